From an optimization exercise on the open Yosys and OpenROAD flow, aimed at small area; shortcuts taken in it are not production practice.
Where RTL was checked, it was by simulation tests only, not by an equivalence proof against the original.
The runs stand in the order in which they began. Some may have run side by side, so a run need not build on the results above it, and the first need not be the original design.
Some runs may be left out. An edit can pass the tests and still lose a function that they never use.
Only the layout flow was run in runs 2 and 5; the RTL was not checked for function there.
Power figures rest on the tool's default switching activity, not on a simulated workload.

===== design.v =====
module regfile_sb #(
  parameter int XLEN     = 32,
  parameter int NREGS    = 32,
  parameter int NRD      = 2,
  parameter int ZERO_REG = 1,
  parameter int BYPASS   = 1,
  parameter int AW       = $clog2(NREGS)
) (
  input  logic                 clk_i,
  input  logic                 reset_i,
  input  logic                 wen_i,
  input  logic [AW-1:0]        rd_idx_i,
  input  logic [XLEN-1:0]      rd_data_i,
  input  logic                 reserve_i,
  input  logic [AW-1:0]        reserve_idx_i,
  input  logic                 flush_i,
  input  logic [NRD*AW-1:0]    rs_idx_i,
  output logic [NRD*XLEN-1:0]  rs_data_o,
  output logic [NRD-1:0]       rs_busy_o,
  output logic [NREGS-1:0]     busy_o
);
  localparam logic ZR_EN = (ZERO_REG != 0);
  localparam logic BP_EN = (BYPASS != 0);
  logic [XLEN-1:0]     regs_r [NREGS];
  logic [NREGS-1:0]    busy_r;
  logic [NREGS-1:0]    busy_nxt_s;
  logic                wr_ok_s;
  logic                res_ok_s;
  logic [AW-1:0]       ridx_s;
  logic                zero_hit_s;
  logic                byp_hit_s;
  logic [NRD*XLEN-1:0] rs_data_s;
  logic [NRD-1:0]      rs_busy_s;
  assign wr_ok_s  = wen_i && !(ZR_EN && (rd_idx_i == {AW{1'b0}}));
  assign res_ok_s = reserve_i && !(ZR_EN && (reserve_idx_i == {AW{1'b0}}));
  always_ff @(posedge clk_i or negedge reset_i) begin
    if (!reset_i) begin
      for (int i = 0; i < NREGS; i++) begin
        regs_r[i] <= {XLEN{1'b0}};
      end
    end else if (wr_ok_s) begin
      regs_r[rd_idx_i] <= rd_data_i;
    end
  end
  always_comb begin
    busy_nxt_s = busy_r;
    if (flush_i) begin
      busy_nxt_s = {NREGS{1'b0}};
    end else begin
      if (wr_ok_s) begin
        busy_nxt_s[rd_idx_i] = 1'b0;
      end else begin
        busy_nxt_s = busy_nxt_s;
      end
      if (res_ok_s) begin
        busy_nxt_s[reserve_idx_i] = 1'b1;
      end else begin
        busy_nxt_s = busy_nxt_s;
      end
    end
  end
  always_ff @(posedge clk_i or negedge reset_i) begin
    if (!reset_i) begin
      busy_r <= {NREGS{1'b0}};
    end else begin
      busy_r <= busy_nxt_s;
    end
  end
  always_comb begin
    rs_data_s  = {(NRD*XLEN){1'b0}};
    rs_busy_s  = {NRD{1'b0}};
    ridx_s     = {AW{1'b0}};
    zero_hit_s = 1'b0;
    byp_hit_s  = 1'b0;
    for (int k = 0; k < NRD; k++) begin
      ridx_s     = rs_idx_i[k*AW +: AW];
      zero_hit_s = ZR_EN && (ridx_s == {AW{1'b0}});
      byp_hit_s  = BP_EN && wr_ok_s && (rd_idx_i == ridx_s);
      if (!reset_i || zero_hit_s) begin
        rs_data_s[k*XLEN +: XLEN] = {XLEN{1'b0}};
        rs_busy_s[k]              = 1'b0;
      end else if (byp_hit_s) begin
        rs_data_s[k*XLEN +: XLEN] = rd_data_i;
        rs_busy_s[k]              = 1'b0;
      end else begin
        rs_data_s[k*XLEN +: XLEN] = regs_r[ridx_s];
        rs_busy_s[k]              = busy_r[ridx_s];
      end
    end
  end
  assign rs_data_o = rs_data_s;
  assign rs_busy_o = rs_busy_s;
  assign busy_o    = busy_r;
endmodule

===== run.sh =====
#!/bin/bash
# synth_recipe.tcl (not shown) runs the flow's synth.tcl, then flattens the netlist and writes it again
# the make line also repeats each setting of config.mk as NAME=value (left out here)
make -C /OpenROAD-flow-scripts/flow DESIGN_CONFIG=/design/flow/config.mk WORK_HOME=/design/flow/orfs CLKGATE_MAP_FILE= SYNTH_SCRIPT=/design/flow/synth_recipe.tcl finish

===== config.mk =====
export PLATFORM = sky130hd
export DESIGN_NAME = regfile_sb
export DESIGN_NICKNAME = regfile_sb
export VERILOG_FILES = /design/flow/design.v
export SDC_FILE = /design/flow/constraint.sdc
export NUM_CORES = 4
export LEC_CHECK = 0
export CAP_MARGIN = 20
export CORE_MARGIN = 2
export CORE_UTILIZATION = 40
export SLEW_MARGIN = 20

===== constraint.sdc =====
create_clock -name core_clock -period 8.0 [get_ports {clk_i}]
set_input_delay 1.6000 -clock core_clock [delete_from_list [all_inputs] [get_ports {clk_i}]]
set_output_delay 1.6000 -clock core_clock [all_outputs]
set_load 0.01 [all_outputs]

==> results of run 1 <==
-- metal layers --
| metal | part of all wire [%] | up-vias | GRT usage, % |
|---|---|---|---|
| met3 | 16 | 1577 | 18.0 |
| met5 | 0.11 | - | 0.748 |
| li1 | - | 17800 | - |
| met2 | 39 | 5088 | 53.9 |
| met1 | 36 | 24200 | 50.2 |
| met4 | 8.7 | 22 | 27.2 |
-- final timing paths --
kind	startpoint	endpoint	slack [ns]	depth (start not counted)
max reg2reg	busy_r[28]	busy_r[28]	7.10	2
min	regs_r[16][19]	regs_r[16][19]	0.53	1
min in group asynchronous	reset_i	regs_r[20][29]	0.78	1
max	rd_idx_i[0]	rs_data_o[14]	0.40	14
min reg2reg	regs_r[16][19]	regs_r[16][19]	0.53	1
max in group asynchronous	reset_i	regs_r[2][5]	3.37	5
-- registers in the layout (all words and copies together), names as in the netlist --
signal  count
busy_r     32
regs_r    992
-- synthesized netlist by cell type, types with 58 or more instances --
cell	n	area (um2)
sky130_fd_sc_hd__mux2_2	983	11100
sky130_fd_sc_hd__nor2_1	89	334
sky130_fd_sc_hd__o21ai_0	105	526
sky130_fd_sc_hd__nand3_1	82	410
sky130_fd_sc_hd__and3_1	80	500
sky130_fd_sc_hd__a22oi_1	724	5440
sky130_fd_sc_hd__a221oi_1	58	508
sky130_fd_sc_hd__dfrtp_1	1024	25600
sky130_fd_sc_hd__a22o_1	82	718
sky130_fd_sc_hd__a21oi_1	95	475
sky130_fd_sc_hd__buf_2	203	1020
sky130_fd_sc_hd__nand4_1	107	669
sky130_fd_sc_hd__nand2_1	245	920
sky130_fd_sc_hd__clkbuf_1	157	589
-- per-stage QoR --
step	power (mW)	util (%)
CTS	14.9	46.7
global placement	9.17	43.6
detailed placement	9.25	43.7
global route	15.4	46.7
floorplan	8.16	-
finish	15.0	46.8
-- worst reg2reg max path, cell delays in order (launching register included) --
cell and delay (ns):
sky130_fd_sc_hd__dfrtp_1 0.44, sky130_fd_sc_hd__o21ai_0 0.13, sky130_fd_sc_hd__a21oi_1 0.23
-- area by class of cell --
| type | count | area (um2) |
|---|---|---|
| tap | 1755 | 2200 |
| timing repair buffer | 424 | 3850 |
| fill | 11900 | 70000 |
| antenna | 23 | 57.6 |
| clock inverter | 55 | 719 |
| inverter | 16 | 60.1 |
| clock buffer | 154 | 3260 |
| multi-input combinational | 3077 | 25800 |
| sequential | 1024 | 25600 |
-- report_power, final --
group / internal [mW] / switching (mW)
combinational: 1.07 / 1.09
sequential: 6.17 / 0.987
clock: 3.36 / 2.35
total: 10.6 / 4.43
-- logic make-up after synthesis --
group	synth area share [%]
AOI/OAI and AO/OA	16.4
xor gates and xnor gates	0.297
adders and majority gates	0.235
buffers and inverters	4.29
DFF	48.2
muxes	22.3
and+or+nand+nor	8.25
==> results.py, run 1 <==
metrics = {
    "run_status": {
        "outcome": "timing/DRC/antenna clean",
    },
    "yosys": {
        "synthesis.area_per_instance_um2": 11.6,
        "synth_edf_count": 0,
        "netlist_instances": 4570,
        "synth-main-ff-cell": "sky130_fd_sc_hd__dfrtp_1",
        "post_synth_instance_area_um2": 53100,
        "seq_total_area_yosys_pct": 48.2,
        "yosysUniqueCellTypes": 77,
        "ys_warn_count": 2,
        "synthArstFlopShare_pct": 100,
        "synth.ff_latch_count": 1024,
    },
    "finish": {
        "fin_nets": 4722,
        "post_route_cells_drive_above_1_share_pct": 33.9,
        "most_common_cell_after_layout_fill_and_taps_aside": "sky130_fd_sc_hd__dfrtp_1",
        "layout-area-overhead-vs-synth_pct": 15.9,
        "most_used_cells_in_the_layout_excluding_fill_and_tap_cells": "1024 x sky130_fd_sc_hd__dfrtp_1, 983 x sky130_fd_sc_hd__mux2_2, 724 x sky130_fd_sc_hd__a22oi_1, 245 x sky130_fd_sc_hd__buf_4, 230 x sky130_fd_sc_hd__nand2_1",
        "final_cell_count_no_fill": 6528,
        "post_layout_instance_area_um2": 61600,
    },
    "timing": {
        "finClkSkew_ns": 0,
        "timing.final.setup_violations": 0,
        "worst_slew_pin_slew_ns": 1.30,
        "rsz0062_at_grt": "no",
        "final.setup.worst_slack_ns": 0.396,
        "timing.final.crit_share_pct": 95.0,
        "max_freq_mhz": 132,
        "setup-tns-final_ns": 0,
        "timing.hold.ws_ns": 0.531,
        "finalMaxSlewViolations": 0,
        "post-route-min-period_ns": 7.60,
        "timing.max_slew.rel_slack_pct": 13.1,
        "hold_viol": 0,
    },
    "global_route": {
        "first_pass_grt_wire_length_um": 378000,
        "overall_global_routing_resource_usage_pct": 39.8,
        "grt_max_degree": 169,
        "gr-total-overflow": 0,
        "grt_pass1_vias": 46400,
        "antenna_violations_before_repair": 23,
    },
    "critical_path": {
        "crit_arrival_ns": 6.00,
        "timing.setup.critical_path_class": "in2out",
        "cpMostUsedCell": "sky130_fd_sc_hd__nor2b_1",
        "cp_cell_instances": "clkdlybuf4s50_1 -> buf_4 -> inv_1 -> ha_1 -> nor2b_1 -> nor2b_1 -> ha_1 -> nor2b_1 -> nand2_1 -> nor2_1 -> a21oi_1 -> and3_1 -> a21oi_1 -> clkdlybuf4s50_1",
        "worst-endpoint-required_ns": 6.40,
        "critical_path.endpoint_type": "output port",
        "cp.buffers_inverters": 4,
        "critical_path.max_stage_delay_ns": 0.65,
        "cp_top_family": "simple AND/OR/NAND/NOR gates",
        "timing.critical_path.fanout_max": 8,
        "worst_path_max_delay_cell": "sky130_fd_sc_hd__clkdlybuf4s50_1",
        "setup.worst_path.start_class": "input port",
    },
    "clocking": {
        "post-cts-setup-buffers": 0,
        "worst_setup_hold_path_clk_slew_ns": 0.06,
        "hold_buffers": 0,
        "cts_root_buf": "sky130_fd_sc_hd__clkbuf_16",
        "cts_repair_resize_count": 0,
        "cts.sinks": 1024,
        "cts.htree.levels": 3,
        "tritoncts": "built",
        "cts_max_path_buffers": 3,
        "clkLatencyLatePin_ns": 0.73,
        "tritoncts.num_buffers": 112,
    },
    "power_and_ir_drop": {
        "p_leak_nw": 26.7,
        "cellPowerDensity_nw_per_um2": 244,
        "irDropWorstVdd_mv": 0.194,
    },
    "floorplan": {
        "initial_standard_cell_utilization_of_the_core_pct": 40.4,
        "die_w_um": 369,
        "core_region_area_um2": 132000,
        "total_number_of_placement_rows": 133,
        "dieArea_um2": 136000,
        "io_pins": 155,
        "fp.dieH_um": 369,
    },
    "detailed_routing": {
        "detail_route.drc_violations": 0,
        "vias_per_cell": 7.45,
        "detail_route.first_pass.iterations": 8,
        "drt_first_iter_violations": 10100,
        "antenna_violating_nets_post_route": 0,
        "totalWireLength_um": 277000,
        "detail_route.wl_per_cell_um": 42.5,
        "routed-via-count": 48700,
    },
    "worst_hold_path": {
        "timing.hold.worst.class": "reg2reg",
    },
    "place": {
        "gp_routability_congestion": 0.988,
        "place_ws_ns": 0.651,
        "final_hpwl_from_detailed_placement_um": 169000,
        "cell_total_after_placement": 6293,
        "placement.cell_area_um2": 57500,
        "place.port_buffers": 154,
    },
    "run": {
        "maxCapViolations": 0,
    },
}
==> inputs of run 2 (changes only) <==
==> design.v (replaced) <==
module regfile_sb #(
  parameter int XLEN     = 32,
  parameter int NREGS    = 32,
  parameter int NRD      = 2,
  parameter int ZERO_REG = 1,
  parameter int BYPASS   = 1,
  parameter int AW       = $clog2(NREGS)
) (
  input  logic                 clk_i,
  input  logic                 reset_i,
  input  logic                 wen_i,
  input  logic [AW-1:0]        rd_idx_i,
  input  logic [XLEN-1:0]      rd_data_i,
  input  logic                 reserve_i,
  input  logic [AW-1:0]        reserve_idx_i,
  input  logic                 flush_i,
  input  logic [NRD*AW-1:0]    rs_idx_i,
  output logic [NRD*XLEN-1:0]  rs_data_o,
  output logic [NRD-1:0]       rs_busy_o,
  output logic [NREGS-1:0]     busy_o
);
  logic [XLEN-1:0]  data_r [1:NREGS-1];
  logic [NREGS-1:1] valid_r;
  logic [NREGS-1:1] busy_r;
  logic [NREGS-1:1] wdec_s;
  logic [NREGS-1:1] rdec_s;
  always_comb begin
    for (int i = 1; i < NREGS; i++) begin
      wdec_s[i] = wen_i && (rd_idx_i == AW'(i));
      rdec_s[i] = reserve_i && (reserve_idx_i == AW'(i));
    end
  end
  always_ff @(posedge clk_i) begin
    for (int i = 1; i < NREGS; i++) begin
      if (wdec_s[i]) data_r[i] <= rd_data_i;
    end
  end
  always_ff @(posedge clk_i or negedge reset_i) begin
    if (!reset_i) begin
      valid_r <= '0;
    end else begin
      valid_r <= valid_r | wdec_s;
    end
  end
  always_ff @(posedge clk_i or negedge reset_i) begin
    if (!reset_i) begin
      busy_r <= '0;
    end else begin
      busy_r <= {(NREGS-1){!flush_i}} & ((busy_r & ~wdec_s) | rdec_s);
    end
  end
  for (genvar k = 0; k < NRD; k++) begin : g_rd
    logic [AW-1:0]    idx_s;
    logic             byp_s;
    logic             bsel_s;
    logic [NREGS-1:1] sel_s;
    assign idx_s  = rs_idx_i[k*AW +: AW];
    assign byp_s  = wen_i && (rd_idx_i == idx_s) && (idx_s != '0);
    assign bsel_s = reset_i && byp_s;
    always_comb begin
      for (int i = 1; i < NREGS; i++)
        sel_s[i] = reset_i && !byp_s && valid_r[i] && (idx_s == AW'(i));
    end
    for (genvar b = 0; b < XLEN; b++) begin : g_bit
      logic [NREGS-1:0] col_s;
      for (genvar i = 1; i < NREGS; i++) begin : g_col
        assign col_s[i] = data_r[i][b];
      end
      assign col_s[0] = rd_data_i[b];
      regfile_sb_aor32 u_mux (
        .sel_i ({sel_s, bsel_s}),
        .dat_i (col_s),
        .y_o   (rs_data_o[k*XLEN + b])
      );
    end
    logic bsy_s;
    always_comb begin
      bsy_s = 1'b0;
      for (int i = 1; i < NREGS; i++)
        bsy_s = bsy_s | (reset_i && !byp_s && (idx_s == AW'(i)) && busy_r[i]);
    end
    assign rs_busy_o[k] = bsy_s;
  end
  assign busy_o = {busy_r, 1'b0};
endmodule
module regfile_sb_aor32 (
  input  logic [31:0] sel_i,
  input  logic [31:0] dat_i,
  output logic        y_o
);
  logic [10:0] n_s;
  for (genvar g = 0; g < 10; g++) begin : g_aoi
    regfile_sb_aoi222 u_aoi (
      .a_i (sel_i[3*g +: 3]),
      .b_i (dat_i[3*g +: 3]),
      .y_o (n_s[g])
    );
  end
  regfile_sb_aoi22 u_aoi_last (
    .a_i (sel_i[31:30]),
    .b_i (dat_i[31:30]),
    .y_o (n_s[10])
  );
  logic [2:0] o_s;
  regfile_sb_nand4 u_n0 (.a_i(n_s[3:0]),           .y_o(o_s[0]));
  regfile_sb_nand4 u_n1 (.a_i(n_s[7:4]),           .y_o(o_s[1]));
  regfile_sb_nand3 u_n2 (.a_i(n_s[10:8]),          .y_o(o_s[2]));
  regfile_sb_or3   u_o  (.a_i(o_s),                .y_o(y_o));
endmodule
module regfile_sb_aoi222 (
  input  logic [2:0] a_i,
  input  logic [2:0] b_i,
  output logic       y_o
);
  assign y_o = !((a_i[0] && b_i[0]) || (a_i[1] && b_i[1]) || (a_i[2] && b_i[2]));
endmodule
module regfile_sb_aoi22 (
  input  logic [1:0] a_i,
  input  logic [1:0] b_i,
  output logic       y_o
);
  assign y_o = !((a_i[0] && b_i[0]) || (a_i[1] && b_i[1]));
endmodule
module regfile_sb_nand4 (
  input  logic [3:0] a_i,
  output logic       y_o
);
  assign y_o = !(&a_i);
endmodule
module regfile_sb_nand3 (
  input  logic [2:0] a_i,
  output logic       y_o
);
  assign y_o = !(&a_i);
endmodule
module regfile_sb_or3 (
  input  logic [2:0] a_i,
  output logic       y_o
);
  assign y_o = |a_i;
endmodule
--- a/config.mk
+++ b/config.mk
@@ -7,5 +7,9 @@
 export LEC_CHECK = 0
 export CAP_MARGIN = 20
 export CORE_MARGIN = 2
-export CORE_UTILIZATION = 40
+export CORE_UTILIZATION = 65
+export CTS_BUF_LIST = sky130_fd_sc_hd__clkbuf_8 sky130_fd_sc_hd__clkbuf_4
+export PLACE_DENSITY = 0.75
 export SLEW_MARGIN = 20
+export SYNTH_HIERARCHICAL = 1
+export SYNTH_MINIMUM_KEEP_SIZE = 0
==> run 2 against run 1 <==
Net effect: sequential power is 13% lower; clock skew stayed put; setup slack worse by 0.10 ns; still clean on timing, DRC and antenna; largest cell class is now flip-flops and latches; fmax is 1.3% lower; hold slack worse by 0.051 ns; count of clock-buffer cells in the layout is 62 higher; critical path depth is 3 lower; clock power is 24% lower; final cell count is 40% lower; critical endpoint is now rs_data_o[13]; via count is 30% lower; critical path type unchanged.
==> results.py, run 2 <==
metrics = {
    "run_status": {
        "outcome": "timing/DRC/antenna clean",
    },
    "yosys": {
        "synth-main-ff-cell": "sky130_fd_sc_hd__edfxtp_1",
        "largest_family_of_logic_cells_by_synthesized_area": "compound AO/OA/AOI/OAI gates",
        "ys_warn_count": 8,
        "synthMostInstantiatedCell": "sky130_fd_sc_hd__edfxtp_1",
        "synth_mux_area_share_pct": 0.323,
        "seq_total_area_yosys_pct": 73.5,
        "synth_edf_count": 992,
        "synth_top_area_cell": "sky130_fd_sc_hd__edfxtp_1",
        "post_synth_most_frequent_cells": "992 x sky130_fd_sc_hd__edfxtp_1, 640 x sky130_fd_sc_hd__a222oi_1, 135 x sky130_fd_sc_hd__nand4_1",
        "yosys.area_share.simple_pct": 7.14,
        "synthArstFlopShare_pct": 5.88,
        "yosys.area_share.xor_xnor_pct": 0.164,
        "netlist_instances": 2457,
        "post_synth_instance_area_um2": 42600,
        "synth.ff_latch_count": 1054,
        "synth_top_cells_by_area": "sky130_fd_sc_hd__edfxtp_1 70%, sky130_fd_sc_hd__a222oi_1 15%, sky130_fd_sc_hd__dfrtp_1 3.6%",
        "synth_adder_area_share_pct": 0,
        "synthesized_area_fraction_occupied_by_ao_oa_aoi_and_oai_cells_pct": 18.3,
        "proportion_of_netlist_area_held_by_the_largest_area_contributor_pct": 69.9,
        "synthesis.area_per_instance_um2": 17.4,
        "yosysUniqueCellTypes": 62,
    },
    "power_and_ir_drop": {
        "comb_power_share_pct": 5.8,
        "cellPowerDensity_nw_per_um2": 225,
        "sequentialPowerShare_pct": 55.4,
        "proportion_of_power_drawn_by_the_clock_network_pct": 38.8,
        "netSwitchingPower_mw": 2.61,
        "irDropWorstVdd_mv": 0.210,
        "p_leak_nw": 16.3,
        "power.share.switching_pct": 23.3,
        "p_int_mw": 8.59,
    },
    "critical_path": {
        "timing.setup.critical_path_class": "in2out",
        "setup.worst_path.start_class": "input port",
        "timing.critical_path.fanout_max": 19,
        "depth_of_the_worst_register_to_register_path": 2,
        "crit_arrival_ns": 6.11,
        "worst_setup_path_endpoint": "rs_data_o[13]",
        "critical_path.endpoint_type": "output port",
        "reg2reg_to": "busy_r[20]",
        "critical_path.startpoint": "rs_idx_i[0]",
        "worst_r2r_startpoint": "busy_r[20]",
        "timing.reg2reg.setup_slack_ns": 7.01,
        "worst-endpoint-required_ns": 6.40,
    },
    "timing": {
        "timing.max_slew.rel_slack_pct": 16.5,
        "post-route-min-period_ns": 7.71,
        "worst_slew_pin_slew_ns": 1.25,
        "timing.final.setup_violations": 0,
        "timing.final.crit_share_pct": 96.3,
        "finalMaxSlewViolations": 0,
        "rsz0062_at_grt": "no",
        "finClkSkew_ns": 0,
        "hold_viol": 0,
        "setup-tns-final_ns": 0,
        "max_freq_mhz": 130,
    },
    "finish": {
        "largest_registers": "data_r (992), busy_r (31), valid_r (31)",
        "most_used_cells_in_the_layout_excluding_fill_and_tap_cells": "992 x sky130_fd_sc_hd__edfxtp_1, 640 x sky130_fd_sc_hd__a222oi_1, 164 x sky130_fd_sc_hd__clkbuf_8, 146 x sky130_fd_sc_hd__buf_4, 145 x sky130_fd_sc_hd__clkdlybuf4s50_1",
        "multiInputGateArea_um2": 11200,
        "most_common_cell_after_layout_fill_and_taps_aside": "sky130_fd_sc_hd__edfxtp_1",
        "num-fill-cells": 3773,
        "postLayoutCoreUtil_pct": 76.9,
        "flip_flop_count_of_the_largest_register_after_layout": 992,
        "layout-area-overhead-vs-synth_pct": 16.7,
        "layout.area.seq_um2": 31300,
        "registers.top_by_ff_count": "data_r",
        "fin_nets": 2964,
        "post_route_cells_drive_above_1_share_pct": 17.6,
    },
    "detailed_routing": {
        "totalWireLength_um": 163000,
        "antenna_violating_nets_post_route": 0,
        "detail_route.first_pass.iterations": 17,
        "vias_per_cell": 8.77,
        "detail_route.wl_per_cell_um": 42.0,
        "routed-via-count": 34200,
        "drt_first_iter_violations": 10000,
        "detail_route.drc_violations": 0,
    },
    "floorplan": {
        "dieArea_um2": 67700,
        "total_number_of_placement_rows": 93,
        "io_pins": 155,
        "core_region_area_um2": 64700,
        "fp.dieH_um": 260,
        "die_w_um": 260,
        "initial_standard_cell_utilization_of_the_core_pct": 65.9,
    },
    "clocking": {
        "clkLatencyLatePin_ns": 0.82,
        "tritoncts.num_buffers": 162,
        "cts_max_path_buffers": 3,
        "tritoncts": "built",
        "cts_root_buf": "sky130_fd_sc_hd__clkbuf_8",
        "hold_buffers": 0,
        "post-cts-setup-buffers": 0,
        "cts.sinks": 1054,
        "cts_repair_resize_count": 0,
        "cts.htree.levels": 4,
        "worst_setup_hold_path_clk_slew_ns": 0.05,
    },
    "place": {
        "gp_routability_congestion": 1.03,
        "place.port_buffers": 153,
        "final_hpwl_from_detailed_placement_um": 98900,
    },
    "global_route": {
        "grt_max_degree": 69,
        "first_pass_grt_wire_length_um": 229000,
        "overall_global_routing_resource_usage_pct": 48.1,
        "gr-total-overflow": 0,
        "grt_pass1_vias": 32700,
        "antenna_violations_before_repair": 17,
    },
    "worst_hold_path": {
        "timing.hold.worst.class": "reg2reg",
        "hold_depth": 1,
        "holdCritStartpoint": "valid_r[29]",
    },
    "run": {
        "maxCapViolations": 0,
    },
}
run 2: Yosys stat by module (local to each module, per instance), a selection:
module | times used | flip-flops and latches | area [um2] | cells inside
regfile_sb_nand4 | 128 | 0 | 6.26 | 1
regfile_sb_aoi222 | 640 | 0 | 10.0 | 1
regfile_sb_or3 | 64 | 0 | 6.26 | 1
regfile_sb | 1 | 1054 | 33900 | 1497
regfile_sb_aoi22 | 64 | 0 | 12.5 | 1
regfile_sb_nand3 | 64 | 0 | 5.00 | 1
run 2: worst max-delay path, cell delays in order:
cell,delay (ns)
sky130_fd_sc_hd__clkdlybuf4s50_1,0.71
sky130_fd_sc_hd__xnor2_1,0.19
sky130_fd_sc_hd__nand4_1,0.20
sky130_fd_sc_hd__o211ai_1,0.52
sky130_fd_sc_hd__nor3_1,0.18
sky130_fd_sc_hd__and3_1,0.45
sky130_fd_sc_hd__buf_4,0.39
sky130_fd_sc_hd__a222oi_1,0.51
sky130_fd_sc_hd__nand4_1,0.31
sky130_fd_sc_hd__or3_1,0.46
sky130_fd_sc_hd__clkdlybuf4s50_1,0.56
run 2: cells by family (layout without fill, tap and decap cells):
| logic type | Yosys count | after routing |
|---|---|---|
| AOI/OAI and AO/OA | 793 | 793 |
| other | 1 | 5 |
| xor gates and xnor gates | 8 | 8 |
| buffers and inverters | 54 | 634 |
| DFF | 1054 | 1054 |
| and+or+nand+nor | 534 | 534 |
| muxes | 13 | 13 |
run 2: area by class of cell:
cell class / count / area share (%)
tap: 855 / 2.15
multi-input combinational: 1349 / 22.5
antenna: 4 / 0.0201
clock buffer: 216 / 5.32
sequential: 1054 / 63.0
clock inverter: 78 / 0.903
inverter: 24 / 0.181
timing repair buffer: 316 / 5.92
run 2: how the worst min path moves through the flow:
stage | end | slack, ns
after floorplan | valid_r[10] | 0.44
after global placement | valid_r[14] | 0.46
after detailed placement | valid_r[14] | 0.46
after CTS | valid_r[14] | 0.48
after global routing | valid_r[18] | 0.50
final | valid_r[29] | 0.48
run 2: layer usage:
metal | part of all wire, % | global-route usage (%) | wire (um) | vias to the layer above
met5 | 0.054 | 0 | 88 | -
met4 | 6.3 | 22.7 | 10300 | 14
met3 | 20 | 20.7 | 32500 | 922
met2 | 42 | 69.3 | 69300 | 4128
met1 | 31 | 63.6 | 51200 | 16300
li1 | - | - | - | 12800
run 2: through the flow:
step / power [mW] / cells / setup slack, ns / hold slack (ns) / cell area, um2
3_3_place_gp: 6.90 / 3596 / 0.519 / 0.459 / 46600
2_1_floorplan: 6.51 / 2457 / 1.76 / 0.440 / 42600
5_1_grt: 11.4 / 3893 / 0.249 / 0.499 / 49700
6_report: 11.2 / 3896 / 0.295 / 0.480 / 49700
4_1_cts: 11.1 / 3890 / 0.503 / 0.475 / 49700
3_5_place_dp: 6.92 / 3596 / 0.507 / 0.458 / 46600
run 2: power by group through the flow:
stage / sequential, mW / clock (mW) / combinational (mW)
global placement: 6.30 / 0 / 0.598
detailed placement: 6.31 / 0 / 0.609
finish: 6.20 / 4.35 / 0.647
global route: 6.20 / 4.56 / 0.654
CTS: 6.20 / 4.33 / 0.612
floorplan: 6.29 / 0 / 0.222
==> inputs of run 3 (changes only) <==
--- a/design.v
+++ b/design.v
@@ -88,7 +88,7 @@
   input  logic [31:0] dat_i,
   output logic        y_o
 );
-  logic [10:0] n_s;
+  logic [11:0] n_s;
   for (genvar g = 0; g < 10; g++) begin : g_aoi
     regfile_sb_aoi222 u_aoi (
       .a_i (sel_i[3*g +: 3]),
@@ -96,16 +96,13 @@
       .y_o (n_s[g])
     );
   end
-  regfile_sb_aoi22 u_aoi_last (
-    .a_i (sel_i[31:30]),
-    .b_i (dat_i[31:30]),
-    .y_o (n_s[10])
-  );
+  regfile_sb_nand2 u_n30 (.a_i({sel_i[30], dat_i[30]}), .y_o(n_s[10]));
+  regfile_sb_nand2 u_n31 (.a_i({sel_i[31], dat_i[31]}), .y_o(n_s[11]));
   logic [2:0] o_s;
-  regfile_sb_nand4 u_n0 (.a_i(n_s[3:0]),           .y_o(o_s[0]));
-  regfile_sb_nand4 u_n1 (.a_i(n_s[7:4]),           .y_o(o_s[1]));
-  regfile_sb_nand3 u_n2 (.a_i(n_s[10:8]),          .y_o(o_s[2]));
-  regfile_sb_or3   u_o  (.a_i(o_s),                .y_o(y_o));
+  regfile_sb_nand4 u_n0 (.a_i(n_s[3:0]),  .y_o(o_s[0]));
+  regfile_sb_nand4 u_n1 (.a_i(n_s[7:4]),  .y_o(o_s[1]));
+  regfile_sb_nand4 u_n2 (.a_i(n_s[11:8]), .y_o(o_s[2]));
+  regfile_sb_or3   u_o  (.a_i(o_s),       .y_o(y_o));
 endmodule
 module regfile_sb_aoi222 (
   input  logic [2:0] a_i,
@@ -114,21 +111,14 @@
 );
   assign y_o = !((a_i[0] && b_i[0]) || (a_i[1] && b_i[1]) || (a_i[2] && b_i[2]));
 endmodule
-module regfile_sb_aoi22 (
+module regfile_sb_nand2 (
   input  logic [1:0] a_i,
-  input  logic [1:0] b_i,
-  output logic       y_o
-);
-  assign y_o = !((a_i[0] && b_i[0]) || (a_i[1] && b_i[1]));
-endmodule
-module regfile_sb_nand4 (
-  input  logic [3:0] a_i,
   output logic       y_o
 );
   assign y_o = !(&a_i);
 endmodule
-module regfile_sb_nand3 (
-  input  logic [2:0] a_i,
+module regfile_sb_nand4 (
+  input  logic [3:0] a_i,
   output logic       y_o
 );
   assign y_o = !(&a_i);
==> flow/run.sh (new file) <==
#!/bin/bash
set -o pipefail
eval "$(sed -n 's/^export \(CTS_BUF_LIST\|CTS_CLUSTER_SIZE\|CTS_CLUSTER_DIAMETER\) *= *\(.*\)$/\1="\2"/p' config.mk)"
grep -E "CTS_|MARGIN|UTIL" config.mk > cts_settings.log 2>&1
export BUFFER_PORTS_ARGS="-buffer_cell sky130_fd_sc_hd__buf_1"
export CTS_ARGS="-sink_clustering_enable -repair_clock_nets -dont_use_dummy_load -buf_list {${CTS_BUF_LIST}} -sink_clustering_size ${CTS_CLUSTER_SIZE} -sink_clustering_max_diameter ${CTS_CLUSTER_DIAMETER}"
echo "CTS_ARGS=$CTS_ARGS" >> cts_settings.log
bash standard.sh > standard_flow.log 2>&1
==> standard.sh (new file) <==
#!/bin/bash
# synth_recipe.tcl (not shown) runs the flow's synth.tcl, then flattens the netlist and writes it again
# the make line also repeats each setting of config.mk as NAME=value (left out here)
make -C /OpenROAD-flow-scripts/flow DESIGN_CONFIG=/design/flow/config.mk WORK_HOME=/design/flow/orfs CLKGATE_MAP_FILE= SYNTH_SCRIPT=/design/flow/synth_recipe.tcl "${@:-finish}"
==> config.mk (replaced) <==
export PLATFORM = sky130hd
export DESIGN_NAME = regfile_sb
export DESIGN_NICKNAME = regfile_sb
export VERILOG_FILES = /design/flow/design.v
export SDC_FILE = /design/flow/constraint.sdc
export NUM_CORES = 4
export LEC_CHECK = 0
export CAP_MARGIN = 10
export CORE_MARGIN = 2
export CORE_UTILIZATION = 50
export CTS_BUF_LIST = sky130_fd_sc_hd__clkbuf_8
export CTS_CLUSTER_DIAMETER = 50
export CTS_CLUSTER_SIZE = 16
export SLEW_MARGIN = 10
export SYNTH_HIERARCHICAL = 1
export SYNTH_MINIMUM_KEEP_SIZE = 0
removed: run.sh
==> run 3 against run 2 <==
Net effect: hold slack got worse by 0.0049 ns; largest power group unchanged; largest cell class unchanged; fmax is 8.3% higher; first-iteration DRC count is 24% lower; synthesized cell count is 2.6% higher; still clean.
==> results.py, run 3 <==
metrics = {
    "run_status": {
        "outcome": "timing/DRC/antenna clean",
    },
    "yosys": {
        "synthArstFlopShare_pct": 5.88,
        "synth-main-ff-cell": "sky130_fd_sc_hd__edfxtp_1",
        "seq_total_area_yosys_pct": 73.9,
        "post_synth_most_frequent_cells": "992 x sky130_fd_sc_hd__edfxtp_1, 640 x sky130_fd_sc_hd__a222oi_1, 199 x sky130_fd_sc_hd__nand4_1",
        "ys_warn_count": 8,
        "synth_top_cells_by_area": "sky130_fd_sc_hd__edfxtp_1 70%, sky130_fd_sc_hd__a222oi_1 15%, sky130_fd_sc_hd__dfrtp_1 3.7%",
        "synthesis.area_per_instance_um2": 16.8,
        "netlist_instances": 2521,
        "synthMostInstantiatedCell": "sky130_fd_sc_hd__edfxtp_1",
        "synth_top_area_cell": "sky130_fd_sc_hd__edfxtp_1",
        "post_synth_instance_area_um2": 42400,
        "synth_edf_count": 992,
        "yosysUniqueCellTypes": 61,
        "proportion_of_netlist_area_held_by_the_largest_area_contributor_pct": 70.3,
        "synth.ff_latch_count": 1054,
    },
    "floorplan": {
        "initial_standard_cell_utilization_of_the_core_pct": 50.6,
        "io_pins": 155,
        "die_w_um": 295,
        "dieArea_um2": 87100,
        "core_region_area_um2": 83800,
        "fp.dieH_um": 295,
        "total_number_of_placement_rows": 106,
    },
    "critical_path": {
        "depth_of_the_worst_register_to_register_path": 2,
        "timing.setup.critical_path_class": "in2out",
        "critical_path.endpoint_type": "output port",
        "worst_path_max_delay_cell": "sky130_fd_sc_hd__buf_1",
        "cp_top_family": "simple AND/OR/NAND/NOR gates",
        "setup.worst_path.start_class": "input port",
        "worst-endpoint-required_ns": 6.40,
        "timing.critical_path.fanout_max": 17,
        "cp_cell_instances": "buf_1 -> xnor2_1 -> nand4_1 -> o211ai_1 -> nor3_1 -> and3_2 -> buf_4 -> a222oi_1 -> nand4_1 -> or3_1 -> buf_1",
        "reg2reg_to": "busy_r[14]",
        "crit_arrival_ns": 5.52,
        "timing.reg2reg.setup_slack_ns": 7.08,
        "critical_path.max_stage_delay_ns": 0.63,
        "worst_r2r_startpoint": "busy_r[14]",
        "cp.buffers_inverters": 3,
    },
    "timing": {
        "post-route-min-period_ns": 7.12,
        "rsz0062_at_grt": "no",
        "timing.final.crit_share_pct": 89.0,
        "worst_slew_pin_slew_ns": 1.26,
        "timing.max_slew.rel_slack_pct": 15.8,
        "timing.final.setup_violations": 0,
        "setup-tns-final_ns": 0,
        "finClkSkew_ns": 0,
        "finalMaxSlewViolations": 0,
        "hold_viol": 0,
        "max_freq_mhz": 140,
        "timing.hold.ws_ns": 0.475,
    },
    "place": {
        "gp_routability_congestion": 0.988,
        "final_hpwl_from_detailed_placement_um": 89200,
        "place.port_buffers": 153,
        "placement.cell_area_um2": 45100,
    },
    "clocking": {
        "cts_root_buf": "sky130_fd_sc_hd__clkbuf_8",
        "tritoncts.num_buffers": 114,
        "cts_max_path_buffers": 3,
        "post-cts-setup-buffers": 0,
        "hold_buffers": 0,
        "clkLatencyLatePin_ns": 0.68,
        "tritoncts": "built",
        "cts.htree.levels": 3,
        "cts.sinks": 1054,
        "cts_repair_resize_count": 0,
        "worst_setup_hold_path_clk_slew_ns": 0.06,
    },
    "global_route": {
        "grt_pass1_vias": 30900,
        "first_pass_grt_wire_length_um": 221000,
        "antenna_violations_before_repair": 12,
        "overall_global_routing_resource_usage_pct": 36.0,
        "gr-total-overflow": 0,
        "grt_max_degree": 40,
    },
    "power_and_ir_drop": {
        "comb_power_share_pct": 5.6,
        "sequentialPowerShare_pct": 63.5,
        "proportion_of_power_drawn_by_the_clock_network_pct": 30.8,
        "power.share.switching_pct": 22.8,
        "netSwitchingPower_mw": 2.23,
        "p_int_mw": 7.52,
        "cellPowerDensity_nw_per_um2": 209,
        "irDropWorstVdd_mv": 0.130,
        "p_leak_nw": 14.7,
        "p_total_mw": 9.75,
    },
    "finish": {
        "most_used_cells_in_the_layout_excluding_fill_and_tap_cells": "992 x sky130_fd_sc_hd__edfxtp_1, 640 x sky130_fd_sc_hd__a222oi_1, 199 x sky130_fd_sc_hd__nand4_1, 168 x sky130_fd_sc_hd__nand2_1, 150 x sky130_fd_sc_hd__buf_1",
        "post_layout_instance_area_um2": 46700,
        "layout-area-overhead-vs-synth_pct": 10.2,
        "most_common_cell_after_layout_fill_and_taps_aside": "sky130_fd_sc_hd__edfxtp_1",
        "registers.top_by_ff_count": "data_r",
        "num-fill-cells": 6687,
        "post_route_cells_drive_above_1_share_pct": 10.7,
        "flip_flop_count_of_the_largest_register_after_layout": 992,
        "fin_nets": 2915,
        "largest_registers": "data_r (992), busy_r (31), valid_r (31)",
    },
    "detailed_routing": {
        "vias_per_cell": 7.97,
        "totalWireLength_um": 160000,
        "detail_route.wl_per_cell_um": 40.1,
        "detail_route.first_pass.iterations": 12,
        "drt_first_iter_violations": 7592,
        "antenna_violating_nets_post_route": 0,
        "routed-via-count": 31900,
        "detail_route.drc_violations": 0,
    },
    "worst_hold_path": {
        "holdCritStartpoint": "valid_r[28]",
        "hold-path-endpoint": "valid_r[28]",
        "hold_depth": 1,
        "timing.hold.worst.class": "reg2reg",
    },
    "run": {
        "maxCapViolations": 0,
    },
}
==> run 3: layer usage <==
layer / wire length [um] / vias up / GRT usage (%) / part of all wire (%)
met2: 70600 / 3049 / 54.1 / 44
met5: 38 / - / 0 / 0.024
met4: 6780 / 6 / 14.6 / 4.2
met1: 56000 / 15800 / 47.4 / 35
li1: - / 12500 / - / -
met3: 27100 / 514 / 13.7 / 17
==> run 3: worst max-delay path by stage <==
stage,cells after the start,slack (ns),from,end
6_report,11,0.88,rs_idx_i[2],rs_data_o[13]
3_5_place_dp,11,1.10,rs_idx_i[2],rs_data_o[13]
4_1_cts,11,1.09,rs_idx_i[2],rs_data_o[31]
5_1_grt,11,0.69,rs_idx_i[2],rs_data_o[27]
3_3_place_gp,11,1.18,rs_idx_i[2],rs_data_o[27]
2_1_floorplan,8,2.37,rd_idx_i[0],rs_data_o[32]
==> run 3: layout make-up <==
cell class | count | area, um2 | area share (%)
Sequential cell | 1054 | 31300 | 67.1
Timing Repair Buffer | 251 | 1310 | 2.81
Inverter | 24 | 90.1 | 0.193
Antenna cell | 8 | 20.0 | 0.0428
Tap cell | 1134 | 1420 | 3.04
Clock buffer | 114 | 1570 | 3.36
Multi-Input combinational cell | 1413 | 11000 | 23.5
==> run 3: cell families (layout without fill, tap and decap cells) <==
logic type,after synthesis,after routing,share of synthesized area (%)
AOI/OAI and AO/OA,729,729,16.5
xor gates and xnor gates,8,8,0.165
buffers and inverters,54,389,0.558
DFF,1054,1054,73.9
muxes,13,13,0.325
other,1,9,0.00884
and+or+nand+nor,662,662,8.50
==> run 3: per-stage QoR <==
| stage | util, % | setup slack [ns] | instances |
|---|---|---|---|
| finish | 55.8 | 0.882 | 3998 |
| global route | 55.7 | 0.688 | 3993 |
| CTS | 55.7 | 1.09 | 3990 |
| detailed placement | 53.9 | 1.10 | 3876 |
| global placement | 53.9 | 1.18 | 3876 |
| floorplan | - | 2.37 | 2521 |
==> run 3: power by group through the flow <==
stage | Combinational [mW] | Clock (mW) | Sequential (mW)
after detailed placement | 0.527 | 0 | 6.31
after CTS | 0.528 | 3.02 | 6.19
after global placement | 0.517 | 0 | 6.30
after floorplan | 0.219 | 0 | 6.29
final | 0.550 | 3.01 | 6.19
after global routing | 0.569 | 3.23 | 6.20
==> run 3: Yosys stat by module (local to each module, per instance), excerpt <==
module             cells inside  copies in the design
regfile_sb_or3                1                    64
regfile_sb_aoi222             1                   640
regfile_sb_nand2              1                   128
regfile_sb                 1497                     1
regfile_sb_nand4              1                   192
==> inputs of run 4 (changes only) <==
--- a/design.v
+++ b/design.v
@@ -24,11 +24,29 @@
   logic [NREGS-1:1] busy_r;
   logic [NREGS-1:1] wdec_s;
   logic [NREGS-1:1] rdec_s;
+  logic [NREGS-1:1] valid_d_s;
+  logic [NREGS-1:1] busy_d_s;
+  logic [3:0] wlo_s, rlo_n_s;
+  logic [7:0] whi_s, rhi_n_s;
+  logic [NREGS-1:1] wdec_n_s;
+  logic [NREGS-1:1] bz_s;
   always_comb begin
-    for (int i = 1; i < NREGS; i++) begin
-      wdec_s[i] = wen_i && (rd_idx_i == AW'(i));
-      rdec_s[i] = reserve_i && (reserve_idx_i == AW'(i));
-    end
+    for (int a = 0; a < 4; a++) begin
+      wlo_s[a]   = (rd_idx_i[1:0] == 2'(a));
+      rlo_n_s[a] = !(reserve_idx_i[1:0] == 2'(a));
+    end
+    for (int b = 0; b < 8; b++) begin
+      whi_s[b]   = wen_i && (rd_idx_i[4:2] == 3'(b));
+      rhi_n_s[b] = !(reserve_i && (reserve_idx_i[4:2] == 3'(b)));
+    end
+  end
+  for (genvar i = 1; i < NREGS; i++) begin : g_wr
+    regfile_sb_nand2 u_wdn  (.a_i({wlo_s[i%4], whi_s[i/4]}),     .y_o(wdec_n_s[i]));
+    regfile_sb_inv   u_wd   (.a_i(wdec_n_s[i]),                   .y_o(wdec_s[i]));
+    regfile_sb_nor2  u_rdec (.a_i({rlo_n_s[i%4], rhi_n_s[i/4]}), .y_o(rdec_s[i]));
+    regfile_sb_or2   u_vnxt (.a_i({valid_r[i], wdec_s[i]}),       .y_o(valid_d_s[i]));
+    regfile_sb_aoi21 u_bz   (.a_i({busy_r[i], wdec_n_s[i]}), .b_i(rdec_s[i]), .y_o(bz_s[i]));
+    regfile_sb_nor2  u_bnxt (.a_i({flush_i, bz_s[i]}),                        .y_o(busy_d_s[i]));
   end
   always_ff @(posedge clk_i) begin
     for (int i = 1; i < NREGS; i++) begin
@@ -38,28 +56,30 @@
   always_ff @(posedge clk_i or negedge reset_i) begin
     if (!reset_i) begin
       valid_r <= '0;
+      busy_r  <= '0;
     end else begin
-      valid_r <= valid_r | wdec_s;
-    end
-  end
-  always_ff @(posedge clk_i or negedge reset_i) begin
-    if (!reset_i) begin
-      busy_r <= '0;
-    end else begin
-      busy_r <= {(NREGS-1){!flush_i}} & ((busy_r & ~wdec_s) | rdec_s);
+      valid_r <= valid_d_s;
+      busy_r  <= busy_d_s;
     end
   end
   for (genvar k = 0; k < NRD; k++) begin : g_rd
     logic [AW-1:0]    idx_s;
     logic             byp_s;
     logic             bsel_s;
+    logic [3:0]       lo_s;
+    logic [7:0]       hi_s;
     logic [NREGS-1:1] sel_s;
     assign idx_s  = rs_idx_i[k*AW +: AW];
     assign byp_s  = wen_i && (rd_idx_i == idx_s) && (idx_s != '0);
     assign bsel_s = reset_i && byp_s;
     always_comb begin
-      for (int i = 1; i < NREGS; i++)
-        sel_s[i] = reset_i && !byp_s && valid_r[i] && (idx_s == AW'(i));
+      for (int a = 0; a < 4; a++)
+        lo_s[a] = (idx_s[1:0] == 2'(a));
+      for (int b = 0; b < 8; b++)
+        hi_s[b] = reset_i && !byp_s && (idx_s[4:2] == 3'(b));
+    end
+    for (genvar i = 1; i < NREGS; i++) begin : g_sel
+      regfile_sb_and3 u_sel (.a_i({lo_s[i%4], hi_s[i/4], valid_r[i]}), .y_o(sel_s[i]));
     end
     for (genvar b = 0; b < XLEN; b++) begin : g_bit
       logic [NREGS-1:0] col_s;
@@ -73,13 +93,13 @@
         .y_o   (rs_data_o[k*XLEN + b])
       );
     end
-    logic bsy_s;
-    always_comb begin
-      bsy_s = 1'b0;
-      for (int i = 1; i < NREGS; i++)
-        bsy_s = bsy_s | (reset_i && !byp_s && (idx_s == AW'(i)) && busy_r[i]);
-    end
-    assign rs_busy_o[k] = bsy_s;
+    logic [NREGS-1:0] bv_s;
+    logic [7:0]       grp_s;
+    assign bv_s = {busy_r, 1'b0};
+    for (genvar b = 0; b < 8; b++) begin : g_bgrp
+      regfile_sb_aor4 u_g (.sel_i(lo_s), .dat_i(bv_s[4*b +: 4]), .y_o(grp_s[b]));
+    end
+    regfile_sb_aor8 u_bsy (.sel_i(hi_s), .dat_i(grp_s), .y_o(rs_busy_o[k]));
   end
   assign busy_o = {busy_r, 1'b0};
 endmodule
@@ -129,3 +149,56 @@
 );
   assign y_o = |a_i;
 endmodule
+module regfile_sb_aor4 (
+  input  logic [3:0] sel_i,
+  input  logic [3:0] dat_i,
+  output logic       y_o
+);
+  logic [1:0] n_s;
+  regfile_sb_aoi222 u_a0 (.a_i(sel_i[2:0]), .b_i(dat_i[2:0]), .y_o(n_s[0]));
+  regfile_sb_nand2  u_a1 (.a_i({sel_i[3], dat_i[3]}),         .y_o(n_s[1]));
+  regfile_sb_nand2  u_n  (.a_i(n_s),                          .y_o(y_o));
+endmodule
+module regfile_sb_aor8 (
+  input  logic [7:0] sel_i,
+  input  logic [7:0] dat_i,
+  output logic       y_o
+);
+  logic [3:0] n_s;
+  regfile_sb_aoi222 u_a0 (.a_i(sel_i[2:0]), .b_i(dat_i[2:0]), .y_o(n_s[0]));
+  regfile_sb_aoi222 u_a1 (.a_i(sel_i[5:3]), .b_i(dat_i[5:3]), .y_o(n_s[1]));
+  regfile_sb_nand2  u_a2 (.a_i({sel_i[6], dat_i[6]}),         .y_o(n_s[2]));
+  regfile_sb_nand2  u_a3 (.a_i({sel_i[7], dat_i[7]}),         .y_o(n_s[3]));
+  regfile_sb_nand4  u_n  (.a_i(n_s),                          .y_o(y_o));
+endmodule
+module regfile_sb_nor2 (
+  input  logic [1:0] a_i,
+  output logic       y_o
+);
+  assign y_o = !(|a_i);
+endmodule
+module regfile_sb_or2 (
+  input  logic [1:0] a_i,
+  output logic       y_o
+);
+  assign y_o = |a_i;
+endmodule
+module regfile_sb_and3 (
+  input  logic [2:0] a_i,
+  output logic       y_o
+);
+  assign y_o = &a_i;
+endmodule
+module regfile_sb_inv (
+  input  logic a_i,
+  output logic y_o
+);
+  assign y_o = !a_i;
+endmodule
+module regfile_sb_aoi21 (
+  input  logic [1:0] a_i,
+  input  logic       b_i,
+  output logic       y_o
+);
+  assign y_o = !((a_i[0] && a_i[1]) || b_i);
+endmodule
==> config.mk (replaced) <==
export PLATFORM = sky130hd
export DESIGN_NAME = regfile_sb
export DESIGN_NICKNAME = regfile_sb
export VERILOG_FILES = /design/flow/design.v
export SDC_FILE = /design/flow/constraint.sdc
export NUM_CORES = 4
export LEC_CHECK = 0
export CAP_MARGIN = 20
export CORE_MARGIN = 2
export CORE_UTILIZATION = 50
export CTS_BUF_LIST = sky130_fd_sc_hd__clkbuf_8
export CTS_CLUSTER_DIAMETER = 100
export CTS_CLUSTER_SIZE = 16
export SLEW_MARGIN = 20
export SYNTH_HIERARCHICAL = 1
export SYNTH_MINIMUM_KEEP_SIZE = 0
==> run 4 against run 3 <==
Net effect: fmax up 2.6%; synthesized cell count shrank 1.5%; final cell count is 1.9% lower; global-route usage decreased by 0.84 points; setup slack improved by 0.18 ns; clock skew did not move; via count down 1.5%; total power is 5.5% lower; wire length is 3.0% lower; first-iteration DRC count increased by 2.9%; largest power group unchanged.
==> results.py, run 4 <==
metrics = {
    "run_status": {
        "outcome": "timing/DRC/antenna clean",
    },
    "yosys": {
        "synth_top_cells_by_area": "sky130_fd_sc_hd__edfxtp_1 71%, sky130_fd_sc_hd__a222oi_1 16%, sky130_fd_sc_hd__dfrtp_1 3.7%",
        "post_synth_most_frequent_cells": "992 x sky130_fd_sc_hd__edfxtp_1, 660 x sky130_fd_sc_hd__a222oi_1, 204 x sky130_fd_sc_hd__nand2_1",
        "synth.ff_latch_count": 1054,
        "synth_edf_count": 992,
        "post_synth_instance_area_um2": 42100,
        "synth-main-ff-cell": "sky130_fd_sc_hd__edfxtp_1",
        "synthesis.area_per_instance_um2": 17.0,
        "seq_total_area_yosys_pct": 74.4,
        "synthMostInstantiatedCell": "sky130_fd_sc_hd__edfxtp_1",
        "yosysUniqueCellTypes": 35,
        "synthArstFlopShare_pct": 5.88,
        "synth_top_area_cell": "sky130_fd_sc_hd__edfxtp_1",
        "ys_warn_count": 8,
        "proportion_of_netlist_area_held_by_the_largest_area_contributor_pct": 70.7,
        "netlist_instances": 2483,
    },
    "global_route": {
        "overall_global_routing_resource_usage_pct": 35.2,
        "first_pass_grt_wire_length_um": 216000,
        "gr-total-overflow": 0,
        "grt_pass1_vias": 30500,
        "antenna_violations_before_repair": 11,
        "grt_max_degree": 48,
    },
    "critical_path": {
        "setup.worst_path.start_class": "input port",
        "timing.reg2reg.setup_slack_ns": 7.22,
        "cp_cell_instances": "buf_1 -> inv_2 -> o2bb2ai_1 -> nor4_4 -> a211oi_1 -> and3_1 -> buf_4 -> a222oi_1 -> nand4_1 -> or3_1 -> buf_1",
        "timing.setup.critical_path_class": "in2out",
        "cp.buffers_inverters": 4,
        "cpMostUsedCell": "sky130_fd_sc_hd__buf_1",
        "timing.critical_path.fanout_max": 17,
        "crit_arrival_ns": 5.34,
        "cp_top_family": "simple AND/OR/NAND/NOR gates",
        "critical_path.max_stage_delay_ns": 0.56,
        "worst_path_max_delay_cell": "sky130_fd_sc_hd__and3_1",
        "worst-endpoint-required_ns": 6.40,
        "critical_path.endpoint_type": "output port",
    },
    "clocking": {
        "cts_max_path_buffers": 3,
        "hold_buffers": 0,
        "tritoncts.num_buffers": 76,
        "worst_setup_hold_path_clk_slew_ns": 0.07,
        "cts.sinks": 1054,
        "cts_repair_resize_count": 0,
        "clkLatencyLatePin_ns": 0.71,
        "cts_root_buf": "sky130_fd_sc_hd__clkbuf_8",
        "cts.htree.levels": 3,
        "tritoncts": "built",
        "post-cts-setup-buffers": 0,
    },
    "floorplan": {
        "core_region_area_um2": 83600,
        "io_pins": 155,
        "total_number_of_placement_rows": 106,
        "die_w_um": 294,
        "fp.dieH_um": 294,
        "dieArea_um2": 86600,
        "initial_standard_cell_utilization_of_the_core_pct": 50.4,
    },
    "finish": {
        "fin_nets": 2898,
        "flip_flop_count_of_the_largest_register_after_layout": 992,
        "post_route_cells_drive_above_1_share_pct": 11.3,
        "layout-area-overhead-vs-synth_pct": 9.55,
        "final_cell_count_no_fill": 3922,
        "most_used_cells_in_the_layout_excluding_fill_and_tap_cells": "992 x sky130_fd_sc_hd__edfxtp_1, 660 x sky130_fd_sc_hd__a222oi_1, 204 x sky130_fd_sc_hd__nand2_1, 195 x sky130_fd_sc_hd__nand4_1, 150 x sky130_fd_sc_hd__buf_1",
        "largest_registers": "data_r (992), busy_r (31), valid_r (31)",
        "most_common_cell_after_layout_fill_and_taps_aside": "sky130_fd_sc_hd__edfxtp_1",
        "registers.top_by_ff_count": "data_r",
    },
    "power_and_ir_drop": {
        "p_total_mw": 9.22,
        "irDropWorstVdd_mv": 0.122,
        "p_leak_nw": 14.7,
        "cellPowerDensity_nw_per_um2": 200,
    },
    "detailed_routing": {
        "detail_route.drc_violations": 0,
        "antenna_violating_nets_post_route": 0,
        "detailroute.wirelength.met2_um": 71500,
        "totalWireLength_um": 156000,
        "drt_met1_wl_um": 54400,
        "detail_route.wl_per_cell_um": 39.7,
        "route.top_layer_used": "met5",
        "drt_first_iter_violations": 7809,
        "detail_route.first_pass.iterations": 13,
        "routed-wl-met3_um": 22400,
        "vias_per_cell": 8.01,
        "routed-via-count": 31400,
    },
    "timing": {
        "finalMaxSlewViolations": 0,
        "worst_slew_pin_slew_ns": 1.18,
        "rsz0062_at_grt": "no",
        "final.setup.worst_slack_ns": 1.06,
        "post-route-min-period_ns": 6.94,
        "timing.max_slew.rel_slack_pct": 21.4,
        "timing.final.crit_share_pct": 86.7,
        "hold_viol": 0,
        "timing.hold.ws_ns": 0.487,
        "setup-tns-final_ns": 0,
        "timing.final.setup_violations": 0,
        "max_freq_mhz": 144,
        "finClkSkew_ns": 0,
    },
    "place": {
        "place_ws_ns": 1.19,
        "final_hpwl_from_detailed_placement_um": 89900,
        "gp_routability_congestion": 0.931,
        "place.port_buffers": 153,
        "cell_total_after_placement": 3841,
    },
    "worst_hold_path": {
        "timing.hold.worst.class": "reg2reg",
    },
    "run": {
        "maxCapViolations": 0,
    },
}
run 4: cell families (layout without fill, tap and decap cells):
| logic type | after synthesis | count (layout) | synth area share [%] |
|---|---|---|---|
| other | 1 | 6 | 0.00890 |
| AND/OR/NAND/NOR | 679 | 679 | 8.50 |
| XOR/XNOR | 7 | 7 | 0.146 |
| AO/OA/AOI/OAI | 702 | 702 | 16.5 |
| flip-flops | 1054 | 1054 | 74.4 |
| buffers and inverters | 40 | 394 | 0.389 |
run 4: path summary, 6_finish.rpt:
kind	depth (start not counted)	end	startpoint
setup reg to reg	2	busy_r[27]	busy_r[27]
hold reg to reg	1	valid_r[28]	valid_r[28]
hold / removal	1	valid_r[28]	valid_r[28]
setup / recovery	11	rs_data_o[28]	rs_idx_i[3]
max in group asynchronous	2	busy_r[1]	reset_i
min in group asynchronous	1	valid_r[31]	reset_i
run 4: Yosys stat by module, one instance, submodules excluded, a selection:
module	cells inside	copies in the design	area [um2]	flip-flops and latches
regfile_sb_or2	1	31	6.26	0
regfile_sb_nor2	1	62	3.75	0
regfile_sb_nand4	1	194	6.26	0
regfile_sb_aoi21	1	31	8.76	0
regfile_sb_nand2	1	195	3.75	0
regfile_sb_or3	1	64	6.26	0
regfile_sb_and3	1	62	6.26	0
regfile_sb_inv	1	31	3.75	0
regfile_sb	1153	1	32000	1054
regfile_sb_aoi222	1	660	10.0	0
run 4: layer usage:
layer	up-vias	track usage, %
met3	505	8.97
met5	-	0
met4	6	15.8
met1	15800	46.2
li1	12400	-
met2	2738	55.5
run 4: where the power goes:
| group | total (mW) | switching [mW] | internal (mW) | leakage [nW] |
|---|---|---|---|---|
| sequential | 6.18 | 0.0553 | 6.13 | 9.72 |
| clock | 2.51 | 1.65 | 0.856 | 0.546 |
| combinational | 0.527 | 0.392 | 0.135 | 4.43 |
| total | 9.22 | 2.10 | 7.12 | 14.7 |
run 4: through the flow:
step	util, %	area, um2
floorplan	-	42100
global placement	53.9	45000
detailed placement	53.9	45000
CTS	55.2	46100
global route	55.2	46100
finish	55.2	46100
run 4: layout make-up:
cell class	instances	area [um2]
diodes	3	7.51
repair buffers	282	1580
well taps	1080	1350
multi-input cells	1391	10700
flip-flops and latches	1054	31300
clock buffers	76	1050
fillers	6657	37400
inverters	36	143
run 4: worst reg2reg max path: stages (launching register included):
cell                      delay [ns]
sky130_fd_sc_hd__dfrtp_1        0.46
sky130_fd_sc_hd__a21oi_2        0.16
sky130_fd_sc_hd__nor2_1         0.05
==> inputs of run 5 (changes only) <==
--- a/design.v
+++ b/design.v
@@ -78,8 +78,10 @@
       for (int b = 0; b < 8; b++)
         hi_s[b] = reset_i && !byp_s && (idx_s[4:2] == 3'(b));
     end
+    logic [NREGS-1:1] sel_n_s;
     for (genvar i = 1; i < NREGS; i++) begin : g_sel
-      regfile_sb_and3 u_sel (.a_i({lo_s[i%4], hi_s[i/4], valid_r[i]}), .y_o(sel_s[i]));
+      regfile_sb_nand3 u_seln (.a_i({lo_s[i%4], hi_s[i/4], valid_r[i]}), .y_o(sel_n_s[i]));
+      regfile_sb_inv   u_sel  (.a_i(sel_n_s[i]),                          .y_o(sel_s[i]));
     end
     for (genvar b = 0; b < XLEN; b++) begin : g_bit
       logic [NREGS-1:0] col_s;
@@ -183,12 +185,6 @@
 );
   assign y_o = |a_i;
 endmodule
-module regfile_sb_and3 (
-  input  logic [2:0] a_i,
-  output logic       y_o
-);
-  assign y_o = &a_i;
-endmodule
 module regfile_sb_inv (
   input  logic a_i,
   output logic y_o
@@ -202,3 +198,9 @@
 );
   assign y_o = !((a_i[0] && a_i[1]) || b_i);
 endmodule
+module regfile_sb_nand3 (
+  input  logic [2:0] a_i,
+  output logic       y_o
+);
+  assign y_o = !(&a_i);
+endmodule
==> run 5 against run 4 <==
Net effect: fmax grew 0.55%; clock power about the same; critical endpoint is now rs_data_o[3]; utilization increased by 0.66 points; synthesized cell count rose by 2.5%; via count is 5.6% higher; hold slack better by 0.021 ns; combinational power shrank 2%; clock skew is the same; largest cell class unchanged; design area grew 1.4%.
==> results.py, run 5 <==
metrics = {
    "run_status": {
        "outcome": "timing/DRC/antenna clean",
    },
    "detailed_routing": {
        "detail_route.wl_per_cell_um": 41.5,
        "routed-via-count": 33200,
        "vias_per_cell": 8.11,
        "drt_first_iter_violations": 8180,
        "totalWireLength_um": 170000,
        "detail_route.first_pass.iterations": 14,
        "antenna_violating_nets_post_route": 0,
        "detail_route.drc_violations": 0,
    },
    "clocking": {
        "cts_root_buf": "sky130_fd_sc_hd__clkbuf_8",
        "worst_setup_hold_path_clk_slew_ns": 0.11,
        "cts_repair_resize_count": 0,
        "tritoncts.num_buffers": 75,
        "cts.htree.levels": 3,
        "clkLatencyLatePin_ns": 0.76,
        "post-cts-setup-buffers": 0,
        "cts_max_path_buffers": 3,
        "tritoncts": "built",
        "cts.sinks": 1054,
        "hold_buffers": 0,
    },
    "critical_path": {
        "reg2reg_to": "valid_r[14]",
        "worst_r2r_startpoint": "valid_r[14]",
        "critical_path.endpoint_type": "output port",
        "worst_path_max_delay_cell": "sky130_fd_sc_hd__nor2b_1",
        "cp.buffers_inverters": 6,
        "timing.reg2reg.setup_slack_ns": 7.20,
        "crit_arrival_ns": 5.30,
        "worst-endpoint-required_ns": 6.40,
        "setup.worst_path.start_class": "input port",
        "timing.setup.critical_path_class": "in2out",
        "cp_top_family": "buffers and inverters",
        "cp_cell_instances": "buf_1 -> nor2b_1 -> buf_4 -> nand3_1 -> inv_1 -> buf_4 -> buf_4 -> a222oi_1 -> nand4_1 -> or3_1 -> buf_1",
        "depth_of_the_worst_register_to_register_path": 1,
        "critical_path.max_stage_delay_ns": 1.04,
        "cpMostUsedCell": "sky130_fd_sc_hd__buf_4",
        "timing.critical_path.fanout_max": 13,
    },
    "floorplan": {
        "initial_standard_cell_utilization_of_the_core_pct": 50.5,
        "fp.dieH_um": 295,
        "die_w_um": 295,
        "io_pins": 155,
        "core_region_area_um2": 83700,
        "total_number_of_placement_rows": 106,
        "dieArea_um2": 86900,
    },
    "global_route": {
        "antenna_violations_before_repair": 5,
        "grt_pass1_vias": 32600,
        "gr-total-overflow": 0,
        "overall_global_routing_resource_usage_pct": 38.5,
        "grt_use_met2_pct": 58.8,
        "met1_usage_pct": 47.8,
        "global_route.peak_usage_layer": "met2",
        "grt_max_degree": 43,
        "grt.met3_usage_pct": 13.3,
        "first_pass_grt_wire_length_um": 235000,
    },
    "finish": {
        "registers.top_by_ff_count": "data_r",
        "largest_registers": "data_r (992), busy_r (31), valid_r (31)",
        "layout-area-overhead-vs-synth_pct": 10.6,
        "most_used_cells_in_the_layout_excluding_fill_and_tap_cells": "992 x sky130_fd_sc_hd__edfxtp_1, 660 x sky130_fd_sc_hd__a222oi_1, 204 x sky130_fd_sc_hd__nand2_1, 195 x sky130_fd_sc_hd__nand4_1, 160 x sky130_fd_sc_hd__buf_4",
        "post_route_cells_drive_above_1_share_pct": 11.1,
        "flip_flop_count_of_the_largest_register_after_layout": 992,
        "num-fill-cells": 6672,
        "most_common_cell_after_layout_fill_and_taps_aside": "sky130_fd_sc_hd__edfxtp_1",
        "post_layout_instance_area_um2": 46800,
        "fin_nets": 3002,
    },
    "yosys": {
        "seq_total_area_yosys_pct": 74.1,
        "synth_edf_count": 992,
        "synthesis.area_per_instance_um2": 16.6,
        "synth_top_cells_by_area": "sky130_fd_sc_hd__edfxtp_1 70%, sky130_fd_sc_hd__a222oi_1 16%, sky130_fd_sc_hd__dfrtp_1 3.7%",
        "synth-main-ff-cell": "sky130_fd_sc_hd__edfxtp_1",
        "synth.ff_latch_count": 1054,
        "post_synth_most_frequent_cells": "992 x sky130_fd_sc_hd__edfxtp_1, 660 x sky130_fd_sc_hd__a222oi_1, 204 x sky130_fd_sc_hd__nand2_1",
        "synthMostInstantiatedCell": "sky130_fd_sc_hd__edfxtp_1",
        "synth_top_area_cell": "sky130_fd_sc_hd__edfxtp_1",
        "proportion_of_netlist_area_held_by_the_largest_area_contributor_pct": 70.5,
        "post_synth_instance_area_um2": 42300,
        "ys_warn_count": 8,
        "synthArstFlopShare_pct": 5.88,
        "netlist_instances": 2545,
        "yosysUniqueCellTypes": 35,
    },
    "place": {
        "placement.cell_area_um2": 45700,
        "place_ws_ns": 1.32,
        "gp_routability_congestion": 0.926,
        "place.port_buffers": 153,
        "final_hpwl_from_detailed_placement_um": 97900,
    },
    "timing": {
        "hold_viol": 0,
        "timing.final.crit_share_pct": 86.2,
        "post-route-min-period_ns": 6.90,
        "timing.max_slew.rel_slack_pct": 14.2,
        "finalMaxSlewViolations": 0,
        "worst_slew_pin_slew_ns": 1.28,
        "timing.final.setup_violations": 0,
        "max_freq_mhz": 145,
        "setup-tns-final_ns": 0,
        "rsz0062_at_grt": "no",
        "finClkSkew_ns": 0,
        "final.setup.worst_slack_ns": 1.10,
    },
    "power_and_ir_drop": {
        "p_leak_nw": 15.3,
        "cellPowerDensity_nw_per_um2": 198,
        "irDropWorstVdd_mv": 0.123,
    },
    "worst_hold_path": {
        "hold_depth": 1,
        "timing.hold.worst.class": "reg2reg",
        "hold-path-endpoint": "valid_r[9]",
        "holdCritStartpoint": "valid_r[9]",
    },
    "run": {
        "maxCapViolations": 0,
    },
}
[run 5: cell count changes after synthesis, sizes merged]
cell | before | now
and3 | 65 | 3
inv | 36 | 98
nand3 | 8 | 70
[run 5: through the flow]
stage,utilization (%),total power [mW],hold slack [ns],cells
after floorplan,-,6.49,0.458,2547
after detailed placement,54.6,6.80,0.482,4002
after CTS,55.8,9.22,0.508,4077
after global routing,55.9,9.44,0.522,4079
after global placement,54.6,6.79,0.473,4002
final,55.9,9.24,0.508,4087
[run 5: modules after synthesis, one instance, submodules excluded, a selection]
| module | cell area [um2] | cells | flops+latches |
|---|---|---|---|
| regfile_sb_inv | 3.75 | 1 | 0 |
| regfile_sb_nand2 | 3.75 | 1 | 0 |
| regfile_sb | 32000 | 1153 | 1054 |
| regfile_sb_or2 | 6.26 | 1 | 0 |
| regfile_sb_aoi21 | 8.76 | 1 | 0 |
| regfile_sb_aoi222 | 10.0 | 1 | 0 |
| regfile_sb_nand3 | 5.00 | 1 | 0 |
| regfile_sb_nand4 | 6.26 | 1 | 0 |
| regfile_sb_or3 | 6.26 | 1 | 0 |
| regfile_sb_nor2 | 3.75 | 1 | 0 |
[run 5: worst max-delay path by stage]
stage / startpoint / end / slack (ns) / cells after the start
after floorplan: rs_idx_i[3] / rs_data_o[0] / 2.51 / 9
after global routing: reset_i / rs_data_o[13] / 1.05 / 11
after global placement: rs_idx_i[8] / rs_data_o[59] / 1.26 / 13
after CTS: reset_i / rs_data_o[51] / 1.32 / 10
after detailed placement: reset_i / rs_data_o[51] / 1.32 / 10
final: rs_idx_i[0] / rs_data_o[3] / 1.10 / 11
[run 5: where the power goes]
group          switching [mW]  total, mW  internal [mW]  leakage [nW]
Sequential             0.0633       6.19           6.13          9.72
Clock                    1.69       2.54          0.845         0.539
Combinational           0.379      0.516          0.137          4.99
[run 5: final cells by class]
cell class / count / area [um2] / share of cell area, %
clock buffer: 75 / 1030 / 2.21
inverter: 98 / 375 / 0.803
tap: 1134 / 1420 / 3.03
multi-input combinational: 1391 / 10500 / 22.6
antenna: 10 / 25.0 / 0.0535
timing repair buffer: 325 / 2020 / 4.33
sequential: 1054 / 31300 / 67.0
[run 5: kinds of logic after synthesis]
group	after synthesis	share of synthesized area, %
other	1	0.00887
AOI/OAI and AO/OA	702	16.5
buffers and inverters	102	0.938
xor gates and xnor gates	7	0.145
and+or+nand+nor	679	8.28
DFF	1054	74.1
[run 5: routing by layer]
layer	up-vias	wire [um]
li1	12600	-
met1	16400	56600
met2	3388	75800
met3	721	26800
met4	4	10500
met5	-	61
==> inputs of run 6 (changes only) <==
--- a/design.v
+++ b/design.v
@@ -78,10 +78,8 @@
       for (int b = 0; b < 8; b++)
         hi_s[b] = reset_i && !byp_s && (idx_s[4:2] == 3'(b));
     end
-    logic [NREGS-1:1] sel_n_s;
     for (genvar i = 1; i < NREGS; i++) begin : g_sel
-      regfile_sb_nand3 u_seln (.a_i({lo_s[i%4], hi_s[i/4], valid_r[i]}), .y_o(sel_n_s[i]));
-      regfile_sb_inv   u_sel  (.a_i(sel_n_s[i]),                          .y_o(sel_s[i]));
+      regfile_sb_and3 u_sel (.a_i({lo_s[i%4], hi_s[i/4], valid_r[i]}), .y_o(sel_s[i]));
     end
     for (genvar b = 0; b < XLEN; b++) begin : g_bit
       logic [NREGS-1:0] col_s;
@@ -185,6 +183,12 @@
 );
   assign y_o = |a_i;
 endmodule
+module regfile_sb_and3 (
+  input  logic [2:0] a_i,
+  output logic       y_o
+);
+  assign y_o = &a_i;
+endmodule
 module regfile_sb_inv (
   input  logic a_i,
   output logic y_o
@@ -198,9 +202,3 @@
 );
   assign y_o = !((a_i[0] && a_i[1]) || b_i);
 endmodule
-module regfile_sb_nand3 (
-  input  logic [2:0] a_i,
-  output logic       y_o
-);
-  assign y_o = !(&a_i);
-endmodule
--- a/config.mk
+++ b/config.mk
@@ -7,7 +7,7 @@
 export LEC_CHECK = 0
 export CAP_MARGIN = 20
 export CORE_MARGIN = 2
-export CORE_UTILIZATION = 50
+export CORE_UTILIZATION = 40
 export CTS_BUF_LIST = sky130_fd_sc_hd__clkbuf_8
 export CTS_CLUSTER_DIAMETER = 100
 export CTS_CLUSTER_SIZE = 16
==> run 6 against run 5 <==
Net effect: synthesized area fell by 0.37%; largest power group unchanged; critical path type unchanged; critical path depth decreased by 1; hold slack worse by 0.016 ns; first-iteration DRC count is 4.3% higher; wire length decreased by 4.8%.
==> results.py, run 6 <==
metrics = {
    "run_status": {
        "outcome": "timing/DRC/antenna clean",
    },
    "yosys": {
        "synthMostInstantiatedCell": "sky130_fd_sc_hd__edfxtp_1",
        "synthArstFlopShare_pct": 5.88,
        "netlist_instances": 2483,
        "yosysUniqueCellTypes": 35,
        "synth-main-ff-cell": "sky130_fd_sc_hd__edfxtp_1",
        "synth_top_area_cell": "sky130_fd_sc_hd__edfxtp_1",
        "synth.ff_latch_count": 1054,
        "synth_top_cells_by_area": "sky130_fd_sc_hd__edfxtp_1 71%, sky130_fd_sc_hd__a222oi_1 16%, sky130_fd_sc_hd__dfrtp_1 3.7%",
        "post_synth_most_frequent_cells": "992 x sky130_fd_sc_hd__edfxtp_1, 660 x sky130_fd_sc_hd__a222oi_1, 204 x sky130_fd_sc_hd__nand2_1",
        "ys_warn_count": 8,
        "synth_edf_count": 992,
        "proportion_of_netlist_area_held_by_the_largest_area_contributor_pct": 70.7,
        "synthesis.area_per_instance_um2": 17.0,
        "post_synth_instance_area_um2": 42100,
        "seq_total_area_yosys_pct": 74.4,
    },
    "critical_path": {
        "cp.buffers_inverters": 2,
        "critical_path.max_stage_delay_ns": 1.13,
        "crit_arrival_ns": 5.28,
        "critical_path.endpoint_type": "output port",
        "cpMostUsedCell": "sky130_fd_sc_hd__buf_1",
        "cp_cell_instances": "buf_1 -> xor2_1 -> nor4_1 -> and3_1 -> nor3_1 -> and3_2 -> a222oi_1 -> nand4_1 -> or3_1 -> buf_1",
        "worst-endpoint-required_ns": 6.40,
        "timing.reg2reg.setup_slack_ns": 7.21,
        "worst_path_max_delay_cell": "sky130_fd_sc_hd__and3_2",
        "timing.critical_path.fanout_max": 32,
        "timing.setup.critical_path_class": "in2out",
        "setup.worst_path.start_class": "input port",
        "cp_top_family": "simple AND/OR/NAND/NOR gates",
    },
    "power_and_ir_drop": {
        "p_leak_nw": 14.8,
        "irDropWorstVdd_mv": 0.119,
        "cellPowerDensity_nw_per_um2": 198,
    },
    "global_route": {
        "first_pass_grt_wire_length_um": 225000,
        "grt_max_degree": 34,
        "antenna_violations_before_repair": 8,
        "overall_global_routing_resource_usage_pct": 29.1,
        "gr-total-overflow": 0,
        "grt_pass1_vias": 31500,
    },
    "floorplan": {
        "die_w_um": 328,
        "core_region_area_um2": 105000,
        "total_number_of_placement_rows": 119,
        "dieArea_um2": 108000,
        "io_pins": 155,
        "initial_standard_cell_utilization_of_the_core_pct": 40.2,
        "fp.dieH_um": 328,
    },
    "timing": {
        "timing.final.setup_violations": 0,
        "rsz0062_at_grt": "no",
        "post-route-min-period_ns": 6.88,
        "hold_viol": 0,
        "finClkSkew_ns": 0,
        "max_freq_mhz": 145,
        "timing.final.crit_share_pct": 86.1,
        "worst_slew_pin_slew_ns": 1.25,
        "finalMaxSlewViolations": 0,
        "setup-tns-final_ns": 0,
        "timing.max_slew.rel_slack_pct": 16.6,
    },
    "finish": {
        "registers.top_by_ff_count": "data_r",
        "largest_registers": "data_r (992), busy_r (31), valid_r (31)",
        "layout-area-overhead-vs-synth_pct": 11.0,
        "most_common_cell_after_layout_fill_and_taps_aside": "sky130_fd_sc_hd__edfxtp_1",
        "fin_nets": 2911,
        "most_used_cells_in_the_layout_excluding_fill_and_tap_cells": "992 x sky130_fd_sc_hd__edfxtp_1, 660 x sky130_fd_sc_hd__a222oi_1, 204 x sky130_fd_sc_hd__nand2_1, 195 x sky130_fd_sc_hd__nand4_1, 149 x sky130_fd_sc_hd__buf_1",
        "post_route_cells_drive_above_1_share_pct": 12.2,
        "post_layout_instance_area_um2": 46700,
        "flip_flop_count_of_the_largest_register_after_layout": 992,
    },
    "run": {
        "maxCapViolations": 0,
    },
    "detailed_routing": {
        "detail_route.wl_per_cell_um": 38.0,
        "totalWireLength_um": 162000,
        "detail_route.drc_violations": 0,
        "drt_first_iter_violations": 8534,
        "antenna_violating_nets_post_route": 0,
        "detail_route.first_pass.iterations": 14,
        "vias_per_cell": 7.58,
        "routed-via-count": 32200,
    },
    "clocking": {
        "cts.sinks": 1054,
        "worst_setup_hold_path_clk_slew_ns": 0.06,
        "clkLatencyLatePin_ns": 0.65,
        "post-cts-setup-buffers": 0,
        "tritoncts.num_buffers": 77,
        "tritoncts": "built",
        "cts_max_path_buffers": 3,
        "cts.htree.levels": 3,
        "cts_repair_resize_count": 0,
        "hold_buffers": 0,
        "cts_root_buf": "sky130_fd_sc_hd__clkbuf_8",
    },
    "place": {
        "place.port_buffers": 153,
        "placement.cell_area_um2": 45600,
        "gp_routability_congestion": 0.924,
        "final_hpwl_from_detailed_placement_um": 97300,
    },
    "worst_hold_path": {
        "timing.hold.worst.class": "reg2reg",
    },
}
-- run 6: cell types whose count changed after synthesis --
cell / change
sky130_fd_sc_hd__inv_1: -62
sky130_fd_sc_hd__nand3_1: -62
sky130_fd_sc_hd__and3_1: +62
-- run 6: final timing paths --
check,start,to,cells after the start
min in group asynchronous,reset_i,busy_r[25],1
worst max-delay path,rs_idx_i[8],rs_data_o[62],10
worst max register to register,valid_r[5],valid_r[5],1
worst min register to register,valid_r[16],valid_r[16],1
max in group asynchronous,reset_i,busy_r[5],2
worst min-delay path,valid_r[16],valid_r[16],1
-- run 6: cells by family after synthesis --
family | Yosys count | share of synthesized area, %
DFF | 1054 | 74.4
AOI/OAI and AO/OA | 702 | 16.5
and+or+nand+nor | 679 | 8.50
buffers and inverters | 40 | 0.389
xor gates and xnor gates | 7 | 0.146
other | 1 | 0.00890
-- run 6: power breakdown --
| part | internal [mW] | switching, mW | leakage (nW) | total, mW |
|---|---|---|---|---|
| clock network | 0.866 | 1.68 | 0.554 | 2.54 |
| logic | 0.137 | 0.379 | 4.50 | 0.516 |
| registers | 6.13 | 0.0564 | 9.72 | 6.18 |
-- run 6: Yosys stat by module, one instance, submodules excluded, a selection --
module | cell area, um2 | times used | flops+latches | cells inside
regfile_sb_nor2 | 3.75 | 62 | 0 | 1
regfile_sb_nand4 | 6.26 | 194 | 0 | 1
regfile_sb_or3 | 6.26 | 64 | 0 | 1
regfile_sb_and3 | 6.26 | 62 | 0 | 1
regfile_sb | 32000 | 1 | 1054 | 1153
regfile_sb_inv | 3.75 | 31 | 0 | 1
regfile_sb_nand2 | 3.75 | 195 | 0 | 1
regfile_sb_or2 | 6.26 | 31 | 0 | 1
regfile_sb_aoi21 | 8.76 | 31 | 0 | 1
regfile_sb_aoi222 | 10.0 | 660 | 0 | 1
-- run 6: area by class of cell --
| cell class | count | area [um2] |
|---|---|---|
| Timing Repair Buffer | 294 | 1750 |
| Sequential cell | 1054 | 31300 |
| Clock buffer | 77 | 1060 |
| Fill cell | 9159 | 58100 |
| Tap cell | 1391 | 1740 |
| Antenna cell | 6 | 15.0 |
| Inverter | 36 | 139 |
| Multi-Input combinational cell | 1391 | 10700 |
-- run 6: routing by layer --
layer / vias up / part of all wire [%] / GRT usage, %
met2: 3101 / 46 / 46.5
met1: 16000 / 34 / 36.1
met5: - / 0.015 / 0
met4: 4 / 5.6 / 15.7
li1: 12400 / - / -
met3: 660 / 14 / 7.62
-- run 6: stage by stage --
| step | hold WS (ns) | setup slack, ns | instances | utilization, % | total power [mW] |
|---|---|---|---|---|---|
| floorplan | 0.440 | 2.49 | 2485 | - | 6.49 |
| global placement | 0.454 | 1.36 | 4163 | 43.5 | 6.78 |
| detailed placement | 0.462 | 1.32 | 4165 | 43.5 | 6.80 |
| CTS | 0.479 | 1.31 | 4242 | 44.5 | 9.23 |
| global route | 0.499 | 1.04 | 4244 | 44.6 | 9.46 |
| finish | 0.492 | 1.12 | 4249 | 44.6 | 9.24 |
==> inputs of run 7 (changes only) <==
--- a/config.mk
+++ b/config.mk
@@ -7,7 +7,7 @@
 export LEC_CHECK = 0
 export CAP_MARGIN = 20
 export CORE_MARGIN = 2
-export CORE_UTILIZATION = 40
+export CORE_UTILIZATION = 60
 export CTS_BUF_LIST = sky130_fd_sc_hd__clkbuf_8
 export CTS_CLUSTER_DIAMETER = 100
 export CTS_CLUSTER_SIZE = 16
==> run 7 against run 6 <==
Net effect: critical path type unchanged; utilization rose by 21 points; register-to-register slack barely moved; setup slack got worse by 0.27 ns; highest routed layer unchanged; sequential share of layout area rose by 1.5 points; non-clock buffer count fell by 35; sequential cell count did not move; wire length fell by 8.9%; synthesized cell count did not move; final cell count fell by 11%; critical path depth rose by 1; via count fell by 2.6%; total power fell by 0.65%.
==> results.py, run 7 <==
metrics = {
    "yosys": {
        "synth_top_cells_by_area": "sky130_fd_sc_hd__edfxtp_1 71%, sky130_fd_sc_hd__a222oi_1 16%, sky130_fd_sc_hd__dfrtp_1 3.7%",
        "synthMostInstantiatedCell": "sky130_fd_sc_hd__edfxtp_1",
        "synth-main-ff-cell": "sky130_fd_sc_hd__edfxtp_1",
        "synth_top_area_cell": "sky130_fd_sc_hd__edfxtp_1",
        "post_synth_instance_area_um2": 42100,
        "synth.ff_latch_count": 1054,
        "yosysUniqueCellTypes": 35,
        "synthesis.area_per_instance_um2": 17.0,
        "proportion_of_netlist_area_held_by_the_largest_area_contributor_pct": 70.7,
        "synth_edf_count": 992,
        "netlist_instances": 2483,
        "synthArstFlopShare_pct": 5.88,
        "ys_warn_count": 8,
        "post_synth_most_frequent_cells": "992 x sky130_fd_sc_hd__edfxtp_1, 660 x sky130_fd_sc_hd__a222oi_1, 204 x sky130_fd_sc_hd__nand2_1",
        "seq_total_area_yosys_pct": 74.4,
    },
    "finish": {
        "layout-area-overhead-vs-synth_pct": 8.55,
        "registers.top_by_ff_count": "data_r",
        "flip_flop_count_of_the_largest_register_after_layout": 992,
        "largest_registers": "data_r (992), busy_r (31), valid_r (31)",
        "multiInputGateArea_um2": 10600,
        "num-fill-cells": 4930,
        "fin_nets": 2875,
        "layout.area.seq_um2": 31300,
        "post_route_cells_drive_above_1_share_pct": 9.20,
        "most_used_cells_in_the_layout_excluding_fill_and_tap_cells": "992 x sky130_fd_sc_hd__edfxtp_1, 660 x sky130_fd_sc_hd__a222oi_1, 204 x sky130_fd_sc_hd__nand2_1, 195 x sky130_fd_sc_hd__nand4_1, 149 x sky130_fd_sc_hd__buf_1",
        "most_common_cell_after_layout_fill_and_taps_aside": "sky130_fd_sc_hd__edfxtp_1",
    },
    "critical_path": {
        "setup.worst_path.start_class": "input port",
        "critical_path.max_stage_delay_ns": 0.62,
        "timing.critical_path.fanout_max": 19,
        "cp_top_family": "simple AND/OR/NAND/NOR gates",
        "critical_path.startpoint": "rs_idx_i[3]",
        "worst-endpoint-required_ns": 6.40,
        "crit_arrival_ns": 5.56,
        "timing.setup.critical_path_class": "in2out",
        "cp.buffers_inverters": 4,
        "cpMostUsedCell": "sky130_fd_sc_hd__buf_1",
        "cp_cell_instances": "buf_1 -> inv_2 -> o2bb2ai_1 -> nor4_4 -> a21oi_1 -> and3_1 -> buf_4 -> a222oi_1 -> nand4_1 -> or3_1 -> buf_1",
        "critical_path.endpoint_type": "output port",
        "worst_path_max_delay_cell": "sky130_fd_sc_hd__and3_1",
        "worst_r2r_startpoint": "busy_r[25]",
    },
    "timing": {
        "hold_viol": 0,
        "timing.final.setup_violations": 0,
        "timing.final.crit_share_pct": 89.5,
        "rsz0062_at_grt": "no",
        "finClkSkew_ns": 0,
        "worst_slew_pin_slew_ns": 1.21,
        "post-route-min-period_ns": 7.16,
        "finalMaxSlewViolations": 0,
        "setup-tns-final_ns": 0,
        "max_freq_mhz": 140,
        "timing.hold.ws_ns": 0.486,
        "timing.max_slew.rel_slack_pct": 19.4,
    },
    "global_route": {
        "gr-total-overflow": 0,
        "overall_global_routing_resource_usage_pct": 40.1,
        "first_pass_grt_wire_length_um": 205000,
        "grt_max_degree": 35,
        "antenna_violations_before_repair": 13,
        "grt_pass1_vias": 30300,
    },
    "clocking": {
        "tritoncts": "built",
        "cts.htree.levels": 3,
        "worst_setup_hold_path_clk_slew_ns": 0.07,
        "tritoncts.num_buffers": 76,
        "cts.sinks": 1054,
        "clkLatencyLatePin_ns": 0.74,
        "post-cts-setup-buffers": 0,
        "cts_root_buf": "sky130_fd_sc_hd__clkbuf_8",
        "hold_buffers": 0,
        "cts_max_path_buffers": 3,
        "cts_repair_resize_count": 0,
    },
    "power_and_ir_drop": {
        "netSwitchingPower_mw": 2.07,
        "comb_power_share_pct": 5.7,
        "power.share.switching_pct": 22.5,
        "p_leak_nw": 14.6,
        "p_total_mw": 9.18,
        "irDropWorstVdd_mv": 0.194,
        "p_int_mw": 7.11,
        "sequentialPowerShare_pct": 67.3,
        "proportion_of_power_drawn_by_the_clock_network_pct": 27.0,
        "cellPowerDensity_nw_per_um2": 201,
    },
    "floorplan": {
        "io_pins": 155,
        "core_region_area_um2": 69800,
        "fp.dieH_um": 269,
        "initial_standard_cell_utilization_of_the_core_pct": 60.4,
        "dieArea_um2": 72300,
        "total_number_of_placement_rows": 97,
        "die_w_um": 269,
    },
    "worst_hold_path": {
        "holdCritStartpoint": "valid_r[29]",
        "timing.hold.worst.class": "reg2reg",
    },
    "detailed_routing": {
        "antenna_violating_nets_post_route": 0,
        "detail_route.wl_per_cell_um": 39.1,
        "detail_route.drc_violations": 0,
        "routed-via-count": 31400,
        "totalWireLength_um": 147000,
        "detail_route.first_pass.iterations": 15,
        "vias_per_cell": 8.34,
        "drt_first_iter_violations": 8247,
    },
    "run_status": {
        "outcome": "timing/DRC/antenna clean",
    },
    "run": {
        "maxCapViolations": 0,
    },
    "place": {
        "final_hpwl_from_detailed_placement_um": 85700,
        "gp_routability_congestion": 0.960,
        "place.port_buffers": 153,
    },
}
==> run 7: final timing paths <==
path | endpoint | slack (ns) | depth (start not counted)
setup / recovery | rs_data_o[18] | 0.84 | 11
hold / removal | valid_r[29] | 0.49 | 1
setup reg to reg | busy_r[25] | 7.22 | 2
hold reg to reg | valid_r[29] | 0.49 | 1
max in group asynchronous | busy_r[31] | 6.54 | 2
min in group asynchronous | busy_r[8] | 0.98 | 2
==> run 7: layer usage <==
metal,GRT usage (%),wire (um),up-vias
met3,12.1,23900,490
met1,55.0,51000,15600
met4,17.7,6700,8
met2,59.8,65600,2987
met5,0,50,-
li1,-,-,12300
==> run 7: stage by stage <==
step / cells / instance area (um2) / setup slack (ns) / util (%)
final: 3762 / 45700 / 0.841 / 65.5
after global routing: 3757 / 45700 / 0.770 / 65.5
after CTS: 3756 / 45700 / 1.01 / 65.5
after detailed placement: 3680 / 44700 / 1.03 / 64.0
after global placement: 3680 / 44700 / 1.16 / 64.0
after floorplan: 2485 / 42100 / 2.49 / -
==> run 7: worst register-to-register path, stage by stage (launching register included) <==
cell and delay, ns:
sky130_fd_sc_hd__dfrtp_1 0.46, sky130_fd_sc_hd__a21oi_2 0.15, sky130_fd_sc_hd__nor2_1 0.05
==> run 7: cells by family after synthesis <==
logic type                Yosys count  share of synthesized area [%]
AOI/OAI and AO/OA                 702                           16.5
xor gates and xnor gates            7                          0.146
buffers and inverters              40                          0.389
DFF                              1054                           74.4
other                               1                        0.00890
and+or+nand+nor                   679                           8.50
==> run 7: layout make-up <==
cell class	count	area share [%]
Tap cell	940	2.57
Antenna cell	6	0.0328
Sequential cell	1054	68.6
Clock buffer	76	2.29
Inverter	36	0.296
Multi-Input combinational cell	1391	23.3
Timing Repair Buffer	259	3.01
==> run 7: power groups by stage <==
stage	Sequential [mW]	Clock (mW)	Combinational [mW]
4_1_cts	6.18	2.49	0.496
3_3_place_gp	6.29	0	0.482
2_1_floorplan	6.29	0	0.200
3_5_place_dp	6.30	0	0.495
5_1_grt	6.19	2.67	0.537
6_report	6.18	2.48	0.520
==> run 7: Yosys stat by module, one instance, submodules excluded, excerpt <==
module	cells	copies in the design	area (um2)	flops+latches
regfile_sb_nand2	1	195	3.75	0
regfile_sb_inv	1	31	3.75	0
regfile_sb	1153	1	32000	1054
regfile_sb_aoi21	1	31	8.76	0
regfile_sb_nand4	1	194	6.26	0
regfile_sb_aoi222	1	660	10.0	0
regfile_sb_or3	1	64	6.26	0
regfile_sb_nor2	1	62	3.75	0
regfile_sb_and3	1	62	6.26	0
regfile_sb_or2	1	31	6.26	0
==> inputs of run 8 (changes only) <==
--- a/design.v
+++ b/design.v
@@ -29,24 +29,49 @@
   logic [3:0] wlo_s, rlo_n_s;
   logic [7:0] whi_s, rhi_n_s;
   logic [NREGS-1:1] wdec_n_s;
-  logic [NREGS-1:1] bz_s;
-  always_comb begin
-    for (int a = 0; a < 4; a++) begin
-      wlo_s[a]   = (rd_idx_i[1:0] == 2'(a));
-      rlo_n_s[a] = !(reserve_idx_i[1:0] == 2'(a));
-    end
-    for (int b = 0; b < 8; b++) begin
-      whi_s[b]   = wen_i && (rd_idx_i[4:2] == 3'(b));
-      rhi_n_s[b] = !(reserve_i && (reserve_idx_i[4:2] == 3'(b)));
-    end
+  logic [AW-1:0] rd_idx_n_s, res_idx_n_s;
+  for (genvar j = 0; j < AW; j++) begin : g_idxn
+    regfile_sb_inv u_wi (.a_i(rd_idx_i[j]),      .y_o(rd_idx_n_s[j]));
+    regfile_sb_inv u_ri (.a_i(reserve_idx_i[j]), .y_o(res_idx_n_s[j]));
+  end
+  for (genvar a = 0; a < 4; a++) begin : g_wrlo
+    regfile_sb_nor2 u_w (
+      .a_i ({a[1] ? rd_idx_n_s[1] : rd_idx_i[1], a[0] ? rd_idx_n_s[0] : rd_idx_i[0]}),
+      .y_o (wlo_s[a])
+    );
+    regfile_sb_nand2 u_r (
+      .a_i ({a[1] ? reserve_idx_i[1] : res_idx_n_s[1], a[0] ? reserve_idx_i[0] : res_idx_n_s[0]}),
+      .y_o (rlo_n_s[a])
+    );
+  end
+  for (genvar b = 0; b < 8; b++) begin : g_wrhi
+    regfile_sb_and4 u_w (
+      .a_i ({wen_i,
+             b[2] ? rd_idx_i[4] : rd_idx_n_s[4],
+             b[1] ? rd_idx_i[3] : rd_idx_n_s[3],
+             b[0] ? rd_idx_i[2] : rd_idx_n_s[2]}),
+      .y_o (whi_s[b])
+    );
+    regfile_sb_nand4 u_r (
+      .a_i ({reserve_i,
+             b[2] ? reserve_idx_i[4] : res_idx_n_s[4],
+             b[1] ? reserve_idx_i[3] : res_idx_n_s[3],
+             b[0] ? reserve_idx_i[2] : res_idx_n_s[2]}),
+      .y_o (rhi_n_s[b])
+    );
   end
   for (genvar i = 1; i < NREGS; i++) begin : g_wr
     regfile_sb_nand2 u_wdn  (.a_i({wlo_s[i%4], whi_s[i/4]}),     .y_o(wdec_n_s[i]));
     regfile_sb_inv   u_wd   (.a_i(wdec_n_s[i]),                   .y_o(wdec_s[i]));
     regfile_sb_nor2  u_rdec (.a_i({rlo_n_s[i%4], rhi_n_s[i/4]}), .y_o(rdec_s[i]));
     regfile_sb_or2   u_vnxt (.a_i({valid_r[i], wdec_s[i]}),       .y_o(valid_d_s[i]));
-    regfile_sb_aoi21 u_bz   (.a_i({busy_r[i], wdec_n_s[i]}), .b_i(rdec_s[i]), .y_o(bz_s[i]));
-    regfile_sb_nor2  u_bnxt (.a_i({flush_i, bz_s[i]}),                        .y_o(busy_d_s[i]));
+    regfile_sb_bnext u_bnxt (
+      .flush_i  (flush_i),
+      .busy_i   (busy_r[i]),
+      .wdec_n_i (wdec_n_s[i]),
+      .rdec_i   (rdec_s[i]),
+      .y_o      (busy_d_s[i])
+    );
   end
   always_ff @(posedge clk_i) begin
     for (int i = 1; i < NREGS; i++) begin
@@ -72,11 +97,26 @@
     assign idx_s  = rs_idx_i[k*AW +: AW];
     assign byp_s  = wen_i && (rd_idx_i == idx_s) && (idx_s != '0);
     assign bsel_s = reset_i && byp_s;
-    always_comb begin
-      for (int a = 0; a < 4; a++)
-        lo_s[a] = (idx_s[1:0] == 2'(a));
-      for (int b = 0; b < 8; b++)
-        hi_s[b] = reset_i && !byp_s && (idx_s[4:2] == 3'(b));
+    logic          en_s;
+    logic [AW-1:0] idx_n_s;
+    assign en_s = reset_i && !byp_s;
+    for (genvar j = 0; j < AW; j++) begin : g_idxn
+      regfile_sb_inv u_i (.a_i(idx_s[j]), .y_o(idx_n_s[j]));
+    end
+    for (genvar a = 0; a < 4; a++) begin : g_lo
+      regfile_sb_nor2 u_lo (
+        .a_i ({a[1] ? idx_n_s[1] : idx_s[1], a[0] ? idx_n_s[0] : idx_s[0]}),
+        .y_o (lo_s[a])
+      );
+    end
+    for (genvar b = 0; b < 8; b++) begin : g_hi
+      regfile_sb_and4 u_hi (
+        .a_i ({en_s,
+               b[2] ? idx_s[4] : idx_n_s[4],
+               b[1] ? idx_s[3] : idx_n_s[3],
+               b[0] ? idx_s[2] : idx_n_s[2]}),
+        .y_o (hi_s[b])
+      );
     end
     for (genvar i = 1; i < NREGS; i++) begin : g_sel
       regfile_sb_and3 u_sel (.a_i({lo_s[i%4], hi_s[i/4], valid_r[i]}), .y_o(sel_s[i]));
@@ -195,10 +235,18 @@
 );
   assign y_o = !a_i;
 endmodule
-module regfile_sb_aoi21 (
-  input  logic [1:0] a_i,
-  input  logic       b_i,
-  output logic       y_o
-);
-  assign y_o = !((a_i[0] && a_i[1]) || b_i);
-endmodule
+module regfile_sb_bnext (
+  input  logic flush_i,
+  input  logic busy_i,
+  input  logic wdec_n_i,
+  input  logic rdec_i,
+  output logic y_o
+);
+  assign y_o = !flush_i && ((busy_i && wdec_n_i) || rdec_i);
+endmodule
+module regfile_sb_and4 (
+  input  logic [3:0] a_i,
+  output logic       y_o
+);
+  assign y_o = &a_i;
+endmodule
--- a/config.mk
+++ b/config.mk
@@ -9,8 +9,8 @@
 export CORE_MARGIN = 2
 export CORE_UTILIZATION = 60
 export CTS_BUF_LIST = sky130_fd_sc_hd__clkbuf_8
-export CTS_CLUSTER_DIAMETER = 100
-export CTS_CLUSTER_SIZE = 16
+export CTS_CLUSTER_DIAMETER = 80
+export CTS_CLUSTER_SIZE = 12
 export SLEW_MARGIN = 20
 export SYNTH_HIERARCHICAL = 1
 export SYNTH_MINIMUM_KEEP_SIZE = 0
==> run 8 against run 7 <==
Net effect: first-iteration DRC count fell by 0.28%; clock power rose by 11%; global-route usage rose by 0.090 points; still clean on timing, DRC and antenna; non-clock buffer count fell by 8; wire length rose by 0.18%; synthesized cell count fell by 0.20%; sequential share of layout area fell by 0.17 points; fmax rose by 1.7%; register-to-register slack got worse by 0.03 ns; final cell count barely moved; hold slack got worse by 0.0034 ns; via count rose by 0.50%.
==> results.py, run 8 <==
metrics = {
    "power_and_ir_drop": {
        "cellPowerDensity_nw_per_um2": 206,
        "power.share.switching_pct": 22.3,
        "comb_power_share_pct": 5.4,
        "sequentialPowerShare_pct": 65.4,
        "p_int_mw": 7.34,
        "proportion_of_power_drawn_by_the_clock_network_pct": 29.2,
        "p_leak_nw": 14.7,
        "irDropWorstVdd_mv": 0.173,
        "netSwitchingPower_mw": 2.11,
        "p_total_mw": 9.46,
    },
    "yosys": {
        "largest_family_of_logic_cells_by_synthesized_area": "compound AO/OA/AOI/OAI gates",
        "ys_warn_count": 8,
        "synthArstFlopShare_pct": 5.88,
        "synth_edf_count": 992,
        "synth_mux_area_share_pct": 0,
        "seq_total_area_yosys_pct": 74.7,
        "yosysUniqueCellTypes": 24,
        "yosys.area_share.xor_xnor_pct": 0.188,
        "synthesis.area_per_instance_um2": 16.9,
        "post_synth_instance_area_um2": 42000,
        "synthesized_area_fraction_occupied_by_ao_oa_aoi_and_oai_cells_pct": 16.2,
        "proportion_of_netlist_area_held_by_the_largest_area_contributor_pct": 71.0,
        "netlist_instances": 2478,
        "synth.ff_latch_count": 1054,
        "post_synth_most_frequent_cells": "992 x sky130_fd_sc_hd__edfxtp_1, 660 x sky130_fd_sc_hd__a222oi_1, 203 x sky130_fd_sc_hd__nand4_1",
        "synth_top_cells_by_area": "sky130_fd_sc_hd__edfxtp_1 71%, sky130_fd_sc_hd__a222oi_1 16%, sky130_fd_sc_hd__dfrtp_1 3.7%",
        "synth_adder_area_share_pct": 0,
        "yosys.area_share.simple_pct": 8.47,
        "synthMostInstantiatedCell": "sky130_fd_sc_hd__edfxtp_1",
        "synth_top_area_cell": "sky130_fd_sc_hd__edfxtp_1",
        "synth-main-ff-cell": "sky130_fd_sc_hd__edfxtp_1",
    },
    "timing": {
        "timing.final.setup_violations": 0,
        "rsz0062_at_grt": "no",
        "timing.max_slew.rel_slack_pct": 18.7,
        "max_freq_mhz": 142,
        "timing.final.crit_share_pct": 88.0,
        "final.setup.worst_slack_ns": 0.959,
        "worst_slew_pin_slew_ns": 1.22,
        "finClkSkew_ns": 0,
        "finalMaxSlewViolations": 0,
        "hold_viol": 0,
        "post-route-min-period_ns": 7.04,
        "setup-tns-final_ns": 0,
    },
    "finish": {
        "largest_registers": "data_r (992), busy_r (31), valid_r (31)",
        "most_used_cells_in_the_layout_excluding_fill_and_tap_cells": "992 x sky130_fd_sc_hd__edfxtp_1, 660 x sky130_fd_sc_hd__a222oi_1, 203 x sky130_fd_sc_hd__nand4_1, 201 x sky130_fd_sc_hd__nand2_1, 152 x sky130_fd_sc_hd__buf_1",
        "most_common_cell_after_layout_fill_and_taps_aside": "sky130_fd_sc_hd__edfxtp_1",
        "registers.top_by_ff_count": "data_r",
        "post_route_cells_drive_above_1_share_pct": 8.56,
        "layout-area-overhead-vs-synth_pct": 9.22,
        "fin_nets": 2887,
        "num-fill-cells": 4863,
        "flip_flop_count_of_the_largest_register_after_layout": 992,
    },
    "critical_path": {
        "depth_of_the_worst_register_to_register_path": 2,
        "reg2reg_to": "busy_r[13]",
        "critical_path.endpoint_type": "output port",
        "crit_arrival_ns": 5.44,
        "setup.worst_path.start_class": "input port",
        "worst-endpoint-required_ns": 6.40,
        "timing.reg2reg.setup_slack_ns": 7.19,
        "timing.setup.critical_path_class": "in2out",
        "worst_r2r_startpoint": "busy_r[13]",
        "timing.critical_path.fanout_max": 18,
    },
    "detailed_routing": {
        "drt_first_iter_violations": 8224,
        "detail_route.wl_per_cell_um": 39.2,
        "routed-via-count": 31500,
        "antenna_violating_nets_post_route": 0,
        "detail_route.first_pass.iterations": 12,
        "totalWireLength_um": 147000,
        "detail_route.drc_violations": 0,
        "vias_per_cell": 8.38,
    },
    "floorplan": {
        "die_w_um": 268,
        "fp.dieH_um": 268,
        "io_pins": 155,
        "dieArea_um2": 72100,
        "initial_standard_cell_utilization_of_the_core_pct": 60.9,
        "core_region_area_um2": 68900,
        "total_number_of_placement_rows": 96,
    },
    "global_route": {
        "antenna_violations_before_repair": 15,
        "first_pass_grt_wire_length_um": 205000,
        "overall_global_routing_resource_usage_pct": 40.2,
        "grt.met3_usage_pct": 12.3,
        "grt_max_degree": 64,
        "gr-total-overflow": 0,
        "global_route.peak_usage_layer": "met2",
        "grt_use_met2_pct": 59.7,
        "met1_usage_pct": 54.8,
        "grt_pass1_vias": 30500,
    },
    "clocking": {
        "cts_root_buf": "sky130_fd_sc_hd__clkbuf_8",
        "clkLatencyLatePin_ns": 0.73,
        "tritoncts": "built",
        "cts.sinks": 1054,
        "worst_setup_hold_path_clk_slew_ns": 0.05,
        "hold_buffers": 0,
        "cts_repair_resize_count": 0,
        "post-cts-setup-buffers": 0,
        "tritoncts.num_buffers": 98,
        "cts_max_path_buffers": 3,
        "cts.htree.levels": 3,
    },
    "place": {
        "place.port_buffers": 153,
        "final_hpwl_from_detailed_placement_um": 83100,
        "place_ws_ns": 1.17,
        "gp_routability_congestion": 0.985,
    },
    "worst_hold_path": {
        "timing.hold.worst.class": "reg2reg",
        "hold-path-endpoint": "valid_r[24]",
        "holdCritStartpoint": "valid_r[24]",
        "hold_depth": 1,
    },
    "run": {
        "maxCapViolations": 0,
    },
    "run_status": {
        "outcome": "timing/DRC/antenna clean",
    },
}
-- run 8: cell count changes after synthesis, moves of 9 or more --
cell,delta
sky130_fd_sc_hd__a21oi_2,-31
sky130_fd_sc_hd__a21oi_1,+27
sky130_fd_sc_hd__nor2b_1,-9
sky130_fd_sc_hd__inv_1,+17
sky130_fd_sc_hd__and4_1,+24
-- run 8: power groups by stage --
stage	sequential [mW]	combinational (mW)	clock, mW
floorplan	6.29	0.193	0
global placement	6.29	0.477	0
detailed placement	6.30	0.488	0
CTS	6.18	0.490	2.78
global route	6.19	0.529	2.96
finish	6.18	0.514	2.76
-- run 8: worst max-delay path, cell delays in order --
cell and delay, ns:
sky130_fd_sc_hd__buf_1 0.30, sky130_fd_sc_hd__xor2_1 0.11, sky130_fd_sc_hd__nor3_1 0.24, sky130_fd_sc_hd__a41oi_1 0.30, sky130_fd_sc_hd__and4_1 0.39, sky130_fd_sc_hd__and3_1 0.49, sky130_fd_sc_hd__buf_4 0.41, sky130_fd_sc_hd__a222oi_1 0.40
sky130_fd_sc_hd__nand4_1 0.44, sky130_fd_sc_hd__or3_1 0.57, sky130_fd_sc_hd__buf_1 0.16
-- run 8: Yosys stat by module (local to each module, per instance), a selection --
module | flops+latches | times used | cells | cell area, um2
regfile_sb_nor2 | 0 | 43 | 1 | 3.75
regfile_sb_or3 | 0 | 64 | 1 | 6.26
regfile_sb_nand2 | 0 | 199 | 1 | 3.75
regfile_sb_nand4 | 0 | 202 | 1 | 6.26
regfile_sb_inv | 0 | 51 | 1 | 3.75
regfile_sb_aoi222 | 0 | 660 | 1 | 10.0
regfile_sb_or2 | 0 | 31 | 1 | 6.26
regfile_sb_and3 | 0 | 62 | 1 | 6.26
regfile_sb_and4 | 0 | 24 | 1 | 8.76
regfile_sb | 1054 | 1 | 1080 | 31500
-- run 8: metal layers --
layer  vias up  routed length (um)
li1      12400                   -
met4         8                7140
met1     15500               50200
met5         -                  78
met2      3122               65100
met3       557               24900
-- run 8: cell type report --
class	instances	area (um2)	area share, %
sequential	1054	31300	68.4
antenna	6	15.0	0.0328
multi-input combinational	1373	10500	22.8
inverter	52	196	0.429
clock buffer	98	1350	2.94
tap	931	1160	2.54
timing repair buffer	251	1310	2.86
-- run 8: per-stage QoR --
step	utilization [%]	instance area (um2)	instances	hold slack (ns)
global placement	64.5	44500	3661	0.454
detailed placement	64.5	44500	3661	0.461
CTS	66.5	45800	3759	0.481
global route	66.5	45800	3760	0.496
floorplan	-	42000	2480	0.440
finish	66.5	45800	3765	0.483
-- run 8: worst max path at each step --
stage,end,cells past startpoint,slack [ns],startpoint
floorplan,rs_data_o[0],6,1.62,rs_idx_i[3]
global placement,rs_data_o[47],11,1.27,rd_idx_i[2]
detailed placement,rs_data_o[35],11,1.17,rs_idx_i[7]
CTS,rs_data_o[28],11,1.15,rs_idx_i[3]
global route,rs_data_o[47],11,0.91,rd_idx_i[2]
finish,rs_data_o[47],11,0.96,rd_idx_i[2]
-- run 8: cells by family after synthesis --
| group | Yosys count |
|---|---|
| DFF | 1054 |
| AOI/OAI and AO/OA | 694 |
| and+or+nand+nor | 667 |
| buffers and inverters | 53 |
| xor gates and xnor gates | 9 |
| other | 1 |
==> inputs of run 9 (changes only) <==
--- a/config.mk
+++ b/config.mk
@@ -9,8 +9,8 @@
 export CORE_MARGIN = 2
 export CORE_UTILIZATION = 60
 export CTS_BUF_LIST = sky130_fd_sc_hd__clkbuf_8
-export CTS_CLUSTER_DIAMETER = 80
-export CTS_CLUSTER_SIZE = 12
+export CTS_CLUSTER_DIAMETER = 60
+export CTS_CLUSTER_SIZE = 14
 export SLEW_MARGIN = 20
 export SYNTH_HIERARCHICAL = 1
 export SYNTH_MINIMUM_KEEP_SIZE = 0
==> run 9 against run 8 <==
Net effect: still clean on timing, DRC and antenna; sequential cell count stayed put; critical path depth stayed put; sequential share of layout area is 0.21 points higher; die area stayed put.
==> results.py, run 9 <==
metrics = {
    "yosys": {
        "synthMostInstantiatedCell": "sky130_fd_sc_hd__edfxtp_1",
        "yosysUniqueCellTypes": 24,
        "synthesis.area_per_instance_um2": 16.9,
        "synth_top_cells_by_area": "sky130_fd_sc_hd__edfxtp_1 71%, sky130_fd_sc_hd__a222oi_1 16%, sky130_fd_sc_hd__dfrtp_1 3.7%",
        "post_synth_instance_area_um2": 42000,
        "synth_top_area_cell": "sky130_fd_sc_hd__edfxtp_1",
        "proportion_of_netlist_area_held_by_the_largest_area_contributor_pct": 71.0,
        "seq_total_area_yosys_pct": 74.7,
        "synth_edf_count": 992,
        "post_synth_most_frequent_cells": "992 x sky130_fd_sc_hd__edfxtp_1, 660 x sky130_fd_sc_hd__a222oi_1, 203 x sky130_fd_sc_hd__nand4_1",
        "synthArstFlopShare_pct": 5.88,
        "ys_warn_count": 8,
        "synth.ff_latch_count": 1054,
        "synth-main-ff-cell": "sky130_fd_sc_hd__edfxtp_1",
        "netlist_instances": 2478,
    },
    "clocking": {
        "tritoncts": "built",
        "hold_buffers": 0,
        "cts_max_path_buffers": 3,
        "cts.sinks": 1054,
        "clkLatencyLatePin_ns": 0.75,
        "post-cts-setup-buffers": 0,
        "cts_root_buf": "sky130_fd_sc_hd__clkbuf_8",
        "cts_repair_resize_count": 0,
        "tritoncts.num_buffers": 88,
        "worst_setup_hold_path_clk_slew_ns": 0.07,
        "cts.htree.levels": 3,
    },
    "floorplan": {
        "fp.dieH_um": 268,
        "core_region_area_um2": 68900,
        "io_pins": 155,
        "initial_standard_cell_utilization_of_the_core_pct": 60.9,
        "dieArea_um2": 72100,
        "total_number_of_placement_rows": 96,
        "die_w_um": 268,
    },
    "detailed_routing": {
        "detail_route.wl_per_cell_um": 39.3,
        "antenna_violating_nets_post_route": 0,
        "routed-via-count": 31500,
        "vias_per_cell": 8.38,
        "totalWireLength_um": 147000,
        "detail_route.first_pass.iterations": 14,
        "drt_first_iter_violations": 8200,
        "detail_route.drc_violations": 0,
    },
    "critical_path": {
        "worst_path_max_delay_cell": "sky130_fd_sc_hd__or3_1",
        "cp_top_family": "simple AND/OR/NAND/NOR gates",
        "worst_r2r_startpoint": "busy_r[12]",
        "depth_of_the_worst_register_to_register_path": 2,
        "cp.buffers_inverters": 3,
        "critical_path.endpoint_type": "output port",
        "cpMostUsedCell": "sky130_fd_sc_hd__buf_1",
        "cp_cell_instances": "buf_1 -> xor2_1 -> nor3_1 -> a41oi_1 -> and4_1 -> and3_1 -> buf_4 -> a222oi_1 -> nand4_1 -> or3_1 -> buf_1",
        "setup.worst_path.start_class": "input port",
        "worst-endpoint-required_ns": 6.40,
        "timing.setup.critical_path_class": "in2out",
        "critical_path.max_stage_delay_ns": 0.59,
        "timing.reg2reg.setup_slack_ns": 7.15,
        "crit_arrival_ns": 5.44,
        "reg2reg_to": "busy_r[12]",
        "timing.critical_path.fanout_max": 18,
    },
    "finish": {
        "registers.top_by_ff_count": "data_r",
        "layout.area.seq_um2": 31300,
        "multiInputGateArea_um2": 10500,
        "post_layout_instance_area_um2": 45700,
        "most_common_cell_after_layout_fill_and_taps_aside": "sky130_fd_sc_hd__edfxtp_1",
        "fin_nets": 2877,
        "largest_registers": "data_r (992), busy_r (31), valid_r (31)",
        "most_used_cells_in_the_layout_excluding_fill_and_tap_cells": "992 x sky130_fd_sc_hd__edfxtp_1, 660 x sky130_fd_sc_hd__a222oi_1, 203 x sky130_fd_sc_hd__nand4_1, 201 x sky130_fd_sc_hd__nand2_1, 152 x sky130_fd_sc_hd__buf_1",
        "layout-area-overhead-vs-synth_pct": 8.88,
        "post_route_cells_drive_above_1_share_pct": 8.23,
        "num-fill-cells": 4895,
        "final_cell_count_no_fill": 3753,
        "flip_flop_count_of_the_largest_register_after_layout": 992,
    },
    "timing": {
        "finalMaxSlewViolations": 0,
        "final.setup.worst_slack_ns": 0.960,
        "timing.final.setup_violations": 0,
        "hold_viol": 0,
        "worst_slew_pin_slew_ns": 1.19,
        "post-route-min-period_ns": 7.04,
        "timing.max_slew.rel_slack_pct": 20.6,
        "timing.hold.ws_ns": 0.486,
        "timing.final.crit_share_pct": 88.0,
        "max_freq_mhz": 142,
        "rsz0062_at_grt": "no",
        "setup-tns-final_ns": 0,
        "finClkSkew_ns": 0,
    },
    "global_route": {
        "grt_max_degree": 64,
        "antenna_violations_before_repair": 14,
        "gr-total-overflow": 0,
        "first_pass_grt_wire_length_um": 205000,
        "overall_global_routing_resource_usage_pct": 40.2,
        "grt_pass1_vias": 30400,
    },
    "place": {
        "placement.cell_area_um2": 44500,
        "place.port_buffers": 153,
        "gp_routability_congestion": 0.985,
        "cell_total_after_placement": 3661,
        "place_ws_ns": 1.17,
        "final_hpwl_from_detailed_placement_um": 83100,
    },
    "worst_hold_path": {
        "holdCritStartpoint": "valid_r[31]",
        "hold_depth": 1,
        "timing.hold.worst.class": "reg2reg",
        "hold-path-endpoint": "valid_r[31]",
    },
    "power_and_ir_drop": {
        "irDropWorstVdd_mv": 0.159,
        "p_leak_nw": 14.6,
        "cellPowerDensity_nw_per_um2": 204,
    },
    "run": {
        "maxCapViolations": 0,
    },
    "run_status": {
        "outcome": "timing/DRC/antenna clean",
    },
}
==> run 9: cell families after synthesis <==
| kind of cell | Yosys count | share of synthesized area [%] |
|---|---|---|
| compound gates | 694 | 16.2 |
| xor+xnor | 9 | 0.188 |
| buf+inv | 53 | 0.483 |
| flops | 1054 | 74.7 |
| other cells | 1 | 0.00894 |
| simple gates | 667 | 8.47 |
==> run 9: where the power goes <==
part	total [mW]	switching, mW	leakage [nW]	internal [mW]
combinational	0.514	0.383	4.26	0.131
sequential	6.18	0.0543	9.72	6.13
clock	2.63	1.65	0.633	0.982
==> run 9: Yosys stat by module, one instance, submodules excluded, excerpt <==
module	area [um2]	flip-flops and latches	cells
regfile_sb	31500	1054	1080
regfile_sb_and3	6.26	0	1
regfile_sb_and4	8.76	0	1
regfile_sb_aoi222	10.0	0	1
regfile_sb_bnext	8.76	0	2
regfile_sb_inv	3.75	0	1
regfile_sb_nand2	3.75	0	1
regfile_sb_nand4	6.26	0	1
regfile_sb_nor2	3.75	0	1
regfile_sb_or2	6.26	0	1
regfile_sb_or3	6.26	0	1
==> run 9: worst max path at each step <==
stage / from / depth (start not counted) / end
after floorplan: rs_idx_i[3] / 6 / rs_data_o[0]
after global placement: rd_idx_i[2] / 11 / rs_data_o[47]
final: rd_idx_i[2] / 11 / rs_data_o[47]
after global routing: rd_idx_i[2] / 11 / rs_data_o[47]
after detailed placement: rs_idx_i[7] / 11 / rs_data_o[35]
after CTS: rs_idx_i[3] / 11 / rs_data_o[28]
==> run 9: area by class of cell <==
cell class	instances	area share, %
Inverter	52	0.430
Multi-Input combinational cell	1373	22.9
Sequential cell	1054	68.6
Antenna cell	4	0.0219
Timing Repair Buffer	251	2.87
Tap cell	931	2.55
Clock buffer	88	2.65
==> run 9: metrics by stage <==
stage / utilization (%) / power, mW
after global placement: 64.5 / 6.77
after detailed placement: 64.5 / 6.79
after floorplan: - / 6.48
after CTS: 66.3 / 9.31
final: 66.3 / 9.32
after global routing: 66.3 / 9.54
==> run 9: metal layers <==
layer | vias to the layer above | GRT usage (%) | wire length (um)
met4 | 8 | 17.5 | 6780
met2 | 3158 | 60.3 | 65700
met1 | 15400 | 54.2 | 48700
met3 | 555 | 13.3 | 26000
met5 | - | 0.541 | 76
li1 | 12400 | - | -
==> run 9: worst register-to-register path, stage by stage, from the launching register on <==
cell	delay [ns]
sky130_fd_sc_hd__dfrtp_1	0.45
sky130_fd_sc_hd__a21oi_1	0.22
sky130_fd_sc_hd__nor2_1	0.06
==> inputs of run 10 (changes only) <==
--- a/config.mk
+++ b/config.mk
@@ -7,7 +7,7 @@
 export LEC_CHECK = 0
 export CAP_MARGIN = 20
 export CORE_MARGIN = 2
-export CORE_UTILIZATION = 60
+export CORE_UTILIZATION = 65
 export CTS_BUF_LIST = sky130_fd_sc_hd__clkbuf_8
 export CTS_CLUSTER_DIAMETER = 60
 export CTS_CLUSTER_SIZE = 14
==> run 10 against run 9 <==
Net effect: still clean; hold slack improved by 0.0027 ns; critical path type unchanged; count of clock-buffer cells in the layout down 1; sequential cell count is the same; clock skew is the same; total power about the same; final cell count decreased by 1.6%; critical endpoint is now rs_data_o[59].
==> results.py, run 10 <==
metrics = {
    "run_status": {
        "outcome": "timing/DRC/antenna clean",
    },
    "detailed_routing": {
        "detail_route.wl_per_cell_um": 39.0,
        "drt_first_iter_violations": 9185,
        "detail_route.first_pass.iterations": 14,
        "vias_per_cell": 8.63,
        "antenna_violating_nets_post_route": 0,
        "totalWireLength_um": 144000,
        "detail_route.drc_violations": 0,
        "routed-via-count": 31900,
    },
    "yosys": {
        "post_synth_instance_area_um2": 42000,
        "synth_edf_count": 992,
        "synth.ff_latch_count": 1054,
        "seq_total_area_yosys_pct": 74.7,
        "synth-main-ff-cell": "sky130_fd_sc_hd__edfxtp_1",
        "synth_top_area_cell": "sky130_fd_sc_hd__edfxtp_1",
        "synthArstFlopShare_pct": 5.88,
        "synthMostInstantiatedCell": "sky130_fd_sc_hd__edfxtp_1",
        "synth_top_cells_by_area": "sky130_fd_sc_hd__edfxtp_1 71%, sky130_fd_sc_hd__a222oi_1 16%, sky130_fd_sc_hd__dfrtp_1 3.7%",
        "ys_warn_count": 8,
        "proportion_of_netlist_area_held_by_the_largest_area_contributor_pct": 71.0,
        "netlist_instances": 2478,
        "post_synth_most_frequent_cells": "992 x sky130_fd_sc_hd__edfxtp_1, 660 x sky130_fd_sc_hd__a222oi_1, 203 x sky130_fd_sc_hd__nand4_1",
        "yosysUniqueCellTypes": 24,
        "synthesis.area_per_instance_um2": 16.9,
    },
    "clocking": {
        "clkLatencyLatePin_ns": 0.68,
        "cts.htree.levels": 3,
        "cts.sinks": 1054,
        "worst_setup_hold_path_clk_slew_ns": 0.07,
        "hold_buffers": 0,
        "cts_max_path_buffers": 3,
        "cts_root_buf": "sky130_fd_sc_hd__clkbuf_8",
        "post-cts-setup-buffers": 0,
        "tritoncts.num_buffers": 87,
        "tritoncts": "built",
        "cts_repair_resize_count": 0,
    },
    "global_route": {
        "global_route.peak_usage_layer": "met2",
        "antenna_violations_before_repair": 22,
        "grt_pass1_vias": 30800,
        "gr-total-overflow": 0,
        "met1_usage_pct": 57.3,
        "grt.met3_usage_pct": 13.5,
        "overall_global_routing_resource_usage_pct": 42.4,
        "first_pass_grt_wire_length_um": 203000,
        "grt_max_degree": 64,
        "grt_use_met2_pct": 63.8,
    },
    "timing": {
        "max_freq_mhz": 143,
        "timing.final.crit_share_pct": 87.2,
        "hold_viol": 0,
        "timing.hold.ws_ns": 0.489,
        "worst_slew_pin_slew_ns": 1.23,
        "finalMaxSlewViolations": 0,
        "rsz0062_at_grt": "no",
        "setup-tns-final_ns": 0,
        "timing.max_slew.rel_slack_pct": 18.1,
        "timing.final.setup_violations": 0,
        "post-route-min-period_ns": 6.98,
        "finClkSkew_ns": 0,
    },
    "floorplan": {
        "dieArea_um2": 66600,
        "io_pins": 155,
        "fp.dieH_um": 258,
        "total_number_of_placement_rows": 93,
        "die_w_um": 258,
        "initial_standard_cell_utilization_of_the_core_pct": 65.4,
        "core_region_area_um2": 64100,
    },
    "finish": {
        "num-fill-cells": 4129,
        "layout.area.seq_um2": 31300,
        "flip_flop_count_of_the_largest_register_after_layout": 992,
        "final_cell_count_no_fill": 3692,
        "multiInputGateArea_um2": 10500,
        "fin_nets": 2890,
        "registers.top_by_ff_count": "data_r",
        "layout-area-overhead-vs-synth_pct": 8.97,
        "largest_registers": "data_r (992), busy_r (31), valid_r (31)",
        "post_route_cells_drive_above_1_share_pct": 8.37,
        "most_used_cells_in_the_layout_excluding_fill_and_tap_cells": "992 x sky130_fd_sc_hd__edfxtp_1, 660 x sky130_fd_sc_hd__a222oi_1, 203 x sky130_fd_sc_hd__nand4_1, 201 x sky130_fd_sc_hd__nand2_1, 151 x sky130_fd_sc_hd__buf_1",
        "most_common_cell_after_layout_fill_and_taps_aside": "sky130_fd_sc_hd__edfxtp_1",
    },
    "critical_path": {
        "cp_cell_instances": "buf_1 -> xor2_1 -> nor3_1 -> a41oi_1 -> and4_1 -> and3_1 -> buf_4 -> a222oi_1 -> nand4_1 -> or3_1 -> buf_1",
        "critical_path.endpoint_type": "output port",
        "cpMostUsedCell": "sky130_fd_sc_hd__buf_1",
        "critical_path.max_stage_delay_ns": 0.53,
        "worst-endpoint-required_ns": 6.40,
        "setup.worst_path.start_class": "input port",
        "worst_path_max_delay_cell": "sky130_fd_sc_hd__or3_1",
        "crit_arrival_ns": 5.38,
        "timing.critical_path.fanout_max": 19,
        "timing.setup.critical_path_class": "in2out",
    },
    "run": {
        "maxCapViolations": 0,
    },
    "place": {
        "cell_total_after_placement": 3598,
        "final_hpwl_from_detailed_placement_um": 82900,
        "gp_routability_congestion": 0.949,
        "place.port_buffers": 153,
    },
    "worst_hold_path": {
        "timing.hold.worst.class": "reg2reg",
    },
    "power_and_ir_drop": {
        "p_leak_nw": 14.6,
        "irDropWorstVdd_mv": 0.211,
        "cellPowerDensity_nw_per_um2": 204,
    },
}
[run 10: cell counts after synthesis]
Identical to the previous run, type by type.
[run 10: layout make-up]
type / instances / share of cell area (%)
sequential: 1054 / 68.5
inverter: 52 / 0.427
tap: 855 / 2.34
clock buffer: 87 / 2.62
timing repair buffer: 265 / 3.17
multi-input combinational: 1373 / 22.9
antenna: 6 / 0.0328
[run 10: worst paths after layout]
check	start	endpoint	slack, ns	depth (start not counted)
worst max-delay path	rd_idx_i[2]	rs_data_o[59]	1.02	11
worst min-delay path	valid_r[7]	valid_r[7]	0.49	1
worst max register to register	busy_r[11]	busy_r[11]	7.19	2
worst min register to register	valid_r[7]	valid_r[7]	0.49	1
max in group asynchronous	reset_i	busy_r[29]	6.18	2
min in group asynchronous	reset_i	busy_r[8]	1.19	2
[run 10: modules after synthesis, one instance, submodules excluded, a selection]
module             copies in the design  cells inside  area [um2]
regfile_sb                            1          1080       31500
regfile_sb_and3                      62             1        6.26
regfile_sb_and4                      24             1        8.76
regfile_sb_aoi222                   660             1        10.0
regfile_sb_bnext                     31             2        8.76
regfile_sb_inv                       51             1        3.75
regfile_sb_nand4                    202             1        6.26
regfile_sb_nor2                      43             1        3.75
regfile_sb_or2                       31             1        6.26
regfile_sb_or3                       64             1        6.26
[run 10: critical path: cells and delay by family]
family / cells / cell delay (ns)
and+or+nand+nor: 5 / 2.12
AOI/OAI and AO/OA: 2 / 0.69
buffers and inverters: 3 / 0.82
xor gates and xnor gates: 1 / 0.11
[run 10: kinds of logic after synthesis]
kind of cell	Yosys count	synth area share (%)
other cells	1	0.00894
flops	1054	74.7
simple gates	667	8.47
compound gates	694	16.2
xor+xnor	9	0.188
buf+inv	53	0.483
[run 10: power by group]
part	internal (mW)	switching, mW	leakage [nW]
Combinational	0.132	0.383	4.30
Sequential	6.12	0.0558	9.72
Clock	0.972	1.66	0.626
Total	7.23	2.10	14.6
[run 10: routing by layer]
layer  wire [um]  part of all wire [%]
met5         109                 0.076
met4        7010                   4.9
met2       64300                    45
met1       46800                    32
met3       25900                    18
[run 10: stage by stage]
stage	util (%)	worst slack [ns]	area, um2	power (mW)
final	71.3	1.02	45700	9.33
after global routing	71.3	0.912	45700	9.52
after CTS	71.2	1.11	45700	9.28
after detailed placement	69.4	1.12	44500	6.79
after global placement	69.4	1.23	44500	6.77
after floorplan	-	1.62	42000	6.48

-- afterwards: timing with drivers on the ports --
No port has a modelled driver above. Below, the same layouts with a new extraction and two added sets of constraints.
Step 1 (the two cells are an assumption about what drives the block):
set clk [get_ports {clk_i}]
set_driving_cell -lib_cell sky130_fd_sc_hd__clkbuf_16 $clk
set_driving_cell -lib_cell sky130_fd_sc_hd__buf_2 [delete_from_list [all_inputs] $clk]
Step 2, shift: input delay + t, output delay - t, t = (earliest + latest rising clock arrival at the registers) / 2. This alone moves slack from input paths to output paths.
Three values: ideal, step 1, step 2; two values: the first two.
run | t, ns | setup slack, ns | cell pins on the clock port's net
run 1 | 0.809 | 0.396 / 0.369 / 0.369 | 1
run 2 | 0.893 | 0.295 / 0.264 / 0.264 | 1
run 3 | 0.798 | 0.882 / 0.855 / 0.855 | 1
run 4 | 0.768 | 1.064 / 1.042 / 1.042 | 1
run 5 | 0.767 | 1.102 / 1.081 / 1.081 | 1
run 6 | 0.783 | 1.115 / 1.090 / 1.090 | 1
run 7 | 0.748 | 0.841 / 0.818 / 0.818 | 1
run 8 | 0.756 | 0.959 / 0.931 / 0.931 | 1
run 9 | 0.758 | 0.960 / 0.933 / 0.933 | 1
run 10 | 0.758 | 1.022 / 0.994 / 0.994 | 1
After both steps setup and hold are still met in every run listed. The setup slack of run 2, which loses most, moves by -0.031 ns with the drivers and by -0.031 ns with both steps.
